Context: an optimization exercise on an open-source flow, tuned for small area. The choices shown serve that exercise and are no tape-out recipe. At most, simulation tests tie the RTL to the original design; equivalence was not proved. The runs stand in the order in which they began. Some may have run side by side, so a run need not build on the results above it, and the first need not be the original design. Not every run is shown, and edits may drop behaviour that the tests do not exercise. Only the layout flow was run in run 3; the RTL was not checked for function there. Power figures rest on the tool's default switching activity, not on a simulated workload.

--- flow/config.mk ---
export PLATFORM = sky130hd
export DESIGN_NAME = l1_top
export DESIGN_NICKNAME = l1_top
export VERILOG_FILES = /design/flow/design.v
export SDC_FILE = /design/flow/constraint.sdc
export NUM_CORES = 4
export LEC_CHECK = 0
export CAP_MARGIN = 20
export CORE_MARGIN = 2
export CORE_UTILIZATION = 40
export SLEW_MARGIN = 20
--- flow/constraint.sdc ---
create_clock -name core_clock -period 4.5 [get_ports {clk}]
set_input_delay 0.9000 -clock core_clock [delete_from_list [all_inputs] [get_ports {clk}]]
set_output_delay 0.9000 -clock core_clock [all_outputs]
set_load 0.01 [all_outputs]
--- flow/design.v ---
`default_nettype none
package l1_pkg;
    typedef logic [$clog2(16)-1:0]                  t_l1_set;
    typedef logic                                             t_l1_way;
    typedef logic [8-1:0]                             t_l1_tag;
    typedef logic [8+$clog2(16)-1:0]        t_paddr;   
    typedef logic [32-1:0]                            t_cl;
    typedef enum logic [1:0] {
        MESI_I,
        MESI_S,
        MESI_E,
        MESI_M
    } t_mesi;
    typedef enum logic [1:0] {
        OP_RD,
        OP_WR,
        OP_FILL,
        OP_INV
    } t_req_op;
    typedef enum logic {
        MM_IDLE,
        MM_RUN
    } t_mm_state;
    typedef struct packed {
        t_req_op op;
        t_paddr  paddr;
        t_cl     wr_data;
        t_cl     fill_data;    
        logic    fill_shared;  
    } t_mempipe_req;
    typedef struct packed {
        t_req_op op;
        logic    hit;
        t_l1_way way;
        t_cl     rd_data;
    } t_mempipe_resp;
    typedef struct packed {
        t_l1_set set;
        t_l1_way way;
        t_l1_tag tag;
        t_mesi   state;
        t_cl     data;
        t_req_op op;
    } t_diff_rec;
endpackage
`default_nettype wire
`default_nettype none
module l1_top (
    input  logic          clk,
    input  logic          reset,
    input  logic          req_valid,
    output logic          req_ready,
    input  logic [78:0]   req,
    output logic          resp_valid,
    output logic [35:0]   resp,
    output logic          diff_valid,
    input  logic          diff_ready,
    output logic [48:0]   diff
);
    localparam logic [1:0] OP_RD   = 2'd0;
    localparam logic [1:0] OP_WR   = 2'd1;
    localparam logic [1:0] OP_FILL = 2'd2;
    localparam logic [1:0] OP_INV  = 2'd3;
    logic [1:0]  q_op;
    logic [7:0]  q_tag;
    logic [3:0]  q_set;
    logic [31:0] q_wdata;
    logic [31:0] q_fdata;
    logic        q_fs;
    assign {q_op, q_tag, q_set, q_wdata, q_fdata, q_fs} = req;
    logic [7:0]  tag_mem  [32];    
    logic [31:0] data_mem [32];
    logic [31:0] valid;            
    logic [15:0] victim;
    logic        run;
    logic        va, vb;
    logic [3:0]  a_set, b_set;
    logic [7:0]  a_tag, b_tag;
    logic [1:0]  a_op,  b_op;
    logic        a_fs,  b_fs;
    logic        a_hit, b_hit;
    logic        a_way, b_way;
    logic        a_push, b_push;
    logic [47:0] log_mem [4];      
    logic [1:0]  wr_ptr, rd_ptr;
    logic [2:0]  count;
    logic        accept;
    logic [7:0]  t0, t1;
    logic        v0, v1;
    logic        hit0, hit1, hit, way;
    logic        wr_line, inv_hit, flip;
    logic [31:0] new_data;
    assign req_ready = run && !(va && (a_set == q_set)) && !count[2] && !count[1];
    assign accept    = req_valid && req_ready;
    assign t0   = tag_mem[{q_set, 1'b0}];
    assign t1   = tag_mem[{q_set, 1'b1}];
    assign v0   = valid[{q_set, 1'b0}];
    assign v1   = valid[{q_set, 1'b1}];
    assign hit0 = v0 && (t0 == q_tag);
    assign hit1 = v1 && (t1 == q_tag);
    assign hit  = hit0 || hit1;
    assign way  = hit ? !hit0 : (!v0 ? 1'b0 : (!v1 ? 1'b1 : victim[q_set]));
    assign wr_line  = (q_op == OP_WR) || (q_op == OP_FILL) || ((q_op == OP_RD) && !hit);
    assign inv_hit  = (q_op == OP_INV) && hit;
    assign flip     = wr_line && !hit && v0 && v1;
    assign new_data = (q_op == OP_WR) ? q_wdata : q_fdata;
    always_ff @(posedge clk) begin
        for (int i = 0; i < 32; i++) begin
            if (accept && wr_line && ({q_set, way} == 5'(i))) begin
                tag_mem[i]  <= q_tag;
                data_mem[i] <= new_data;
            end
        end
    end
    always_ff @(posedge clk) begin
        if (!reset) begin
            valid  <= '0;
            victim <= '0;
        end else if (accept) begin
            if (wr_line || inv_hit) begin
                valid[{q_set, way}] <= wr_line;
            end
            if (flip) begin
                victim[q_set] <= !victim[q_set];
            end
        end
    end
    always_ff @(posedge clk) begin
        if (!reset) begin
            run        <= 1'b0;
            va         <= 1'b0;
            vb         <= 1'b0;
            resp_valid <= 1'b0;
        end else begin
            run        <= 1'b1;
            va         <= accept;
            vb         <= va;
            resp_valid <= vb;
        end
    end
    always_ff @(posedge clk) begin
        a_set  <= q_set;
        a_tag  <= q_tag;
        a_op   <= q_op;
        a_fs   <= q_fs;
        a_hit  <= hit;
        a_way  <= way;
        a_push <= wr_line || inv_hit;
        b_set  <= a_set;
        b_tag  <= a_tag;
        b_op   <= a_op;
        b_fs   <= a_fs;
        b_hit  <= a_hit;
        b_way  <= a_way;
        b_push <= a_push;
    end
    logic [31:0] line_data;
    logic [31:0] rd_data;
    assign line_data = data_mem[{b_set, b_way}];
    assign rd_data   = b_push ? line_data : ((b_op == OP_INV) ? 32'd0 : line_data);
    always_ff @(posedge clk) begin
        resp <= {b_op, b_hit, b_way, rd_data};
    end
    logic push, pop;
    assign push = vb && b_push;
    assign pop  = diff_valid && diff_ready;
    always_ff @(posedge clk) begin
        for (int i = 0; i < 4; i++) begin
            if (push && (wr_ptr == 2'(i))) begin
                log_mem[i] <= {b_set, b_way, b_tag, b_fs, line_data, b_op};
            end
        end
    end
    always_ff @(posedge clk) begin
        if (!reset) begin
            wr_ptr <= '0;
            rd_ptr <= '0;
            count  <= '0;
        end else begin
            if (push) wr_ptr <= wr_ptr + 1'b1;
            if (pop)  rd_ptr <= rd_ptr + 1'b1;
            case ({push, pop})
                2'b10:   count <= count + 1'b1;
                2'b01:   count <= count - 1'b1;
                default: count <= count;
            endcase
        end
    end
    logic [47:0] head;
    logic [1:0]  h_op;
    logic [1:0]  h_state;
    assign head       = log_mem[rd_ptr];
    assign h_op       = head[1:0];
    assign h_state    = (h_op == OP_WR)  ? 2'd3 :
                        (h_op == OP_INV) ? 2'd0 :
                        (head[34] ? 2'd1 : 2'd2);
    assign diff_valid = (count != '0);
    assign diff       = {head[47:35], h_state, head[33:0]};
endmodule
`default_nettype wire
--- flow/run.sh ---
#!/bin/bash
# synth_recipe.tcl (not shown) runs the flow's synth.tcl, then flattens the netlist and writes it again
# the make line also repeats each setting of config.mk as NAME=value (left out here)
make -C /OpenROAD-flow-scripts/flow DESIGN_CONFIG=/design/flow/config.mk WORK_HOME=/design/flow/orfs CLKGATE_MAP_FILE= SYNTH_SCRIPT=/design/flow/synth_recipe.tcl finish
==> results of run 1 <==
[worst min path at each step]
stage,cells past startpoint,start,end,slack [ns]
final,0,a_tag[5]$_DFF_P_,b_tag[5]$_DFF_P_,0.32
after global routing,0,a_way$_DFF_P_,b_way$_DFF_P_,0.33
after CTS,0,a_tag[5]$_DFF_P_,b_tag[5]$_DFF_P_,0.33
after detailed placement,0,a_way$_DFF_P_,b_way$_DFF_P_,0.31
after global placement,0,a_way$_DFF_P_,b_way$_DFF_P_,0.31
after floorplan,0,a_fs$_DFF_P_,b_fs$_DFF_P_,0.31
[synth_stat cells, drive strengths merged (11+ instances only)]
master,instances
a2111oi,27
a211oi,14
a21oi,75
a221oi,173
a222oi,65
a22o,168
a22oi,204
a31oi,16
a32o,12
and2,40
and3,16
buf,70
clkbuf,136
dfxtp,131
edfxtp,1472
ha,23
inv,67
mux2,38
mux2i,69
mux4,13
nand2,123
nand3,67
nand4,71
nor2,99
nor3,14
o21ai,20
o22ai,12
o32a,32
o32ai,23
xnor2,11
xor2,12
[power groups by stage]
stage / Combinational (mW) / Sequential [mW] / Clock [mW]
final: 2.01 / 16.5 / 13.1
after global routing: 2.11 / 16.6 / 13.8
after CTS: 1.94 / 16.6 / 13.2
after detailed placement: 1.93 / 16.9 / 0
after global placement: 1.90 / 16.9 / 0
after floorplan: 0.852 / 16.9 / 0
[critical path: cells and delay by family]
family | cells | cell delay [ns]
xor gates and xnor gates | 1 | 0.17
adders and majority gates | 3 | 0.65
buffers and inverters | 5 | 0.80
and+or+nand+nor | 5 | 0.83
AOI/OAI and AO/OA | 7 | 1.61
[area by class of cell]
cell class / count / share of cell area (%)
clock buffers: 212 / 5.77
flip-flops and latches: 1603 / 63.7
well taps: 1930 / 3.28
diodes: 1 / 0.00340
repair buffers: 580 / 8.68
clock inverters: 76 / 1.18
inverters: 68 / 0.364
multi-input cells: 1509 / 17.0
[metal layers]
metal  global-route usage (%)  wire length, um  up-vias
met1                     35.5            78700    19100
met2                     40.1            90500     2236
met5                        0                0        -
li1                         -                -    15200
met4                     7.51             5550        0
met3                     4.82            19100      306
[what timing repair did]
| action | in CTS | in global routing |
|---|---|---|
| pin swaps | 0 | 11 |
| setup buffers | 0 | 1 |
| gates resized for setup | 16 | 83 |
| endpoints found under the setup margin | 1221 | 602 |
[sequential cells by signal, indices dropped and copies added (netlist names), 2 cells and up]
| name | flops |
|---|---|
| a_op | 2 |
| a_set | 4 |
| a_tag | 8 |
| b_op | 2 |
| b_set | 4 |
| b_tag | 8 |
| count | 3 |
| data_mem | 1024 |
| log_mem | 192 |
| rd_ptr | 2 |
| resp | 36 |
| tag_mem | 256 |
| valid | 32 |
| victim | 16 |
| wr_ptr | 2 |
[cell families (layout without fill, tap and decap cells)]
| kind of cell | count (synthesis) | in the layout | share of synthesized area [%] |
|---|---|---|---|
| compound gates | 871 | 871 | 12.0 |
| simple gates | 471 | 471 | 3.93 |
| buf+inv | 274 | 936 | 1.83 |
| other cells | 0 | 1 | 0 |
| xor+xnor | 23 | 23 | 0.340 |
| mux | 120 | 120 | 2.38 |
| fa+ha+maj | 24 | 24 | 0.520 |
| flops | 1603 | 1603 | 79.0 |
==> impl_metrics.env, run 1 <==
export IMPL_outcome="complete, no violations"
export IMPL_worstPathMaxFanout=16
export IMPL_synth_warnings=4
export IMPL_drc=0
export IMPL_switching_power_mw=7.04
export IMPL_syn_area_per_cell_sq_um=17.5
export IMPL_regToRegStartpoint="tag_mem[9][1]$_DFFE_PP_"
export IMPL_grt_remaining_overflow=0
export IMPL_core_area_sq_um=147000
export IMPL_seq_area_sq_um=46800
export IMPL_drtPass1Iterations=8
export IMPL_relSlewSlack_pct=22.5
export IMPL_dieWidth_um=389
export IMPL_cellLeakagePower_nw=23.9
export IMPL_worstReg2RegEnd="valid[10]$_SDFFE_PN0P_"
export IMPL_setup_slack_ns=0.188
export IMPL_peakVddDrop_mv=0.254
export IMPL_multi_input_area_sq_um=12500
export IMPL_ys_seq_area_share_pct=79.0
export IMPL_chipHeight_um=389
export IMPL_worstSetupEndpoint="valid[10]$_SDFFE_PN0P_"
export IMPL_reg2reg_depth=16
export IMPL_layout_commonest_cell="edfxtp_1"
export IMPL_cts_buffers_inserted=157
export IMPL_post_dp_cell_area_sq_um=67900
export IMPL_yosysTopAreaCellShare_pct=74.6
export IMPL_final_setup_viol_count=0
export IMPL_clock_sinks=1603
export IMPL_ctsLongestPathBuffers=3
export IMPL_synth_flop_cell="edfxtp_1"
export IMPL_max_cap_viol_count=0
export IMPL_synth_cells=3386
export IMPL_clock_latency_ns=0.82
export IMPL_pwr_share_seq_pct=52.3
export IMPL_skew_ns=0.0454
export IMPL_grt_pass1_vias=35400
export IMPL_worst_pin_slew_ns=1.16
export IMPL_grt_pass1_wl_um=272000
export IMPL_drv_slew=0
export IMPL_combPwrFrac_pct=6.3
export IMPL_setup_tns_ns=0
export IMPL_io_buffers=170
export IMPL_drt_initial_drc_count=5957
export IMPL_utilization_pct=49.8
export IMPL_hold_path_class="flip-flop to flip-flop"
export IMPL_die_area_sq_um=151000
export IMPL_worst_path_most_repeated_cell="ha_4"
export IMPL_cp_arrival_ns=5.00
export IMPL_num_rows=141
export IMPL_r2r_slack_ns=0.60
export IMPL_internal_power_mw=24.6
export IMPL_vias=36800
export IMPL_holdWs_ns=0.320
export IMPL_ys_types=69
export IMPL_clockRootBuffer="clkbuf_16"
export IMPL_crit_required_ns=5.18
export IMPL_clk_pin_slew_ns=0.06
export IMPL_grt_max_degree=41
export IMPL_h_tree_depth=4
export IMPL_synth_top_area_cell="edfxtp_1"
export IMPL_synth_edf_count=1472
export IMPL_grt_use_total_pct=25.3
export IMPL_syn_nets=3493
export IMPL_syn_cell_area_sq_um=59200
export IMPL_initial_utilization_pct=40.2
export IMPL_synth_async_reset_ratio_pct=0
export IMPL_final_cell_mix="edfxtp_1, buf_4, a22oi_1"
export IMPL_critPathKind="primary input to flip-flop"
export IMPL_finalHoldViolations=0
export IMPL_antenna_found_initial=4
export IMPL_holdBufCountCts=0
export IMPL_vias_per_cell=6.16
export IMPL_period_share_pct=95.8
export IMPL_setup_worst_path_start="req[66]"
export IMPL_place_hpwl_um=119000
export IMPL_synthTopCellsByArea="edfxtp_1, dfxtp_1, a22oi_1"
export IMPL_period_minus_slack_ns=4.31
export IMPL_max_clock_freq_mhz=232
export IMPL_post_place_ws_ns=-1.33
export IMPL_switching_share_pct=22.3
export IMPL_worst_path_max_delay_cell="o41ai_4"
export IMPL_postRouteAntennaNets=0
export IMPL_dpl_cell_count=5689
export IMPL_design_area_sq_um=73500
export IMPL_end_kind="flip-flop"
export IMPL_layout_cells_non_filler=5979
export IMPL_p_per_area_nw_per_um2=431
export IMPL_critical_path_startpoint_type="primary input"
export IMPL_layout_nets=4026
export IMPL_drive_above_1_share_pct=20.9
export IMPL_slowest_delay_ns=0.42
export IMPL_wire_per_inst_um=32.4
export IMPL_path_cells="clkbuf_4, buf_4, ha_4, buf_12, buf_12, a222oi_1, a311oi_1, buf_4, a2111oi_4, a31oi_1, xnor2_1, nand2_1, o41ai_4, nand2_2, ha_4, and3_4, ha_4, nand2_1, or2_4, a2111oi_4, o32ai_2"
export IMPL_ios=171
export IMPL_globalplace_congestion=0.883
export IMPL_nFillCells=12100
export IMPL_power_mw=31.7
export IMPL_area_growth_pct=24.1
export IMPL_pwr_share_clk_pct=41.4
export IMPL_tritoncts="done"
export IMPL_synth_seq_cells=1603
export IMPL_wirelength_um=194000
==> inputs of run 2 (changes only) <==
--- a/flow/config.mk
+++ b/flow/config.mk
@@ -7,5 +7,6 @@
 export LEC_CHECK = 0
 export CAP_MARGIN = 20
 export CORE_MARGIN = 2
-export CORE_UTILIZATION = 40
+export CORE_UTILIZATION = 55
+export CTS_BUF_LIST = sky130_fd_sc_hd__clkbuf_4
 export SLEW_MARGIN = 20
==> impl_metrics.env, run 2 <==
export IMPL_core_area_sq_um=107000
export IMPL_dpl_cell_count=5155
export IMPL_worstPathMaxFanout=41
export IMPL_ys_seq_area_share_pct=79.0
export IMPL_final_setup_viol_count=0
export IMPL_h_tree_depth=5
export IMPL_rsz0062_at_grt="false"
export IMPL_grt_remaining_overflow=0
export IMPL_relSlewSlack_pct=22.3
export IMPL_die_area_sq_um=110000
export IMPL_layout_nets=4277
export IMPL_largest_register_ffs=1024
export IMPL_drive_above_1_share_pct=27.4
export IMPL_chipHeight_um=332
export IMPL_ys_types=69
export IMPL_critPathKind="flip-flop to output pin"
export IMPL_synth_async_reset_ratio_pct=0
export IMPL_critical_path_startpoint_type="flip-flop"
export IMPL_vias_per_cell=6.61
export IMPL_dieWidth_um=332
export IMPL_layout_cells_non_filler=5857
export IMPL_clk_pin_slew_ns=0.06
export IMPL_slowest_delay_ns=0.62
export IMPL_peakVddDrop_mv=0.281
export IMPL_drtPass1Iterations=6
export IMPL_path_buf_inv=3
export IMPL_worst_path_max_delay_cell="clkdlybuf4s50_1"
export IMPL_synth_top_area_cell="edfxtp_1"
export IMPL_globalplace_congestion=0.888
export IMPL_period_minus_slack_ns=4.26
export IMPL_place_hpwl_um=119000
export IMPL_regMostFlops="data_mem"
export IMPL_initial_utilization_pct=55.4
export IMPL_post_dp_cell_area_sq_um=67100
export IMPL_period_share_pct=94.6
export IMPL_cp_arrival_ns=3.36
export IMPL_ctsLongestPathBuffers=4
export IMPL_max_cap_viol_count=0
export IMPL_vias=38700
export IMPL_max_clock_freq_mhz=235
export IMPL_path_cells="inv_1, ha_2, buf_12, a222oi_1, mux2i_1, clkdlybuf4s50_1"
export IMPL_syn_nets=3493
export IMPL_skew_ns=0.150
export IMPL_wirelength_um=196000
export IMPL_final_cell_mix="edfxtp_1, clkbuf_4, buf_4"
export IMPL_p_per_area_nw_per_um2=417
export IMPL_clockRootBuffer="clkbuf_4"
export IMPL_finalHoldViolations=0
export IMPL_wire_per_inst_um=33.5
export IMPL_yosysTopAreaCellShare_pct=74.6
export IMPL_yosys_top_cells_count="edfxtp_1, a22oi_1, a221oi_1"
export IMPL_drt_initial_drc_count=6152
export IMPL_synth_edf_count=1472
export IMPL_synth_seq_cells=1603
export IMPL_tritoncts="done"
export IMPL_clock_sinks=1603
export IMPL_antenna_found_initial=7
export IMPL_area_growth_pct=22.1
export IMPL_outcome="complete, no violations"
export IMPL_ios=171
export IMPL_drc=0
export IMPL_synthTopCellsByArea="edfxtp_1, dfxtp_1, a22oi_1"
export IMPL_syn_cell_area_sq_um=59200
export IMPL_worst_pin_slew_ns=1.16
export IMPL_clock_latency_ns=1.27
export IMPL_synth_warnings=4
export IMPL_cts_buffers_inserted=399
export IMPL_num_rows=120
export IMPL_layout_commonest_cell="edfxtp_1"
export IMPL_synth_flop_cell="edfxtp_1"
export IMPL_cellLeakagePower_nw=24.4
export IMPL_grt_use_total_pct=35.3
export IMPL_grt_pass1_wl_um=276000
export IMPL_synth_most_common_cell="edfxtp_1"
export IMPL_hold_path_class="primary input to flip-flop"
export IMPL_holdWs_ns=0.188
export IMPL_post_place_ws_ns=-1.54
export IMPL_synth_cells=3386
export IMPL_drv_slew=0
export IMPL_grt_max_degree=43
export IMPL_cpLargestDelayFamily="buffers and inverters"
export IMPL_setup_slack_ns=0.243
export IMPL_end_kind="output pin"
export IMPL_crit_required_ns=3.60
export IMPL_syn_area_per_cell_sq_um=17.5
export IMPL_grt_pass1_vias=38000
export IMPL_design_area_sq_um=72400
export IMPL_postRouteAntennaNets=0
export IMPL_io_buffers=170
export IMPL_largestRegisters="data_mem x1024, tag_mem x256, log_mem x192"
==> run 2: cell types whose count changed in the layout (fill, tap and decap cells not counted), sizes merged <==
cell | previous run | this run
clkbuf | 213 | 583
inv | 76 | 74
diode | 1 | 2
dlymetal6s2s | 0 | 1
bufinv | 12 | 2
clkinv | 54 | 90
buf | 414 | 422
clkinvlp | 2 | 3
==> run 2: what timing repair did <==
| action | CTS | global route |
|---|---|---|
| setup endpoints to repair | 60 | 193 |
| setup buffers | 1 | 16 |
| hold buffers | 0 | 0 |
| gates resized for setup | 20 | 50 |
| pin swaps | 4 | 25 |
==> run 2: logic make-up (layout without fill, tap and decap cells) <==
| logic type | after synthesis | after routing | synth area share (%) |
|---|---|---|---|
| XOR/XNOR | 23 | 23 | 0.340 |
| adder cells (fa/ha/maj) | 24 | 24 | 0.520 |
| AO/OA/AOI/OAI | 871 | 871 | 12.0 |
| other | 0 | 2 | 0 |
| AND/OR/NAND/NOR | 471 | 471 | 3.93 |
| flip-flops | 1603 | 1603 | 79.0 |
| multiplexers | 120 | 120 | 2.38 |
| buffers and inverters | 274 | 1340 | 1.83 |
==> run 2: cell type report <==
cell class	count	area [sq um]
clock inverters	101	458
repair buffers	589	6380
diodes	2	5.00
well taps	1403	1760
inverters	68	268
flip-flops and latches	1603	46800
clock buffers	582	4370
fillers	7314	34500
multi-input cells	1509	12300
==> run 2: worst paths after layout <==
path                               start                endpoint  slack (ns)  cells after the start
setup / recovery  rd_ptr[1]$_SDFFE_PN0P_                diff[47]        0.24                      6
setup reg to reg  valid[31]$_SDFFE_PN0P_  valid[16]$_SDFFE_PN0P_        0.43                     17
hold / removal                    req[0]            a_fs$_DFF_P_        0.19                      1
hold reg to reg          a_op[0]$_DFF_P_         b_op[0]$_DFF_P_        0.30                      0
==> run 2: worst reg2reg max path: cells and delay by family, from the launching register on <==
family | cells | cell delay, ns
flip-flops | 1 | 0.36
adder cells (fa/ha/maj) | 2 | 0.44
AO/OA/AOI/OAI | 4 | 1.10
AND/OR/NAND/NOR | 5 | 0.73
multiplexers | 4 | 1.04
buffers and inverters | 2 | 0.30
==> run 2: metal layers <==
layer	track usage, %	wire, um	vias up
met5	0	0	-
met4	10.5	4860	0
met3	8.93	25200	345
met2	53.5	89600	2855
met1	51.1	76600	19600
li1	-	-	15900
==> run 2: where the power goes <==
part / switching, mW / total, mW / leakage [nW] / internal [mW]
registers: 0.0504 / 16.5 / 14.3 / 16.5
logic: 1.26 / 2.01 / 7.15 / 0.747
clock network: 5.62 / 11.6 / 2.90 / 6.01
==> run 2: through the flow <==
step / total power, mW / setup TNS [ns] / utilization (%)
floorplan: 17.7 / -865.85 / -
global placement: 18.7 / -1311.91 / 62.7
detailed placement: 18.8 / -1332.69 / 62.7
CTS: 30.2 / 0 / 67.3
global route: 31.2 / 0 / 67.7
finish: 30.2 / 0 / 67.7
==> inputs of run 3 (changes only) <==
==> flow/design.v (replaced) <==
`default_nettype none
package l1_pkg;
    typedef logic [$clog2(16)-1:0]                  t_l1_set;
    typedef logic                                             t_l1_way;
    typedef logic [8-1:0]                             t_l1_tag;
    typedef logic [8+$clog2(16)-1:0]        t_paddr;   
    typedef logic [32-1:0]                            t_cl;
    typedef enum logic [1:0] {
        MESI_I,
        MESI_S,
        MESI_E,
        MESI_M
    } t_mesi;
    typedef enum logic [1:0] {
        OP_RD,
        OP_WR,
        OP_FILL,
        OP_INV
    } t_req_op;
    typedef enum logic {
        MM_IDLE,
        MM_RUN
    } t_mm_state;
    typedef struct packed {
        t_req_op op;
        t_paddr  paddr;
        t_cl     wr_data;
        t_cl     fill_data;    
        logic    fill_shared;  
    } t_mempipe_req;
    typedef struct packed {
        t_req_op op;
        logic    hit;
        t_l1_way way;
        t_cl     rd_data;
    } t_mempipe_resp;
    typedef struct packed {
        t_l1_set set;
        t_l1_way way;
        t_l1_tag tag;
        t_mesi   state;
        t_cl     data;
        t_req_op op;
    } t_diff_rec;
endpackage
`default_nettype wire
`default_nettype none
module l1_aoi222 (
    input  logic a0, a1, b0, b1, c0, c1,
    output logic y
);
    assign y = !((a0 && a1) || (b0 && b1) || (c0 && c1));
endmodule
module l1_aoi22 (
    input  logic a0, a1, b0, b1,
    output logic y
);
    assign y = !((a0 && a1) || (b0 && b1));
endmodule
module l1_nand4 (
    input  logic a, b, c, d,
    output logic y
);
    assign y = !(a && b && c && d);
endmodule
module l1_nand3 (
    input  logic a, b, c,
    output logic y
);
    assign y = !(a && b && c);
endmodule
module l1_nand2 (
    input  logic a, b,
    output logic y
);
    assign y = !(a && b);
endmodule
module l1_or3 (
    input  logic a, b, c,
    output logic y
);
    assign y = a || b || c;
endmodule
module l1_or2 (
    input  logic a, b,
    output logic y
);
    assign y = a || b;
endmodule
module l1_mux32 (
    input  logic [31:0] s,
    input  logic [31:0] d,
    output logic        y
);
    logic [10:0] n;
    logic [2:0]  p;
    for (genvar j = 0; j < 10; j++) begin : g_aoi
        l1_aoi222 u_aoi (
            .a0(s[3*j]),   .a1(d[3*j]),
            .b0(s[3*j+1]), .b1(d[3*j+1]),
            .c0(s[3*j+2]), .c1(d[3*j+2]),
            .y(n[j])
        );
    end
    l1_aoi22 u_aoi_last (.a0(s[30]), .a1(d[30]), .b0(s[31]), .b1(d[31]), .y(n[10]));
    l1_nand4 u_n0 (.a(n[0]), .b(n[1]), .c(n[2]),  .d(n[3]), .y(p[0]));
    l1_nand4 u_n1 (.a(n[4]), .b(n[5]), .c(n[6]),  .d(n[7]), .y(p[1]));
    l1_nand3 u_n2 (.a(n[8]), .b(n[9]), .c(n[10]), .y(p[2]));
    l1_or3   u_o  (.a(p[0]), .b(p[1]), .c(p[2]), .y(y));
endmodule
module l1_mux16 (
    input  logic [15:0] s,
    input  logic [15:0] d,
    output logic        y
);
    logic [5:0] n;
    logic [1:0] p;
    for (genvar j = 0; j < 5; j++) begin : g_aoi
        l1_aoi222 u_aoi (
            .a0(s[3*j]),   .a1(d[3*j]),
            .b0(s[3*j+1]), .b1(d[3*j+1]),
            .c0(s[3*j+2]), .c1(d[3*j+2]),
            .y(n[j])
        );
    end
    l1_nand2 u_last (.a(s[15]), .b(d[15]), .y(n[5]));
    l1_nand4 u_n0 (.a(n[0]), .b(n[1]), .c(n[2]), .d(n[3]), .y(p[0]));
    l1_nand2 u_n1 (.a(n[4]), .b(n[5]), .y(p[1]));
    l1_or2   u_o  (.a(p[0]), .b(p[1]), .y(y));
endmodule
module l1_mux4 (
    input  logic [3:0] s,
    input  logic [3:0] d,
    output logic       y
);
    logic [1:0] n;
    l1_aoi22 u_a0 (.a0(s[0]), .a1(d[0]), .b0(s[1]), .b1(d[1]), .y(n[0]));
    l1_aoi22 u_a1 (.a0(s[2]), .a1(d[2]), .b0(s[3]), .b1(d[3]), .y(n[1]));
    l1_nand2 u_n  (.a(n[0]), .b(n[1]), .y(y));
endmodule
`default_nettype wire
`default_nettype none
module l1_top (
    input  logic          clk,
    input  logic          reset,
    input  logic          req_valid,
    output logic          req_ready,
    input  logic [78:0]   req,
    output logic          resp_valid,
    output logic [35:0]   resp,
    output logic          diff_valid,
    input  logic          diff_ready,
    output logic [48:0]   diff
);
    localparam logic [1:0] OP_RD   = 2'd0;
    localparam logic [1:0] OP_WR   = 2'd1;
    localparam logic [1:0] OP_FILL = 2'd2;
    localparam logic [1:0] OP_INV  = 2'd3;
    logic [1:0]  q_op;
    logic [7:0]  q_tag;
    logic [3:0]  q_set;
    logic [31:0] q_wdata;
    logic [31:0] q_fdata;
    logic        q_fs;
    assign {q_op, q_tag, q_set, q_wdata, q_fdata, q_fs} = req;
    logic [7:0]  tag_mem  [32];    
    logic [31:0] data_mem [32];
    logic [31:0] valid;            
    logic [15:0] victim;
    logic        run;
    logic        va, vb;
    logic [1:0]  r_op;
    logic [7:0]  r_tag;
    logic [3:0]  r_set;
    logic        r_fs;
    logic [31:0] r_data;
    logic [7:0]  r_t0, r_t1;
    logic        r_v0, r_v1, r_vic;
    logic [3:0]  b_set;
    logic [1:0]  b_op;
    logic        b_hit;
    logic        b_way;
    logic [15:0] log_hdr [4];      
    logic [31:0] log_dat [4];
    logic [1:0]  al_ptr, wr_ptr, rd_ptr;
    logic [2:0]  count;
    logic        accept;
    logic [15:0] q_sel;
    logic [18:0] set_rd;           
    logic [31:0] new_data;
    assign req_ready = run && !(va && (r_set == q_set)) && !count[2] && !count[1];
    assign accept    = req_valid && req_ready;
    assign new_data  = (q_op == OP_WR) ? q_wdata : q_fdata;
    always_comb begin
        for (int i = 0; i < 16; i++) begin
            q_sel[i] = (q_set == 4'(i));
        end
    end
    for (genvar b = 0; b < 19; b++) begin : g_lk
        logic [15:0] col;
        for (genvar i = 0; i < 16; i++) begin : g_col
            if (b < 8) begin : g_t0
                assign col[i] = tag_mem[2*i][b];
            end else if (b == 8) begin : g_v0
                assign col[i] = valid[2*i];
            end else if (b < 17) begin : g_t1
                assign col[i] = tag_mem[2*i+1][b-9];
            end else if (b == 17) begin : g_v1
                assign col[i] = valid[2*i+1];
            end else begin : g_vic
                assign col[i] = victim[i];
            end
        end
        l1_mux16 u_mux (.s(q_sel), .d(col), .y(set_rd[b]));
    end
    always_ff @(posedge clk) begin
        r_op   <= q_op;
        r_tag  <= q_tag;
        r_set  <= q_set;
        r_fs   <= q_fs;
        r_data <= new_data;
        {r_vic, r_v1, r_t1, r_v0, r_t0} <= set_rd;
    end
    logic        hit0, hit1, hit, way;
    logic        wr_line, inv_hit, flip, rec;
    logic [15:0] r_sel;
    logic [1:0]  line_we_w, valid_we_w;
    assign hit0 = r_v0 && (r_t0 == r_tag);
    assign hit1 = r_v1 && (r_t1 == r_tag);
    assign hit  = hit0 || hit1;
    assign way  = hit ? !hit0 : (!r_v0 ? 1'b0 : (!r_v1 ? 1'b1 : r_vic));
    assign wr_line  = (r_op == OP_WR) || (r_op == OP_FILL) || ((r_op == OP_RD) && !hit);
    assign inv_hit  = (r_op == OP_INV) && hit;
    assign rec      = wr_line || inv_hit;
    assign flip     = wr_line && !hit && r_v0 && r_v1;
    always_comb begin
        for (int i = 0; i < 16; i++) begin
            r_sel[i] = (r_set == 4'(i));
        end
    end
    assign line_we_w[0]  = va && wr_line && !way;
    assign line_we_w[1]  = va && wr_line && way;
    assign valid_we_w[0] = va && rec && !way;
    assign valid_we_w[1] = va && rec && way;
    always_ff @(posedge clk) begin
        for (int s = 0; s < 16; s++) begin
            for (int w = 0; w < 2; w++) begin
                if (r_sel[s] && line_we_w[w]) begin
                    tag_mem[2*s+w]  <= r_tag;
                    data_mem[2*s+w] <= r_data;
                end
            end
        end
    end
    always_ff @(posedge clk) begin
        for (int s = 0; s < 16; s++) begin
            if (!reset) begin
                valid[2*s]   <= 1'b0;
                valid[2*s+1] <= 1'b0;
                victim[s]    <= 1'b0;
            end else begin
                for (int w = 0; w < 2; w++) begin
                    if (r_sel[s] && valid_we_w[w]) begin
                        valid[2*s+w] <= wr_line;
                    end
                end
                if (r_sel[s] && va && flip) begin
                    victim[s] <= !victim[s];
                end
            end
        end
    end
    always_ff @(posedge clk) begin
        for (int i = 0; i < 4; i++) begin
            if (va && rec && (al_ptr == 2'(i))) begin
                log_hdr[i] <= {r_set, way, r_tag, r_fs, r_op};
            end
        end
    end
    always_ff @(posedge clk) begin
        if (!reset) begin
            run        <= 1'b0;
            va         <= 1'b0;
            vb         <= 1'b0;
            resp_valid <= 1'b0;
        end else begin
            run        <= 1'b1;
            va         <= accept;
            vb         <= va;
            resp_valid <= vb;
        end
    end
    always_ff @(posedge clk) begin
        b_set <= r_set;
        b_op  <= r_op;
        b_hit <= hit;
        b_way <= way;
    end
    logic        b_inv_miss;
    logic        b_rec;
    logic [31:0] line_sel;
    logic [31:0] line_data;
    assign b_inv_miss = (b_op == OP_INV) && !b_hit;
    assign b_rec      = !b_inv_miss && !((b_op == OP_RD) && b_hit);
    always_comb begin
        for (int i = 0; i < 32; i++) begin
            line_sel[i] = ({b_set, b_way} == 5'(i)) && !b_inv_miss;
        end
    end
    for (genvar b = 0; b < 32; b++) begin : g_rd
        logic [31:0] col;
        for (genvar i = 0; i < 32; i++) begin : g_col
            assign col[i] = data_mem[i][b];
        end
        l1_mux32 u_mux (.s(line_sel), .d(col), .y(line_data[b]));
    end
    always_ff @(posedge clk) begin
        resp <= {b_op, b_hit, b_way, line_data};
    end
    logic push, pop;
    assign push = vb && b_rec;
    assign pop  = diff_valid && diff_ready;
    always_ff @(posedge clk) begin
        for (int i = 0; i < 4; i++) begin
            if (push && (wr_ptr == 2'(i))) begin
                log_dat[i] <= line_data;
            end
        end
    end
    always_ff @(posedge clk) begin
        if (!reset) begin
            al_ptr <= '0;
            wr_ptr <= '0;
            rd_ptr <= '0;
            count  <= '0;
        end else begin
            if (va && rec) al_ptr <= al_ptr + 1'b1;
            if (push)      wr_ptr <= wr_ptr + 1'b1;
            if (pop)       rd_ptr <= rd_ptr + 1'b1;
            case ({push, pop})
                2'b10:   count <= count + 1'b1;
                2'b01:   count <= count - 1'b1;
                default: count <= count;
            endcase
        end
    end
    logic [3:0]  rd_sel;
    logic [47:0] head;             
    logic [15:0] hdr;
    logic [1:0]  h_op;
    logic [1:0]  h_state;
    always_comb begin
        for (int i = 0; i < 4; i++) begin
            rd_sel[i] = (rd_ptr == 2'(i));
        end
    end
    for (genvar b = 0; b < 48; b++) begin : g_hd
        logic [3:0] col;
        for (genvar i = 0; i < 4; i++) begin : g_col
            if (b < 16) begin : g_h
                assign col[i] = log_hdr[i][b];
            end else begin : g_d
                assign col[i] = log_dat[i][b-16];
            end
        end
        l1_mux4 u_mux (.s(rd_sel), .d(col), .y(head[b]));
    end
    assign hdr        = head[15:0];
    assign h_op       = hdr[1:0];
    assign h_state    = (h_op == OP_WR)  ? 2'd3 :
                        (h_op == OP_INV) ? 2'd0 :
                        (hdr[2] ? 2'd1 : 2'd2);
    assign diff_valid = (count != '0);
    assign diff       = {hdr[15:3], h_state, head[47:16], h_op};
endmodule
`default_nettype wire
--- a/flow/config.mk
+++ b/flow/config.mk
@@ -8,5 +8,8 @@
 export CAP_MARGIN = 20
 export CORE_MARGIN = 2
 export CORE_UTILIZATION = 55
-export CTS_BUF_LIST = sky130_fd_sc_hd__clkbuf_4
+export CTS_BUF_LIST = sky130_fd_sc_hd__clkbuf_8
+export CTS_CLUSTER_DIAMETER = 50
+export CTS_CLUSTER_SIZE = 14
 export SLEW_MARGIN = 20
+export SYNTH_HIERARCHICAL = 1
==> impl_metrics.env, run 3 <==
export IMPL_chipHeight_um=328
export IMPL_grt_remaining_overflow=0
export IMPL_clockRootBuffer="clkbuf_8"
export IMPL_peakVddDrop_mv=0.265
export IMPL_period_share_pct=94.3
export IMPL_synth_flop_cell="edfxtp_1"
export IMPL_dieWidth_um=328
export IMPL_ios=171
export IMPL_drtPass1Iterations=7
export IMPL_outcome="complete, no violations"
export IMPL_ys_seq_area_share_pct=82.3
export IMPL_cellLeakagePower_nw=21.0
export IMPL_vias_per_cell=6.72
export IMPL_synth_seq_cells=1643
export IMPL_synth_most_common_cell="edfxtp_1"
export IMPL_vias=32700
export IMPL_clock_sinks=1643
export IMPL_grt_pass1_vias=32000
export IMPL_antenna_found_initial=11
export IMPL_largestRegisters="data_mem x1024, tag_mem x256, log_dat x128"
export IMPL_ys_types=44
export IMPL_critPathKind="flip-flop to output pin"
export IMPL_final_cell_mix="edfxtp_1, a222oi_1, clkdlybuf4s50_1"
export IMPL_syn_nets=3056
export IMPL_synth_warnings=11
export IMPL_die_area_sq_um=108000
export IMPL_p_per_area_nw_per_um2=414
export IMPL_holdPathStages=0
export IMPL_holdBufCountCts=0
export IMPL_synth_async_reset_ratio_pct=0
export IMPL_max_cap_viol_count=0
export IMPL_cp_arrival_ns=3.34
export IMPL_h_tree_depth=4
export IMPL_layout_nets=3470
export IMPL_clock_latency_ns=0.88
export IMPL_grt_pass1_wl_um=224000
export IMPL_synth_cells=2957
export IMPL_largest_register_ffs=1024
export IMPL_place_hpwl_um=94300
export IMPL_synthTopCellsByArea="edfxtp_1, a222oi_1, dfxtp_1"
export IMPL_area_growth_pct=14.0
export IMPL_num_rows=118
export IMPL_syn_cell_area_sq_um=57900
export IMPL_hold_path_class="flip-flop to flip-flop"
export IMPL_core_area_sq_um=104000
export IMPL_cts_buffers_inserted=152
export IMPL_ctsLongestPathBuffers=3
export IMPL_finalHoldViolations=0
export IMPL_drive_above_1_share_pct=17.9
export IMPL_synth_top_area_cell="edfxtp_1"
export IMPL_period_minus_slack_ns=4.24
export IMPL_clk_pin_slew_ns=0.09
export IMPL_end_kind="output pin"
export IMPL_tritoncts="done"
export IMPL_crit_required_ns=3.60
export IMPL_worstPathMaxFanout=48
export IMPL_io_buffers=170
export IMPL_grt_use_total_pct=29.2
export IMPL_initial_utilization_pct=55.7
export IMPL_wire_per_inst_um=32.3
export IMPL_drt_initial_drc_count=5675
export IMPL_globalplace_congestion=0.843
export IMPL_setup_tns_ns=0
export IMPL_dpl_cell_count=4596
export IMPL_drc=0
export IMPL_synth_edf_count=1472
export IMPL_layout_commonest_cell="edfxtp_1"
export IMPL_max_clock_freq_mhz=236
export IMPL_worst_pin_slew_ns=1.19
export IMPL_syn_area_per_cell_sq_um=19.6
export IMPL_layout_cells_non_filler=4871
export IMPL_yosys_top_cells_count="edfxtp_1, a222oi_1, dfxtp_1"
export IMPL_reg2reg_depth=7
export IMPL_final_setup_viol_count=0
export IMPL_grt_max_degree=64
export IMPL_yosysTopAreaCellShare_pct=76.4
export IMPL_regMostFlops="data_mem"
export IMPL_drv_slew=0
export IMPL_relSlewSlack_pct=20.2
export IMPL_postRouteAntennaNets=0
export IMPL_rsz0062_at_grt="false"
export IMPL_cts_setup_buffers=0
export IMPL_wirelength_um=157000
export IMPL_critical_path_startpoint_type="flip-flop"
export IMPL_skew_ns=0.0476
export IMPL_cts_resized_gates=1
[run 3: cell types whose count changed in the layout (fill, tap and decap cells not counted), sizes merged, moves of 28 or more]
cell and delta:
clkinv -69, buf -280, a22oi -76, a22o -168, o32a -32, mux2i -30
dfxtp +40, clkbuf -426, or3 +28, a21oi -57, a222oi +350, nand2 +43
a221oi -173
[run 3: layout make-up]
type / instances / area, sq um
Sequential cell: 1643 / 47600
Clock inverter: 113 / 925
Fill cell: 7255 / 38000
Antenna cell: 4 / 10.0
Inverter: 31 / 116
Tap cell: 1380 / 1730
Clock buffer: 157 / 2160
Multi-Input combinational cell: 1232 / 10400
Timing Repair Buffer: 311 / 3010
[run 3: cells by family after synthesis]
group / Yosys count / synth area share [%]
flip-flops: 1643 / 82.3
AO/OA/AOI/OAI: 589 / 10.5
AND/OR/NAND/NOR: 532 / 4.53
buffers and inverters: 82 / 0.657
multiplexers: 71 / 1.32
XOR/XNOR: 24 / 0.363
adder cells (fa/ha/maj): 16 / 0.359
[run 3: worst paths after layout]
check,from,endpoint,slack (ns)
max,rd_ptr[1]$_SDFFE_PN0P_,diff[35],0.26
min,b_op[1]$_DFF_P_,resp[35]$_DFF_P_,0.38
max reg2reg,r_tag[6]$_DFF_P_,data_mem[19][12]$_DFFE_PP_,0.61
min reg2reg,b_op[1]$_DFF_P_,resp[35]$_DFF_P_,0.38
[run 3: per-layer routing]
layer	wire [um]	track usage (%)	vias to the layer above
met3	16300	5.53	226
met1	63600	42.0	17000
met5	0	0	-
met2	73800	46.1	1912
li1	-	-	13600
met4	3690	8.16	0
[run 3: modules after synthesis (local to each module, per instance), excerpt]
| module | cell area (sq um) | flip-flops and latches | cells | copies in the design |
|---|---|---|---|---|
| l1_aoi222 | 10.0 | 0 | 1 | 415 |
| l1_nand3 | 5.00 | 0 | 1 | 32 |
| l1_or3 | 6.26 | 0 | 1 | 32 |
| l1_nand2 | 3.75 | 0 | 1 | 86 |
| l1_aoi22 | 12.5 | 0 | 1 | 128 |
| l1_or2 | 6.26 | 0 | 1 | 19 |
| l1_top | 50800 | 1643 | 2162 | 1 |
| l1_nand4 | 6.26 | 0 | 1 | 83 |
[run 3: per-stage QoR]
stage / utilization, % / instance area (sq um) / power (mW) / hold WS, ns / setup WS [ns]
3_5_place_dp: 60.5 / 62800 / 18.6 / 0.360 / 0.713
2_1_floorplan: - / 57900 / 17.9 / 0.343 / 0.0977
3_3_place_gp: 60.4 / 62800 / 18.5 / 0.349 / 0.784
4_1_cts: 63.4 / 65900 / 27.5 / 0.372 / 0.147
6_report: 63.5 / 66000 / 27.3 / 0.376 / 0.257
5_1_grt: 63.5 / 66000 / 28.2 / 0.385 / 0.0910
[run 3: power by group]
group | total, mW | internal [mW] | switching (mW)
clock network | 9.10 | 4.04 | 5.06
logic | 1.16 | 0.472 | 0.683
registers | 17.1 | 16.8 | 0.271
total | 27.3 | 21.3 | 6.01
[run 3: worst max-delay path, stage by stage, from the launching register on]
cell	delay [ns]
dfxtp_1	0.37
inv_1	0.19
ha_4	0.79
a22oi_2	0.09
nand2_1	0.20
mux2i_1	0.25
clkdlybuf4s50_1	0.57
==> inputs of run 4 (changes only) <==
--- a/flow/design.v
+++ b/flow/design.v
@@ -140,6 +140,20 @@
 endmodule
 `default_nettype wire
 `default_nettype none
+module l1_mux4b (
+    input  logic [3:0] s,
+    input  logic [3:0] d,
+    input  logic       sb,
+    input  logic       db,
+    output logic       y
+);
+    logic [1:0] n;
+    l1_aoi22  u_a0 (.a0(s[0]), .a1(d[0]), .b0(s[1]), .b1(d[1]), .y(n[0]));
+    l1_aoi222 u_a1 (.a0(s[2]), .a1(d[2]), .b0(s[3]), .b1(d[3]), .c0(sb), .c1(db), .y(n[1]));
+    l1_nand2  u_n  (.a(n[0]), .b(n[1]), .y(y));
+endmodule
+`default_nettype wire
+`default_nettype none
 module l1_top (
     input  logic          clk,
     input  logic          reset,
@@ -180,15 +194,20 @@
     logic [1:0]  b_op;
     logic        b_hit;
     logic        b_way;
+    logic [3:0]  c_set;
+    logic [1:0]  c_op;
+    logic        c_hit;
+    logic        c_way;
+    logic        c_push;
     logic [15:0] log_hdr [4];      
     logic [31:0] log_dat [4];
     logic [1:0]  al_ptr, wr_ptr, rd_ptr;
-    logic [2:0]  count;
+    logic [3:0]  fill;
     logic        accept;
     logic [15:0] q_sel;
     logic [18:0] set_rd;           
     logic [31:0] new_data;
-    assign req_ready = run && !(va && (r_set == q_set)) && !count[2] && !count[1];
+    assign req_ready = run && !(va && (r_set == q_set)) && !fill[1];
     assign accept    = req_valid && req_ready;
     assign new_data  = (q_op == OP_WR) ? q_wdata : q_fdata;
     always_comb begin
@@ -272,7 +291,7 @@
     end
     always_ff @(posedge clk) begin
         for (int i = 0; i < 4; i++) begin
-            if (va && rec && (al_ptr == 2'(i))) begin
+            if (va && rec && (al_ptr == (2'(i) ^ (2'(i) >> 1)))) begin
                 log_hdr[i] <= {r_set, way, r_tag, r_fs, r_op};
             end
         end
@@ -295,16 +314,43 @@
         b_op  <= r_op;
         b_hit <= hit;
         b_way <= way;
+        c_set <= b_set;
+        c_op  <= b_op;
+        c_hit <= b_hit;
+        c_way <= b_way;
+    end
+    logic b_rec;
+    logic push, pop;
+    assign b_rec = !((b_op == OP_INV) && !b_hit) && !((b_op == OP_RD) && b_hit);
+    assign push  = vb && b_rec;
+    assign pop   = diff_valid && diff_ready;
+    always_ff @(posedge clk) begin
+        if (!reset) begin
+            al_ptr <= '0;
+            wr_ptr <= '0;
+            rd_ptr <= '0;
+            fill   <= '0;
+            c_push <= 1'b0;
+        end else begin
+            if (va && rec) al_ptr <= {al_ptr[0], !al_ptr[1]};
+            if (push)      wr_ptr <= {wr_ptr[0], !wr_ptr[1]};
+            if (pop)       rd_ptr <= {rd_ptr[0], !rd_ptr[1]};
+            case ({push, pop})
+                2'b10:   fill <= {fill[2:0], 1'b1};
+                2'b01:   fill <= {1'b0, fill[3:1]};
+                default: fill <= fill;
+            endcase
+            c_push <= push;
+        end
     end
-    logic        b_inv_miss;
-    logic        b_rec;
+    logic        c_inv_miss;
     logic [31:0] line_sel;
     logic [31:0] line_data;
-    assign b_inv_miss = (b_op == OP_INV) && !b_hit;
-    assign b_rec      = !b_inv_miss && !((b_op == OP_RD) && b_hit);
+    logic [1:0]  c_slot;
+    assign c_inv_miss = (c_op == OP_INV) && !c_hit;
     always_comb begin
         for (int i = 0; i < 32; i++) begin
-            line_sel[i] = ({b_set, b_way} == 5'(i)) && !b_inv_miss;
+            line_sel[i] = ({c_set, c_way} == 5'(i)) && !c_inv_miss;
         end
     end
     for (genvar b = 0; b < 32; b++) begin : g_rd
@@ -314,36 +360,15 @@
         end
         l1_mux32 u_mux (.s(line_sel), .d(col), .y(line_data[b]));
     end
-    always_ff @(posedge clk) begin
-        resp <= {b_op, b_hit, b_way, line_data};
-    end
-    logic push, pop;
-    assign push = vb && b_rec;
-    assign pop  = diff_valid && diff_ready;
+    assign resp   = {c_op, c_hit, c_way, line_data};
+    assign c_slot = {!wr_ptr[0], wr_ptr[1]};
     always_ff @(posedge clk) begin
         for (int i = 0; i < 4; i++) begin
-            if (push && (wr_ptr == 2'(i))) begin
+            if (c_push && (c_slot == (2'(i) ^ (2'(i) >> 1)))) begin
                 log_dat[i] <= line_data;
             end
         end
     end
-    always_ff @(posedge clk) begin
-        if (!reset) begin
-            al_ptr <= '0;
-            wr_ptr <= '0;
-            rd_ptr <= '0;
-            count  <= '0;
-        end else begin
-            if (va && rec) al_ptr <= al_ptr + 1'b1;
-            if (push)      wr_ptr <= wr_ptr + 1'b1;
-            if (pop)       rd_ptr <= rd_ptr + 1'b1;
-            case ({push, pop})
-                2'b10:   count <= count + 1'b1;
-                2'b01:   count <= count - 1'b1;
-                default: count <= count;
-            endcase
-        end
-    end
     logic [3:0]  rd_sel;
     logic [47:0] head;             
     logic [15:0] hdr;
@@ -351,9 +376,13 @@
     logic [1:0]  h_state;
     always_comb begin
         for (int i = 0; i < 4; i++) begin
-            rd_sel[i] = (rd_ptr == 2'(i));
+            rd_sel[i] = (rd_ptr == (2'(i) ^ (2'(i) >> 1)));
         end
     end
+    logic       bypass;
+    logic [3:0] rd_sel_d;
+    assign bypass   = c_push && !fill[1];
+    assign rd_sel_d = rd_sel & {4{!bypass}};
     for (genvar b = 0; b < 48; b++) begin : g_hd
         logic [3:0] col;
         for (genvar i = 0; i < 4; i++) begin : g_col
@@ -363,14 +392,18 @@
                 assign col[i] = log_dat[i][b-16];
             end
         end
-        l1_mux4 u_mux (.s(rd_sel), .d(col), .y(head[b]));
+        if (b < 16) begin : g_hm
+            l1_mux4 u_mux (.s(rd_sel), .d(col), .y(head[b]));
+        end else begin : g_dm
+            l1_mux4b u_mux (.s(rd_sel_d), .d(col), .sb(bypass), .db(line_data[b-16]), .y(head[b]));
+        end
     end
     assign hdr        = head[15:0];
     assign h_op       = hdr[1:0];
     assign h_state    = (h_op == OP_WR)  ? 2'd3 :
                         (h_op == OP_INV) ? 2'd0 :
                         (hdr[2] ? 2'd1 : 2'd2);
-    assign diff_valid = (count != '0);
+    assign diff_valid = fill[0];
     assign diff       = {hdr[15:3], h_state, head[47:16], h_op};
 endmodule
 `default_nettype wire
==> flow/flow/run.sh (new file) <==
#!/bin/bash
# The standard layout (standard.sh, standard synthesis unchanged) with
# two placement/CTS choices made here:
#  - each port is buffered with the smallest buffer, sky130_fd_sc_hd__buf_1;
#  - clock tree synthesis inserts no dummy loads.
# make's and each tool's full output: flow_make.log here, orfs/logs/ per step.
set -o pipefail
bash standard.sh \
    "BUFFER_PORTS_ARGS=-buffer_cell sky130_fd_sc_hd__buf_1" \
    "CTS_ARGS=-sink_clustering_enable -repair_clock_nets -dont_use_dummy_load -buf_list sky130_fd_sc_hd__clkbuf_8 -sink_clustering_size 14 -sink_clustering_max_diameter 50" \
    finish > flow_make.log 2>&1
==> flow/standard.sh (new file) <==
#!/bin/bash
# synth_recipe.tcl (not shown) runs the flow's synth.tcl, then flattens the netlist and writes it again
# the make line also repeats each setting of config.mk as NAME=value (left out here)
make -C /OpenROAD-flow-scripts/flow DESIGN_CONFIG=/design/flow/config.mk WORK_HOME=/design/flow/orfs CLKGATE_MAP_FILE= SYNTH_SCRIPT=/design/flow/synth_recipe.tcl "${@:-finish}"
removed: flow/run.sh
==> impl_metrics.env, run 4 <==
export IMPL_area_growth_pct=15.3
export IMPL_die_area_sq_um=106000
export IMPL_io_buffers=170
export IMPL_switching_power_mw=5.40
export IMPL_finalHoldViolations=0
export IMPL_period_share_pct=112
export IMPL_p_per_area_nw_per_um2=384
export IMPL_ios=171
export IMPL_max_clock_freq_mhz=199
export IMPL_reg2reg_depth=8
export IMPL_synth_async_reset_ratio_pct=0
export IMPL_layout_commonest_cell="edfxtp_1"
export IMPL_synth_flop_cell="edfxtp_1"
export IMPL_num_rows=118
export IMPL_largest_register_ffs=1024
export IMPL_pwr_share_clk_pct=29.1
export IMPL_wire_per_inst_um=34.0
export IMPL_ctsLongestPathBuffers=3
export IMPL_dpl_cell_count=4576
export IMPL_clk_pin_slew_ns=0.09
export IMPL_worstReg2RegEnd="data_mem[4][21]$_DFFE_PP_"
export IMPL_wirelength_um=166000
export IMPL_drtPass1Iterations=10
export IMPL_largestRegisters="data_mem x1024, tag_mem x256, log_dat x128"
export IMPL_crit_required_ns=3.60
export IMPL_r2r_slack_ns=0.66
export IMPL_synth_seq_cells=1617
export IMPL_synthTopCellsByArea="edfxtp_1, a222oi_1, dfxtp_1"
export IMPL_min_to="r_tag[1]$_DFF_P_"
export IMPL_cellLeakagePower_nw=20.8
export IMPL_place_hpwl_um=88800
export IMPL_worst_pin_slew_ns=1.21
export IMPL_max_cap_viol_count=0
export IMPL_drive_above_1_share_pct=23.4
export IMPL_utilization_pct=63.8
export IMPL_ys_seq_area_share_pct=82.5
export IMPL_peakVddDrop_mv=0.237
export IMPL_synth_warnings=11
export IMPL_synth_cells=2918
export IMPL_clock_latency_ns=0.87
export IMPL_failed_checks="negative setup slack"
export IMPL_grt_max_degree=42
export IMPL_pwr_share_seq_pct=66.4
export IMPL_final_setup_viol_count=62
export IMPL_final_cell_mix="edfxtp_1, a222oi_1, buf_4"
export IMPL_nFillCells=7157
export IMPL_drt_initial_drc_count=6409
export IMPL_grt_pass1_wl_um=231000
export IMPL_layout_cells_non_filler=4873
export IMPL_seq_area_sq_um=47100
export IMPL_synth_most_common_cell="edfxtp_1"
export IMPL_syn_cell_area_sq_um=57100
export IMPL_synth_edf_count=1472
export IMPL_ys_types=49
export IMPL_end_kind="output pin"
export IMPL_synth_top_area_cell="edfxtp_1"
export IMPL_regMostFlops="data_mem"
export IMPL_relSlewSlack_pct=19.3
export IMPL_h_tree_depth=4
export IMPL_initial_utilization_pct=55.3
export IMPL_hp_start="req[70]"
export IMPL_rsz0062_at_grt="true"
export IMPL_chipHeight_um=326
export IMPL_internal_power_mw=19.9
export IMPL_core_area_sq_um=103000
export IMPL_layout_nets=3578
export IMPL_grt_use_total_pct=30.6
export IMPL_hold_path_class="primary input to flip-flop"
export IMPL_yosys_top_cells_count="edfxtp_1, a222oi_1, nand2_1"
export IMPL_syn_nets=3004
export IMPL_holdPathStages=1
export IMPL_postRouteAntennaNets=0
export IMPL_globalplace_congestion=0.849
export IMPL_cts_buffers_inserted=147
export IMPL_drv_slew=0
export IMPL_dieWidth_um=326
export IMPL_regToRegStartpoint="r_tag[2]$_DFF_P_"
export IMPL_critical_path_startpoint_type="flip-flop"
export IMPL_grt_pass1_vias=32500
export IMPL_yosysTopAreaCellShare_pct=77.4
export IMPL_multi_input_area_sq_um=10700
export IMPL_setup_slack_ns=-0.522
export IMPL_grt_remaining_overflow=0
export IMPL_holdBufCountCts=0
export IMPL_clock_sinks=1617
export IMPL_skew_ns=0.0642
export IMPL_cp_arrival_ns=4.12
export IMPL_clockRootBuffer="clkbuf_8"
export IMPL_worstPathMaxFanout=6
export IMPL_syn_area_per_cell_sq_um=19.6
export IMPL_switching_share_pct=21.4
export IMPL_critPathKind="flip-flop to output pin"
export IMPL_combPwrFrac_pct=4.5
export IMPL_vias_per_cell=6.87
export IMPL_antenna_found_initial=8
export IMPL_drc=0
export IMPL_tritoncts="done"
export IMPL_period_minus_slack_ns=5.02
export IMPL_vias=33500
export IMPL_outcome="finished with violations"
## run 4: changes by cell type after synthesis, sizes merged, moves of 15 or more
cell	change
nor2	+21
or3	+15
a222oi	+32
a22oi	-32
dfxtp	-26
and3	-15
o21a	-16
inv	-19
## run 4: power by group through the flow
stage                     sequential [mW]  clock [mW]  combinational [mW]
after floorplan                      17.0           0               0.434
after CTS                            16.8        7.48                1.06
after detailed placement             17.1           0               0.935
after global placement               17.1           0               0.911
after global routing                 16.8        8.02                1.20
final                                16.8        7.36                1.14
## run 4: cell families after synthesis
family	share of synthesized area, %
flip-flops	82.5
XOR/XNOR	0.307
AND/OR/NAND/NOR	4.63
AO/OA/AOI/OAI	10.5
buffers and inverters	0.579
adder cells (fa/ha/maj)	0.0658
multiplexers	1.38
## run 4: how the worst max path moves through the flow
stage	endpoint	slack [ns]	startpoint
after floorplan	diff[10]	0.06	c_op[0]$_DFF_P_
after global placement	diff[23]	0.22	c_way$_DFF_P_
after detailed placement	diff[19]	0.17	c_hit$_DFF_P_
after CTS	diff[23]	-0.36	c_hit$_DFF_P_
after global routing	diff[24]	-0.60	c_hit$_DFF_P_
final	diff[23]	-0.52	c_hit$_DFF_P_
## run 4: critical path, cell delays in order (launching register included)
cell      delay [ns]
dfxtp_2         0.34
inv_4           0.07
a31oi_4         0.12
buf_4           0.16
buf_6           0.11
buf_6           0.12
buf_4           0.15
nand2_8         0.09
buf_12          0.14
buf_6           0.10
nor2_4          0.08
buf_12          0.16
a222oi_1        0.40
nand4_1         0.17
or3_4           0.44
a222oi_1        0.35
nand2_1         0.11
buf_2           0.15
## run 4: routing by layer
layer	part of all wire [%]	track usage, %
met3	13	7.72
met4	3.1	10.2
met1	38	44.2
met2	46	46.1
met5	0	0.133
## run 4: metrics by stage
stage	hold slack [ns]	power, mW	worst slack [ns]	setup TNS (ns)	area (sq um)
3_3_place_gp	0.328	18.0	0.218	0	61400
2_1_floorplan	0.310	17.5	0.0621	0	57100
6_report	0.127	25.3	-0.522	-14.58	65800
4_1_cts	0.0505	25.3	-0.360	-8.96	65000
3_5_place_dp	0.319	18.1	0.173	0	61400
5_1_grt	0.0848	26.0	-0.602	-21.76	65800
## run 4: final cells by class
cell class	instances	area share (%)
tap	1380	2.62
inverter	12	0.0722
timing repair buffer	467	6.37
clock buffer	147	3.07
multi-input combinational	1247	16.2
sequential	1617	71.6
antenna	3	0.0114
## run 4: Yosys stat by module, one instance, submodules excluded, a selection
module,area (sq um),flops+latches,copies in the design,cells inside
l1_top,50100,1617,1,2123
l1_nand3,5.00,0,32,1
l1_aoi222,10.0,0,447,1
l1_or2,6.26,0,19,1
l1_aoi22,12.5,0,96,1
l1_nand4,6.26,0,83,1
l1_nand2,3.75,0,86,1
l1_or3,6.26,0,32,1
## run 4: repair_timing
| item | 4_1_cts | 5_1_grt |
|---|---|---|
| endpoints found under the hold margin | 0 | 0 |
| pin swaps | 172 | 111 |
| gates cloned | 15 | 7 |
| endpoints found under the setup margin | 64 | 63 |
| setup buffers | 89 | 36 |
| resized for setup | 139 | 104 |
==> inputs of run 5 (changes only) <==
--- a/flow/design.v
+++ b/flow/design.v
@@ -140,20 +140,6 @@
 endmodule
 `default_nettype wire
 `default_nettype none
-module l1_mux4b (
-    input  logic [3:0] s,
-    input  logic [3:0] d,
-    input  logic       sb,
-    input  logic       db,
-    output logic       y
-);
-    logic [1:0] n;
-    l1_aoi22  u_a0 (.a0(s[0]), .a1(d[0]), .b0(s[1]), .b1(d[1]), .y(n[0]));
-    l1_aoi222 u_a1 (.a0(s[2]), .a1(d[2]), .b0(s[3]), .b1(d[3]), .c0(sb), .c1(db), .y(n[1]));
-    l1_nand2  u_n  (.a(n[0]), .b(n[1]), .y(y));
-endmodule
-`default_nettype wire
-`default_nettype none
 module l1_top (
     input  logic          clk,
     input  logic          reset,
@@ -194,11 +180,6 @@
     logic [1:0]  b_op;
     logic        b_hit;
     logic        b_way;
-    logic [3:0]  c_set;
-    logic [1:0]  c_op;
-    logic        c_hit;
-    logic        c_way;
-    logic        c_push;
     logic [15:0] log_hdr [4];      
     logic [31:0] log_dat [4];
     logic [1:0]  al_ptr, wr_ptr, rd_ptr;
@@ -314,43 +295,16 @@
         b_op  <= r_op;
         b_hit <= hit;
         b_way <= way;
-        c_set <= b_set;
-        c_op  <= b_op;
-        c_hit <= b_hit;
-        c_way <= b_way;
-    end
-    logic b_rec;
-    logic push, pop;
-    assign b_rec = !((b_op == OP_INV) && !b_hit) && !((b_op == OP_RD) && b_hit);
-    assign push  = vb && b_rec;
-    assign pop   = diff_valid && diff_ready;
-    always_ff @(posedge clk) begin
-        if (!reset) begin
-            al_ptr <= '0;
-            wr_ptr <= '0;
-            rd_ptr <= '0;
-            fill   <= '0;
-            c_push <= 1'b0;
-        end else begin
-            if (va && rec) al_ptr <= {al_ptr[0], !al_ptr[1]};
-            if (push)      wr_ptr <= {wr_ptr[0], !wr_ptr[1]};
-            if (pop)       rd_ptr <= {rd_ptr[0], !rd_ptr[1]};
-            case ({push, pop})
-                2'b10:   fill <= {fill[2:0], 1'b1};
-                2'b01:   fill <= {1'b0, fill[3:1]};
-                default: fill <= fill;
-            endcase
-            c_push <= push;
-        end
     end
-    logic        c_inv_miss;
+    logic        b_inv_miss;
+    logic        b_rec;
     logic [31:0] line_sel;
     logic [31:0] line_data;
-    logic [1:0]  c_slot;
-    assign c_inv_miss = (c_op == OP_INV) && !c_hit;
+    assign b_inv_miss = (b_op == OP_INV) && !b_hit;
+    assign b_rec      = !b_inv_miss && !((b_op == OP_RD) && b_hit);
     always_comb begin
         for (int i = 0; i < 32; i++) begin
-            line_sel[i] = ({c_set, c_way} == 5'(i)) && !c_inv_miss;
+            line_sel[i] = ({b_set, b_way} == 5'(i)) && !b_inv_miss;
         end
     end
     for (genvar b = 0; b < 32; b++) begin : g_rd
@@ -360,15 +314,36 @@
         end
         l1_mux32 u_mux (.s(line_sel), .d(col), .y(line_data[b]));
     end
-    assign resp   = {c_op, c_hit, c_way, line_data};
-    assign c_slot = {!wr_ptr[0], wr_ptr[1]};
+    always_ff @(posedge clk) begin
+        resp <= {b_op, b_hit, b_way, line_data};
+    end
+    logic push, pop;
+    assign push = vb && b_rec;
+    assign pop  = diff_valid && diff_ready;
     always_ff @(posedge clk) begin
         for (int i = 0; i < 4; i++) begin
-            if (c_push && (c_slot == (2'(i) ^ (2'(i) >> 1)))) begin
+            if (push && (wr_ptr == (2'(i) ^ (2'(i) >> 1)))) begin
                 log_dat[i] <= line_data;
             end
         end
     end
+    always_ff @(posedge clk) begin
+        if (!reset) begin
+            al_ptr <= '0;
+            wr_ptr <= '0;
+            rd_ptr <= '0;
+            fill   <= '0;
+        end else begin
+            if (va && rec) al_ptr <= {al_ptr[0], !al_ptr[1]};
+            if (push)      wr_ptr <= {wr_ptr[0], !wr_ptr[1]};
+            if (pop)       rd_ptr <= {rd_ptr[0], !rd_ptr[1]};
+            case ({push, pop})
+                2'b10:   fill <= {fill[2:0], 1'b1};
+                2'b01:   fill <= {1'b0, fill[3:1]};
+                default: fill <= fill;
+            endcase
+        end
+    end
     logic [3:0]  rd_sel;
     logic [47:0] head;             
     logic [15:0] hdr;
@@ -379,10 +354,6 @@
             rd_sel[i] = (rd_ptr == (2'(i) ^ (2'(i) >> 1)));
         end
     end
-    logic       bypass;
-    logic [3:0] rd_sel_d;
-    assign bypass   = c_push && !fill[1];
-    assign rd_sel_d = rd_sel & {4{!bypass}};
     for (genvar b = 0; b < 48; b++) begin : g_hd
         logic [3:0] col;
         for (genvar i = 0; i < 4; i++) begin : g_col
@@ -392,11 +363,7 @@
                 assign col[i] = log_dat[i][b-16];
             end
         end
-        if (b < 16) begin : g_hm
-            l1_mux4 u_mux (.s(rd_sel), .d(col), .y(head[b]));
-        end else begin : g_dm
-            l1_mux4b u_mux (.s(rd_sel_d), .d(col), .sb(bypass), .db(line_data[b-16]), .y(head[b]));
-        end
+        l1_mux4 u_mux (.s(rd_sel), .d(col), .y(head[b]));
     end
     assign hdr        = head[15:0];
     assign h_op       = hdr[1:0];
==> impl_metrics.env, run 5 <==
export IMPL_holdWs_ns=0.197
export IMPL_p_per_area_nw_per_um2=399
export IMPL_die_area_sq_um=108000
export IMPL_synth_most_common_cell="edfxtp_1"
export IMPL_ys_types=44
export IMPL_vias_per_cell=6.73
export IMPL_area_growth_pct=9.85
export IMPL_tritoncts="done"
export IMPL_cts_setup_buffers=0
export IMPL_synth_flop_cell="edfxtp_1"
export IMPL_max_cap_viol_count=0
export IMPL_syn_nets=3021
export IMPL_drt_initial_drc_count=5291
export IMPL_final_cell_mix="edfxtp_1, a222oi_1, nand2_1"
export IMPL_io_buffers=170
export IMPL_regMostFlops="data_mem"
export IMPL_cts_buffers_inserted=146
export IMPL_synth_async_reset_ratio_pct=0
export IMPL_critPathKind="flip-flop to output pin"
export IMPL_synthAdderAreaFrac_pct=0.0650
export IMPL_synth_compound_area_share_pct=10.2
export IMPL_syn_cell_area_sq_um=57700
export IMPL_place_hpwl_um=89700
export IMPL_ios=171
export IMPL_yosysTopAreaCellShare_pct=76.6
export IMPL_setup_slack_ns=0.706
export IMPL_r2r_slack_ns=0.79
export IMPL_drc=0
export IMPL_critical_path_startpoint_type="flip-flop"
export IMPL_synth_xor_area_share_pct=0.546
export IMPL_largestRegisters="data_mem x1024, tag_mem x256, log_dat x128"
export IMPL_wirelength_um=145000
export IMPL_period_share_pct=84.3
export IMPL_combPwrFrac_pct=3.7
export IMPL_synthTopCellsByArea="edfxtp_1, a222oi_1, dfxtp_1"
export IMPL_postRouteAntennaNets=0
export IMPL_switching_share_pct=21.0
export IMPL_globalplace_congestion=0.806
export IMPL_dpl_cell_count=4549
export IMPL_drtPass1Iterations=9
export IMPL_synth_comb_area_leader="compound AO/OA/AOI/OAI gates"
export IMPL_grt_max_degree=50
export IMPL_grt_remaining_overflow=0
export IMPL_worstReg2RegEnd="log_dat[0][8]$_DFFE_PP_"
export IMPL_synth_cells=2935
export IMPL_synth_seq_cells=1644
export IMPL_max_clock_freq_mhz=264
export IMPL_power_mw=25.3
export IMPL_synth_mux_area_share_pct=1.37
export IMPL_ctsLongestPathBuffers=3
export IMPL_cellLeakagePower_nw=19.7
export IMPL_wire_per_inst_um=30.9
export IMPL_worstSetupEndpoint="diff[31]"
export IMPL_end_kind="output pin"
export IMPL_layout_nets=3403
export IMPL_holdBufCountCts=0
export IMPL_internal_power_mw=20.0
export IMPL_crit_required_ns=3.60
export IMPL_vias=31600
export IMPL_core_area_sq_um=104000
export IMPL_clockRootBuffer="clkbuf_8"
export IMPL_syn_area_per_cell_sq_um=19.7
export IMPL_hold_path_class="primary input to flip-flop"
export IMPL_clk_pin_slew_ns=0.09
export IMPL_setup_worst_path_start="rd_ptr[0]$_SDFFE_PN0P_"
export IMPL_relSlewSlack_pct=25.3
export IMPL_period_minus_slack_ns=3.79
export IMPL_synthSimpleGateAreaFrac_pct=4.69
export IMPL_h_tree_depth=4
export IMPL_pwr_share_clk_pct=28.8
export IMPL_setup_tns_ns=0
export IMPL_clock_latency_ns=0.84
export IMPL_clock_sinks=1644
export IMPL_utilization_pct=61.1
export IMPL_ys_seq_area_share_pct=82.5
export IMPL_finalHoldViolations=0
export IMPL_chipHeight_um=328
export IMPL_num_rows=118
export IMPL_grt_use_total_pct=26.8
export IMPL_peakVddDrop_mv=0.293
export IMPL_antenna_found_initial=12
export IMPL_yosys_top_cells_count="edfxtp_1, a222oi_1, dfxtp_1"
export IMPL_layout_cells_non_filler=4701
export IMPL_skew_ns=0.0575
export IMPL_drv_slew=0
export IMPL_synth_edf_count=1472
export IMPL_regToRegStartpoint="b_hit$_DFF_P_"
export IMPL_worst_pin_slew_ns=1.12
export IMPL_synth_top_area_cell="edfxtp_1"
export IMPL_design_area_sq_um=63400
export IMPL_largest_register_ffs=1024
export IMPL_final_setup_viol_count=0
export IMPL_post_dp_cell_area_sq_um=61400
export IMPL_grt_pass1_wl_um=208000
export IMPL_layout_commonest_cell="edfxtp_1"
export IMPL_reg2reg_depth=8
export IMPL_pwr_share_seq_pct=67.5
export IMPL_initial_utilization_pct=55.6
export IMPL_dieWidth_um=328
export IMPL_outcome="complete, no violations"
export IMPL_drive_above_1_share_pct=16.3
export IMPL_cp_arrival_ns=2.89
export IMPL_rsz0062_at_grt="false"
export IMPL_synth_warnings=11
export IMPL_grt_pass1_vias=30200
export IMPL_switching_power_mw=5.31
export IMPL_worstPathMaxFanout=25
export IMPL_post_place_ws_ns=0.896
export IMPL_cts_resized_gates=0
-- run 5: cell families after synthesis --
logic type      Yosys count
compound gates          562
xor+xnor                 36
fa+ha+maj                 3
buf+inv                  65
flops                  1644
mux                      73
simple gates            552
-- run 5: area by class of cell --
cell class              instances  area [sq um]
repair buffers                288          1670
clock buffers                 146          2010
inverters                      11          41.3
well taps                    1380          1730
flip-flops and latches       1644         47700
diodes                          6          15.0
fillers                      7342         40400
multi-input cells            1226         10300
-- run 5: power groups by stage --
stage          registers (mW)  clock network (mW)  logic, mW
4_1_cts                  17.1                7.47      0.932
3_3_place_gp             17.4                   0      0.903
2_1_floorplan            17.3                   0      0.410
6_report                 17.1                7.29      0.945
3_5_place_dp             17.4                   0      0.929
5_1_grt                  17.1                8.01       1.00
-- run 5: Yosys stat by module (local to each module, per instance), excerpt --
module     cells  flip-flops and latches  copies in the design  cell area (sq um)
l1_top      2140                    1644                     1              50600
l1_aoi222      1                       0                   415               10.0
l1_nand3       1                       0                    32               5.00
l1_or3         1                       0                    32               6.26
l1_aoi22       1                       0                   128               12.5
l1_nand4       1                       0                    83               6.26
l1_or2         1                       0                    19               6.26
l1_nand2       1                       0                    86               3.75
-- run 5: critical path, stage by stage (launching register included) --
cell     delay [ns]
dfxtp_1        0.50
and2_2         0.78
buf_4          0.38
a22oi_2        0.11
nand2_1        0.09
buf_1          0.19
-- run 5: worst min path at each step --
stage | to | slack [ns] | from | cells past startpoint
4_1_cts | r_tag[3]$_DFF_P_ | 0.11 | req[72] | 1
6_report | r_tag[3]$_DFF_P_ | 0.20 | req[72] | 1
3_3_place_gp | resp[33]$_DFF_P_ | 0.36 | b_hit$_DFF_P_ | 0
3_5_place_dp | resp[34]$_DFF_P_ | 0.36 | b_op[0]$_DFF_P_ | 0
2_1_floorplan | resp[33]$_DFF_P_ | 0.34 | b_hit$_DFF_P_ | 0
5_1_grt | r_tag[2]$_DFF_P_ | 0.16 | req[71] | 1
-- run 5: routing by layer --
layer  part of all wire, %  vias to the layer above  track usage (%)
li1                      -                    13400                -
met1                    42                    16300             40.9
met2                    44                     1800             38.3
met3                    13                      168             8.34
met4                   1.4                        6             5.42
met5                 0.023                        -                0
==> inputs of run 6 (changes only) <==
--- a/flow/design.v
+++ b/flow/design.v
@@ -174,8 +174,8 @@
     logic [3:0]  r_set;
     logic        r_fs;
     logic [31:0] r_data;
-    logic [7:0]  r_t0, r_t1;
-    logic        r_v0, r_v1, r_vic;
+    logic        hit, way;         
+    logic        wr_line, rec, flip;
     logic [3:0]  b_set;
     logic [1:0]  b_op;
     logic        b_hit;
@@ -213,26 +213,31 @@
         end
         l1_mux16 u_mux (.s(q_sel), .d(col), .y(set_rd[b]));
     end
+    logic [7:0]  t0, t1;
+    logic        v0, v1, vic;
+    logic        q_hit0, q_hit1, q_hit, q_way;
+    logic        q_wr_line, q_inv_hit;
+    assign {vic, v1, t1, v0, t0} = set_rd;
+    assign q_hit0 = v0 && (t0 == q_tag);
+    assign q_hit1 = v1 && (t1 == q_tag);
+    assign q_hit  = q_hit0 || q_hit1;
+    assign q_way  = q_hit ? !q_hit0 : (!v0 ? 1'b0 : (!v1 ? 1'b1 : vic));
+    assign q_wr_line = (q_op == OP_WR) || (q_op == OP_FILL) || ((q_op == OP_RD) && !q_hit);
+    assign q_inv_hit = (q_op == OP_INV) && q_hit;
     always_ff @(posedge clk) begin
-        r_op   <= q_op;
-        r_tag  <= q_tag;
-        r_set  <= q_set;
-        r_fs   <= q_fs;
-        r_data <= new_data;
-        {r_vic, r_v1, r_t1, r_v0, r_t0} <= set_rd;
+        r_op    <= q_op;
+        r_tag   <= q_tag;
+        r_set   <= q_set;
+        r_fs    <= q_fs;
+        r_data  <= new_data;
+        hit     <= q_hit;
+        way     <= q_way;
+        wr_line <= q_wr_line;
+        rec     <= q_wr_line || q_inv_hit;
+        flip    <= q_wr_line && !q_hit && v0 && v1;
     end
-    logic        hit0, hit1, hit, way;
-    logic        wr_line, inv_hit, flip, rec;
     logic [15:0] r_sel;
     logic [1:0]  line_we_w, valid_we_w;
-    assign hit0 = r_v0 && (r_t0 == r_tag);
-    assign hit1 = r_v1 && (r_t1 == r_tag);
-    assign hit  = hit0 || hit1;
-    assign way  = hit ? !hit0 : (!r_v0 ? 1'b0 : (!r_v1 ? 1'b1 : r_vic));
-    assign wr_line  = (r_op == OP_WR) || (r_op == OP_FILL) || ((r_op == OP_RD) && !hit);
-    assign inv_hit  = (r_op == OP_INV) && hit;
-    assign rec      = wr_line || inv_hit;
-    assign flip     = wr_line && !hit && r_v0 && r_v1;
     always_comb begin
         for (int i = 0; i < 16; i++) begin
             r_sel[i] = (r_set == 4'(i));
==> impl_metrics.env, run 6 <==
export IMPL_max_clock_freq_mhz=280
export IMPL_crit_required_ns=3.60
export IMPL_relSlewSlack_pct=25.3
export IMPL_num_rows=118
export IMPL_synth_flop_cell="edfxtp_1"
export IMPL_clk_pin_slew_ns=0.07
export IMPL_finalHoldViolations=0
export IMPL_setup_tns_ns=0
export IMPL_clock_latency_ns=0.85
export IMPL_syn_nets=3003
export IMPL_cellLeakagePower_nw=19.3
export IMPL_max_cap_viol_count=0
export IMPL_drtPass1Iterations=11
export IMPL_drc=0
export IMPL_period_minus_slack_ns=3.57
export IMPL_cp_arrival_ns=2.67
export IMPL_slowest_delay_ns=0.49
export IMPL_outcome="complete, no violations"
export IMPL_h_tree_depth=4
export IMPL_layout_nets=3395
export IMPL_layout_commonest_cell="edfxtp_1"
export IMPL_layout_cells_non_filler=4688
export IMPL_drive_above_1_share_pct=16.4
export IMPL_worst_pin_slew_ns=1.12
export IMPL_ctsLongestPathBuffers=3
export IMPL_antenna_found_initial=10
export IMPL_ios=171
export IMPL_skew_ns=0.0656
export IMPL_wire_per_inst_um=34.2
export IMPL_period_share_pct=79.4
export IMPL_hold_path_class="primary input to flip-flop"
export IMPL_synth_top_area_cell="edfxtp_1"
export IMPL_synth_most_common_cell="edfxtp_1"
export IMPL_grt_use_total_pct=29.7
export IMPL_globalplace_congestion=0.892
export IMPL_syn_area_per_cell_sq_um=19.7
export IMPL_path_cells="and2_2, buf_12, a22oi_2, nand2_1, inv_1, mux2i_1, buf_1"
export IMPL_vias=32400
export IMPL_largestRegisters="data_mem x1024, tag_mem x256, log_dat x128"
export IMPL_path_buf_inv=3
export IMPL_synthTopCellsByArea="edfxtp_1, a222oi_1, dfxtp_1"
export IMPL_synth_warnings=11
export IMPL_die_area_sq_um=107000
export IMPL_ys_seq_area_share_pct=82.5
export IMPL_cts_buffers_inserted=148
export IMPL_peakVddDrop_mv=0.246
export IMPL_core_area_sq_um=103000
export IMPL_critPathKind="flip-flop to output pin"
export IMPL_critical_path_startpoint_type="flip-flop"
export IMPL_p_per_area_nw_per_um2=398
export IMPL_worstPathMaxFanout=38
export IMPL_initial_utilization_pct=55.5
export IMPL_cpLargestDelayFamily="simple AND/OR/NAND/NOR gates"
export IMPL_area_growth_pct=10.1
export IMPL_ys_types=43
export IMPL_postRouteAntennaNets=0
export IMPL_grt_max_degree=63
export IMPL_yosys_top_cells_count="edfxtp_1, a222oi_1, dfxtp_1"
export IMPL_regToRegStartpoint="b_set[0]$_DFF_P_"
export IMPL_setup_worst_path_start="rd_ptr[1]$_SDFFE_PN0P_"
export IMPL_utilization_pct=61.1
export IMPL_regMostFlops="data_mem"
export IMPL_grt_pass1_vias=31300
export IMPL_yosysTopAreaCellShare_pct=77.0
export IMPL_worstReg2RegEnd="log_dat[1][24]$_DFFE_PP_"
export IMPL_synth_async_reset_ratio_pct=0
export IMPL_r2r_slack_ns=0.94
export IMPL_synth_seq_cells=1630
export IMPL_syn_cell_area_sq_um=57400
export IMPL_reg2reg_depth=7
export IMPL_vias_per_cell=6.91
export IMPL_clock_sinks=1630
export IMPL_final_setup_viol_count=0
export IMPL_cts_setup_buffers=0
export IMPL_wirelength_um=160000
export IMPL_rsz0062_at_grt="false"
export IMPL_synth_edf_count=1472
export IMPL_cp_num_cells=7
export IMPL_largest_register_ffs=1024
export IMPL_grt_pass1_wl_um=224000
export IMPL_dieWidth_um=327
export IMPL_drt_initial_drc_count=5652
export IMPL_grt_remaining_overflow=0
export IMPL_worstSetupEndpoint="diff[34]"
export IMPL_synth_cells=2916
export IMPL_cts_resized_gates=0
export IMPL_holdBufCountCts=0
export IMPL_clockRootBuffer="clkbuf_8"
export IMPL_chipHeight_um=327
export IMPL_end_kind="output pin"
export IMPL_place_hpwl_um=91300
export IMPL_io_buffers=170
export IMPL_dpl_cell_count=4537
export IMPL_drv_slew=0
export IMPL_tritoncts="done"
export IMPL_worst_path_max_delay_cell="dfxtp_1"
export IMPL_final_cell_mix="edfxtp_1, a222oi_1, buf_1"
==> run 6: cell count changes in the layout (fill, tap and decap cells not counted), moves of 17 or more <==
cell      previous run  this run
o21ai_0              3        49
nand2_1            170       135
a21boi_1             0        23
dfxtp_2             25         8
mux2i_1             39         7
a21boi_0             3        26
==> run 6: per-stage QoR <==
| stage | area, sq um | worst slack (ns) | hold slack (ns) | power [mW] |
|---|---|---|---|---|
| after floorplan | 57400 | 0.593 | 0.310 | 17.6 |
| after global placement | 61100 | 0.649 | 0.346 | 18.1 |
| after detailed placement | 61100 | 0.518 | 0.363 | 18.1 |
| after CTS | 63200 | 0.802 | 0.102 | 25.3 |
| after global routing | 63200 | 0.718 | 0.124 | 25.9 |
| final | 63200 | 0.929 | 0.173 | 25.2 |
==> run 6: final cells by class <==
cell class              instances  area [sq um]
flip-flops and latches       1630         47400
fillers                      7435         40300
multi-input cells            1224         10200
clock buffers                 148          2040
repair buffers                295          1790
well taps                    1380          1730
inverters                       9          33.8
diodes                          2          5.00
==> run 6: worst min path at each step <==
| stage | depth (start not counted) | startpoint | slack [ns] | end |
|---|---|---|---|---|
| after floorplan | 0 | hit$_DFF_P_ | 0.31 | b_hit$_DFF_P_ |
| after detailed placement | 0 | b_op[1]$_DFF_P_ | 0.36 | resp[35]$_DFF_P_ |
| final | 1 | req[0] | 0.17 | r_fs$_DFF_P_ |
| after global placement | 0 | b_hit$_DFF_P_ | 0.35 | resp[33]$_DFF_P_ |
| after CTS | 1 | req[0] | 0.10 | r_fs$_DFF_P_ |
| after global routing | 1 | req[0] | 0.12 | r_fs$_DFF_P_ |
==> run 6: cell families after synthesis <==
kind of cell | count (synthesis) | share of synthesized area (%)
flip-flops | 1630 | 82.5
AO/OA/AOI/OAI | 651 | 11.2
AND/OR/NAND/NOR | 510 | 4.51
buffers and inverters | 62 | 0.597
multiplexers | 39 | 0.750
XOR/XNOR | 20 | 0.305
adder cells (fa/ha/maj) | 4 | 0.0872
==> run 6: layer usage <==
metal	up-vias	GRT usage, %	part of all wire, %
li1	13400	-	-
met1	16600	41.9	38
met2	2181	46.5	47
met3	286	7.27	12
met4	2	8.83	2.6
met5	-	0	0.0081
==> run 6: report_power, final <==
group / leakage, nW / total, mW / switching [mW] / internal [mW]
sequential: 14.6 / 17.0 / 0.259 / 16.7
combinational: 3.67 / 0.841 / 0.584 / 0.257
clock: 1.06 / 7.36 / 4.43 / 2.93
==> run 6: modules after synthesis, one instance, submodules excluded, excerpt <==
| module | flops+latches | area (sq um) | cells | copies in the design |
|---|---|---|---|---|
| l1_nand2 | 0 | 3.75 | 1 | 86 |
| l1_aoi22 | 0 | 12.5 | 1 | 128 |
| l1_nand3 | 0 | 5.00 | 1 | 32 |
| l1_or2 | 0 | 6.26 | 1 | 19 |
| l1_aoi222 | 0 | 10.0 | 1 | 415 |
| l1_nand4 | 0 | 6.26 | 1 | 83 |
| l1_top | 1630 | 50300 | 2121 | 1 |
| l1_or3 | 0 | 6.26 | 1 | 32 |
==> inputs of run 7 (changes only) <==
--- a/flow/flow/run.sh
+++ b/flow/flow/run.sh
@@ -7,5 +7,5 @@
 set -o pipefail
 bash standard.sh \
     "BUFFER_PORTS_ARGS=-buffer_cell sky130_fd_sc_hd__buf_1" \
-    "CTS_ARGS=-sink_clustering_enable -repair_clock_nets -dont_use_dummy_load -buf_list sky130_fd_sc_hd__clkbuf_8 -sink_clustering_size 14 -sink_clustering_max_diameter 50" \
+    "CTS_ARGS=-sink_clustering_enable -repair_clock_nets -dont_use_dummy_load -buf_list sky130_fd_sc_hd__clkbuf_16 -sink_clustering_size 30 -sink_clustering_max_diameter 90" \
     finish > flow_make.log 2>&1
--- a/flow/config.mk
+++ b/flow/config.mk
@@ -8,8 +8,8 @@
 export CAP_MARGIN = 20
 export CORE_MARGIN = 2
 export CORE_UTILIZATION = 55
-export CTS_BUF_LIST = sky130_fd_sc_hd__clkbuf_8
-export CTS_CLUSTER_DIAMETER = 50
-export CTS_CLUSTER_SIZE = 14
+export CTS_BUF_LIST = sky130_fd_sc_hd__clkbuf_16
+export CTS_CLUSTER_DIAMETER = 90
+export CTS_CLUSTER_SIZE = 30
 export SLEW_MARGIN = 20
 export SYNTH_HIERARCHICAL = 1
==> impl_metrics.env, run 7 <==
export IMPL_outcome="complete, no violations"
export IMPL_ys_seq_area_share_pct=82.5
export IMPL_synthTopCellsByArea="edfxtp_1, a222oi_1, dfxtp_1"
export IMPL_internal_power_mw=19.6
export IMPL_synth_compound_area_share_pct=11.2
export IMPL_p_per_area_nw_per_um2=393
export IMPL_combPwrFrac_pct=3.4
export IMPL_skew_ns=0.0586
export IMPL_synth_seq_cells=1630
export IMPL_cts_setup_buffers=0
export IMPL_max_cap_viol_count=0
export IMPL_synth_mux_area_share_pct=0.750
export IMPL_area_growth_pct=9.45
export IMPL_yosysTopAreaCellShare_pct=77.0
export IMPL_path_cells="nand2b_1, nand2b_1, nor3_2, buf_4, a222oi_1, nand4_1, or3_1"
export IMPL_vias=32100
export IMPL_cp_arrival_ns=3.84
export IMPL_hold_path_class="primary input to flip-flop"
export IMPL_n_antenna_cell=0
export IMPL_syn_area_per_cell_sq_um=19.7
export IMPL_initial_utilization_pct=55.5
export IMPL_slowest_delay_ns=0.60
export IMPL_synthSimpleGateAreaFrac_pct=4.51
export IMPL_wire_per_inst_um=34.5
export IMPL_period_minus_slack_ns=3.50
export IMPL_largestRegisters="data_mem x1024, tag_mem x256, log_dat x128"
export IMPL_ios=171
export IMPL_worst_path_most_repeated_cell="nand2b_1"
export IMPL_worstPathMaxFanout=31
export IMPL_design_area_sq_um=62800
export IMPL_layout_nets=3313
export IMPL_cts_buffers_inserted=66
export IMPL_route_met2_wl_um=73900
export IMPL_clockRootBuffer="clkbuf_16"
export IMPL_synth_warnings=11
export IMPL_holdBufCountCts=0
export IMPL_final_cell_mix="edfxtp_1, a222oi_1, buf_1"
export IMPL_vias_per_cell=6.97
export IMPL_pwr_share_seq_pct=68.7
export IMPL_synth_flop_cell="edfxtp_1"
export IMPL_layout_commonest_cell="edfxtp_1"
export IMPL_grt_pass1_vias=30700
export IMPL_die_area_sq_um=107000
export IMPL_synth_cells=2916
export IMPL_grt_max_degree=63
export IMPL_end_kind="flip-flop"
export IMPL_synthAdderAreaFrac_pct=0.0872
export IMPL_cts_resized_gates=0
export IMPL_clock_latency_ns=0.66
export IMPL_regMostFlops="data_mem"
export IMPL_peakVddDrop_mv=0.321
export IMPL_grt_remaining_overflow=0
export IMPL_synth_comb_area_leader="compound AO/OA/AOI/OAI gates"
export IMPL_max_clock_freq_mhz=286
export IMPL_crit_required_ns=4.84
export IMPL_syn_nets=3003
export IMPL_h_tree_depth=3
export IMPL_drive_above_1_share_pct=14.3
export IMPL_worst_pin_slew_ns=1.11
export IMPL_period_share_pct=77.8
export IMPL_ys_types=43
export IMPL_antenna_found_initial=4
export IMPL_nFillCells=7446
export IMPL_grt_use_total_pct=29.3
export IMPL_path_buf_inv=1
export IMPL_critical_path_startpoint_type="flip-flop"
export IMPL_wirelength_um=159000
export IMPL_postRouteAntennaNets=0
export IMPL_switching_share_pct=20.5
export IMPL_chipHeight_um=327
export IMPL_rsz0062_at_grt="false"
export IMPL_pwr_share_clk_pct=27.9
export IMPL_routed_top_layer="met4"
export IMPL_final_setup_viol_count=0
export IMPL_synth_most_common_cell="edfxtp_1"
export IMPL_switching_power_mw=5.06
export IMPL_grt_pass1_wl_um=221000
export IMPL_place_hpwl_um=91300
export IMPL_num_rows=118
export IMPL_synth_async_reset_ratio_pct=0
export IMPL_drv_slew=0
export IMPL_cellLeakagePower_nw=19.0
export IMPL_clk_pin_slew_ns=0.11
export IMPL_finalHoldViolations=0
export IMPL_met3_wirelength_um=19700
export IMPL_wl_met1_um=60700
export IMPL_core_area_sq_um=103000
export IMPL_setup_tns_ns=0
export IMPL_clock_sinks=1630
export IMPL_drt_initial_drc_count=5427
export IMPL_worst_path_max_delay_cell="or3_1"
export IMPL_drtPass1Iterations=11
export IMPL_cpLargestDelayFamily="simple AND/OR/NAND/NOR gates"
export IMPL_synth_top_area_cell="edfxtp_1"
export IMPL_largest_register_ffs=1024
export IMPL_synth_xor_area_share_pct=0.305
export IMPL_drc=0
export IMPL_yosys_top_cells_count="edfxtp_1, a222oi_1, dfxtp_1"
export IMPL_post_dp_cell_area_sq_um=61100
export IMPL_syn_cell_area_sq_um=57400
export IMPL_tritoncts="done"
export IMPL_io_buffers=170
export IMPL_globalplace_congestion=0.892
export IMPL_synth_edf_count=1472
export IMPL_critPathKind="flip-flop to flip-flop"
export IMPL_relSlewSlack_pct=26.1
export IMPL_dieWidth_um=327
export IMPL_ctsLongestPathBuffers=3
==> run 7: cell counts after synthesis <==
Identical to the previous run, type by type.
==> run 7: per-module statistics from Yosys (local to each module, per instance), a selection <==
| module | flops+latches | copies in the design | area (sq um) | cells inside |
|---|---|---|---|---|
| l1_or3 | 0 | 32 | 6.26 | 1 |
| l1_nand2 | 0 | 86 | 3.75 | 1 |
| l1_aoi22 | 0 | 128 | 12.5 | 1 |
| l1_nand4 | 0 | 83 | 6.26 | 1 |
| l1_top | 1630 | 1 | 50300 | 2121 |
| l1_nand3 | 0 | 32 | 5.00 | 1 |
| l1_aoi222 | 0 | 415 | 10.0 | 1 |
| l1_or2 | 0 | 19 | 6.26 | 1 |
==> run 7: logic make-up after synthesis <==
logic type | after synthesis
DFF | 1630
AOI/OAI and AO/OA | 651
and+or+nand+nor | 510
buffers and inverters | 62
muxes | 39
xor gates and xnor gates | 20
adders and majority gates | 4
==> run 7: per-layer routing <==
| metal | track usage [%] | vias to the layer above |
|---|---|---|
| li1 | - | 13200 |
| met1 | 40.7 | 16500 |
| met4 | 8.54 | 0 |
| met5 | 0 | - |
| met3 | 7.88 | 269 |
| met2 | 46.1 | 2040 |
==> run 7: metrics by stage <==
step / setup slack (ns) / util (%) / hold WS [ns] / cells / power, mW
after floorplan: 0.593 / - / 0.310 / 2916 / 17.6
after global placement: 0.649 / 59.1 / 0.346 / 4537 / 18.1
after detailed placement: 0.518 / 59.1 / 0.363 / 4537 / 18.1
after CTS: 0.991 / 60.7 / 0.303 / 4603 / 24.8
after global routing: 0.882 / 60.7 / 0.308 / 4604 / 25.3
final: 1.00 / 60.7 / 0.321 / 4604 / 24.7
==> run 7: power by group through the flow <==
stage          clock, mW  sequential [mW]  combinational [mW]
5_1_grt             7.46             17.0               0.894
4_1_cts             6.98             16.9               0.829
3_3_place_gp           0             17.3               0.808
3_5_place_dp           0             17.3               0.827
2_1_floorplan          0             17.2               0.414
6_report            6.88             16.9               0.839
==> run 7: path summary, 6_finish.rpt <==
| path | start | end | slack, ns | cells after the start |
|---|---|---|---|---|
| setup / recovery | b_set[0]$_DFF_P_ | log_dat[3][12]$_DFFE_PP_ | 1.00 | 7 |
| hold / removal | req[0] | r_fs$_DFF_P_ | 0.32 | 1 |
| setup reg to reg | b_set[0]$_DFF_P_ | log_dat[3][12]$_DFFE_PP_ | 1.00 | 7 |
| hold reg to reg | b_hit$_DFF_P_ | resp[33]$_DFF_P_ | 0.37 | 0 |
==> run 7: final cells by class <==
class	count	area, sq um	area share [%]
clock buffers	66	1650	2.63
inverters	9	33.8	0.0538
multi-input cells	1224	10200	16.3
flip-flops and latches	1630	47400	75.4
well taps	1380	1730	2.75
repair buffers	295	1790	2.85
==> inputs of run 8 (changes only) <==
--- a/flow/flow/run.sh
+++ b/flow/flow/run.sh
@@ -7,5 +7,5 @@
 set -o pipefail
 bash standard.sh \
     "BUFFER_PORTS_ARGS=-buffer_cell sky130_fd_sc_hd__buf_1" \
-    "CTS_ARGS=-sink_clustering_enable -repair_clock_nets -dont_use_dummy_load -buf_list sky130_fd_sc_hd__clkbuf_16 -sink_clustering_size 30 -sink_clustering_max_diameter 90" \
+    "CTS_ARGS=-sink_clustering_enable -repair_clock_nets -dont_use_dummy_load -buf_list sky130_fd_sc_hd__clkbuf_8 -sink_clustering_size 16 -sink_clustering_max_diameter 60" \
     finish > flow_make.log 2>&1
--- a/flow/config.mk
+++ b/flow/config.mk
@@ -8,8 +8,8 @@
 export CAP_MARGIN = 20
 export CORE_MARGIN = 2
 export CORE_UTILIZATION = 55
-export CTS_BUF_LIST = sky130_fd_sc_hd__clkbuf_16
-export CTS_CLUSTER_DIAMETER = 90
-export CTS_CLUSTER_SIZE = 30
+export CTS_BUF_LIST = sky130_fd_sc_hd__clkbuf_8
+export CTS_CLUSTER_DIAMETER = 60
+export CTS_CLUSTER_SIZE = 16
 export SLEW_MARGIN = 20
 export SYNTH_HIERARCHICAL = 1
==> impl_metrics.env, run 8 <==
export IMPL_outcome="complete, no violations"
export IMPL_drtPass1Iterations=10
export IMPL_switching_share_pct=21.0
export IMPL_ctsLongestPathBuffers=3
export IMPL_final_cell_mix="edfxtp_1, a222oi_1, buf_1"
export IMPL_final_setup_viol_count=0
export IMPL_critical_path_startpoint_type="flip-flop"
export IMPL_vias_per_cell=6.92
export IMPL_chipHeight_um=327
export IMPL_met3_wirelength_um=19900
export IMPL_wl_met1_um=61400
export IMPL_layout_cells_non_filler=4664
export IMPL_syn_area_per_cell_sq_um=19.7
export IMPL_worstPathMaxFanout=38
export IMPL_largest_register_ffs=1024
export IMPL_internal_power_mw=19.3
export IMPL_crit_required_ns=3.60
export IMPL_cp_arrival_ns=2.67
export IMPL_pwr_share_clk_pct=27.3
export IMPL_period_minus_slack_ns=3.57
export IMPL_cts_resized_gates=0
export IMPL_synth_cells=2916
export IMPL_clock_latency_ns=0.82
export IMPL_p_per_area_nw_per_um2=390
export IMPL_drive_above_1_share_pct=15.7
export IMPL_power_mw=24.5
export IMPL_globalplace_congestion=0.892
export IMPL_syn_cell_area_sq_um=57400
export IMPL_yosys_top_cells_count="edfxtp_1, a222oi_1, dfxtp_1"
export IMPL_yosysTopAreaCellShare_pct=77.0
export IMPL_syn_nets=3003
export IMPL_wire_per_inst_um=34.3
export IMPL_io_buffers=170
export IMPL_setup_tns_ns=0
export IMPL_place_hpwl_um=91300
export IMPL_cts_buffers_inserted=121
export IMPL_cellLeakagePower_nw=19.1
export IMPL_grt_remaining_overflow=0
export IMPL_ys_seq_area_share_pct=82.5
export IMPL_worst_pin_slew_ns=1.14
export IMPL_die_area_sq_um=107000
export IMPL_synth_warnings=11
export IMPL_dieWidth_um=327
export IMPL_rsz0062_at_grt="false"
export IMPL_slowest_delay_ns=0.51
export IMPL_clockRootBuffer="clkbuf_8"
export IMPL_max_clock_freq_mhz=280
export IMPL_combPwrFrac_pct=3.4
export IMPL_switching_power_mw=5.15
export IMPL_cts_setup_buffers=0
export IMPL_postRouteAntennaNets=0
export IMPL_skew_ns=0.0596
export IMPL_hold_path_class="primary input to flip-flop"
export IMPL_synth_most_common_cell="edfxtp_1"
export IMPL_grt_pass1_vias=31100
export IMPL_critPathKind="flip-flop to output pin"
export IMPL_holdBufCountCts=0
export IMPL_ys_types=43
export IMPL_wirelength_um=160000
export IMPL_core_area_sq_um=103000
export IMPL_finalHoldViolations=0
export IMPL_initial_utilization_pct=55.5
export IMPL_clock_sinks=1630
export IMPL_cpLargestDelayFamily="simple AND/OR/NAND/NOR gates"
export IMPL_tritoncts="done"
export IMPL_vias=32300
export IMPL_area_growth_pct=9.49
export IMPL_layout_nets=3368
export IMPL_layout_commonest_cell="edfxtp_1"
export IMPL_path_cells="nor2b_4, buf_12, a22oi_2, nand2_1, inv_1, mux2i_1, buf_1"
export IMPL_drt_initial_drc_count=5370
export IMPL_dpl_cell_count=4537
export IMPL_end_kind="output pin"
export IMPL_h_tree_depth=3
export IMPL_drc=0
export IMPL_grt_use_total_pct=29.5
export IMPL_path_buf_inv=3
export IMPL_max_cap_viol_count=0
export IMPL_peakVddDrop_mv=0.355
export IMPL_drv_slew=0
export IMPL_route_met2_wl_um=74000
export IMPL_synth_flop_cell="edfxtp_1"
export IMPL_num_rows=118
export IMPL_synth_top_area_cell="edfxtp_1"
export IMPL_grt_max_degree=63
export IMPL_synthTopCellsByArea="edfxtp_1, a222oi_1, dfxtp_1"
export IMPL_relSlewSlack_pct=24.2
export IMPL_nFillCells=7476
export IMPL_largestRegisters="data_mem x1024, tag_mem x256, log_dat x128"
export IMPL_antenna_found_initial=4
export IMPL_worst_path_max_delay_cell="dfxtp_1"
export IMPL_grt_pass1_wl_um=223000
export IMPL_synth_edf_count=1472
export IMPL_ios=171
export IMPL_clk_pin_slew_ns=0.10
export IMPL_pwr_share_seq_pct=69.2
export IMPL_synth_async_reset_ratio_pct=0
export IMPL_routed_top_layer="met4"
export IMPL_synth_seq_cells=1630
export IMPL_period_share_pct=79.4
export IMPL_regMostFlops="data_mem"
[run 8: area by class of cell]
type	count	area (sq um)	share of cell area [%]
multi-input combinational	1224	10200	16.3
timing repair buffer	295	1790	2.85
clock buffer	121	1670	2.65
tap	1380	1730	2.75
inverter	9	33.8	0.0538
sequential	1630	47400	75.4
antenna	5	12.5	0.0199
[run 8: modules after synthesis (local to each module, per instance), a selection]
| module | copies in the design | cell area, sq um | cells | flip-flops and latches |
|---|---|---|---|---|
| l1_top | 1 | 50300 | 2121 | 1630 |
| l1_aoi22 | 128 | 12.5 | 1 | 0 |
| l1_aoi222 | 415 | 10.0 | 1 | 0 |
| l1_nand4 | 83 | 6.26 | 1 | 0 |
| l1_or2 | 19 | 6.26 | 1 | 0 |
| l1_or3 | 32 | 6.26 | 1 | 0 |
| l1_nand3 | 32 | 5.00 | 1 | 0 |
| l1_nand2 | 86 | 3.75 | 1 | 0 |
[run 8: metrics by stage]
stage | area (sq um) | hold WS (ns) | utilization (%) | worst slack [ns]
floorplan | 57400 | 0.310 | - | 0.593
global placement | 61100 | 0.346 | 59.1 | 0.649
detailed placement | 61100 | 0.363 | 59.1 | 0.518
CTS | 62800 | 0.158 | 60.7 | 0.817
global route | 62800 | 0.186 | 60.7 | 0.742
finish | 62800 | 0.201 | 60.7 | 0.929
[run 8: cell families after synthesis]
family,count (synthesis),synth area share (%)
buf+inv,62,0.597
fa+ha+maj,4,0.0872
simple gates,510,4.51
compound gates,651,11.2
flops,1630,82.5
mux,39,0.750
xor+xnor,20,0.305
[run 8: worst paths after layout]
kind / start / slack [ns] / cells past startpoint / to
setup reg to reg: b_set[0]$_DFF_P_ / 0.93 / 7 / log_dat[3][13]$_DFFE_PP_
setup / recovery: rd_ptr[0]$_SDFFE_PN0P_ / 0.93 / 7 / diff[34]
hold / removal: req[0] / 0.20 / 1 / r_fs$_DFF_P_
hold reg to reg: b_hit$_DFF_P_ / 0.35 / 0 / resp[33]$_DFF_P_
[run 8: per-layer routing]
layer	GRT usage (%)	up-vias
li1	-	13300
met1	41.0	16500
met2	46.3	2152
met3	7.86	287
met4	8.65	0
met5	0	-
[run 8: power by group through the flow]
stage               logic [mW]  registers (mW)  clock network [mW]
floorplan                0.414            17.2                   0
global placement         0.808            17.3                   0
detailed placement       0.827            17.3                   0
CTS                      0.829            16.9                6.81
global route             0.894            17.0                7.32
finish                   0.842            16.9                6.69
==> inputs of run 9 (changes only) <==
--- a/flow/design.v
+++ b/flow/design.v
@@ -51,24 +51,12 @@
 );
     assign y = !((a0 && a1) || (b0 && b1) || (c0 && c1));
 endmodule
-module l1_aoi22 (
-    input  logic a0, a1, b0, b1,
-    output logic y
-);
-    assign y = !((a0 && a1) || (b0 && b1));
-endmodule
 module l1_nand4 (
     input  logic a, b, c, d,
     output logic y
 );
     assign y = !(a && b && c && d);
 endmodule
-module l1_nand3 (
-    input  logic a, b, c,
-    output logic y
-);
-    assign y = !(a && b && c);
-endmodule
 module l1_nand2 (
     input  logic a, b,
     output logic y
@@ -92,7 +80,7 @@
     input  logic [31:0] d,
     output logic        y
 );
-    logic [10:0] n;
+    logic [11:0] n;
     logic [2:0]  p;
     for (genvar j = 0; j < 10; j++) begin : g_aoi
         l1_aoi222 u_aoi (
@@ -102,10 +90,11 @@
             .y(n[j])
         );
     end
-    l1_aoi22 u_aoi_last (.a0(s[30]), .a1(d[30]), .b0(s[31]), .b1(d[31]), .y(n[10]));
-    l1_nand4 u_n0 (.a(n[0]), .b(n[1]), .c(n[2]),  .d(n[3]), .y(p[0]));
-    l1_nand4 u_n1 (.a(n[4]), .b(n[5]), .c(n[6]),  .d(n[7]), .y(p[1]));
-    l1_nand3 u_n2 (.a(n[8]), .b(n[9]), .c(n[10]), .y(p[2]));
+    l1_nand2 u_last0 (.a(s[30]), .b(d[30]), .y(n[10]));
+    l1_nand2 u_last1 (.a(s[31]), .b(d[31]), .y(n[11]));
+    l1_nand4 u_n0 (.a(n[0]), .b(n[1]), .c(n[2]),  .d(n[3]),  .y(p[0]));
+    l1_nand4 u_n1 (.a(n[4]), .b(n[5]), .c(n[6]),  .d(n[7]),  .y(p[1]));
+    l1_nand4 u_n2 (.a(n[8]), .b(n[9]), .c(n[10]), .d(n[11]), .y(p[2]));
     l1_or3   u_o  (.a(p[0]), .b(p[1]), .c(p[2]), .y(y));
 endmodule
 module l1_mux16 (
@@ -134,9 +123,9 @@
     output logic       y
 );
     logic [1:0] n;
-    l1_aoi22 u_a0 (.a0(s[0]), .a1(d[0]), .b0(s[1]), .b1(d[1]), .y(n[0]));
-    l1_aoi22 u_a1 (.a0(s[2]), .a1(d[2]), .b0(s[3]), .b1(d[3]), .y(n[1]));
-    l1_nand2 u_n  (.a(n[0]), .b(n[1]), .y(y));
+    l1_aoi222 u_a0 (.a0(s[0]), .a1(d[0]), .b0(s[1]), .b1(d[1]), .c0(s[2]), .c1(d[2]), .y(n[0]));
+    l1_nand2  u_a1 (.a(s[3]), .b(d[3]), .y(n[1]));
+    l1_nand2  u_n  (.a(n[0]), .b(n[1]), .y(y));
 endmodule
 `default_nettype wire
 `default_nettype none
==> impl_metrics.env, run 9 <==
export IMPL_die_area_sq_um=106000
export IMPL_tritoncts="done"
export IMPL_num_rows=117
export IMPL_layout_nets=3389
export IMPL_cp_arrival_ns=4.52
export IMPL_pwr_share_clk_pct=27.1
export IMPL_chipHeight_um=325
export IMPL_end_kind="flip-flop"
export IMPL_critPathKind="primary input to flip-flop"
export IMPL_synth_xor_area_share_pct=0.309
export IMPL_clockRootBuffer="clkbuf_8"
export IMPL_wirelength_um=156000
export IMPL_synth_compound_area_share_pct=9.38
export IMPL_holdBufCountCts=0
export IMPL_grt_max_degree=63
export IMPL_grt_use_total_pct=29.0
export IMPL_synthTopCellsByArea="edfxtp_1, a222oi_1, dfxtp_1"
export IMPL_syn_nets=3035
export IMPL_postRouteAntennaNets=0
export IMPL_drtPass1Iterations=10
export IMPL_largest_register_ffs=1024
export IMPL_syn_area_per_cell_sq_um=19.2
export IMPL_drive_above_1_share_pct=11.5
export IMPL_antenna_found_initial=7
export IMPL_cellLeakagePower_nw=18.9
export IMPL_grt_pass1_wl_um=220000
export IMPL_globalplace_congestion=0.896
export IMPL_h_tree_depth=3
export IMPL_combPwrFrac_pct=3.3
export IMPL_skew_ns=0.0816
export IMPL_finalHoldViolations=0
export IMPL_clock_sinks=1630
export IMPL_io_buffers=170
export IMPL_drc=0
export IMPL_path_cells="buf_1, nand2b_1, nor2_1, buf_4, a222oi_1, nand4_1, or2_1, xor2_1, nor4_1, buf_4, nand4_1, and3_1, o21bai_1"
export IMPL_synth_mux_area_share_pct=0.759
export IMPL_critical_path_startpoint_type="primary input"
export IMPL_synth_most_common_cell="edfxtp_1"
export IMPL_vias_per_cell=6.86
export IMPL_hold_path_class="primary input to flip-flop"
export IMPL_slowest_delay_ns=0.69
export IMPL_setup_tns_ns=0
export IMPL_outcome="complete, no violations"
export IMPL_worst_pin_slew_ns=1.16
export IMPL_final_setup_viol_count=0
export IMPL_yosysTopAreaCellShare_pct=77.9
export IMPL_hp_start="req[0]"
export IMPL_period_share_pct=85.4
export IMPL_syn_cell_area_sq_um=56700
export IMPL_peakVddDrop_mv=0.316
export IMPL_path_buf_inv=3
export IMPL_synthAdderAreaFrac_pct=0.0882
export IMPL_synth_seq_cells=1630
export IMPL_relSlewSlack_pct=22.6
export IMPL_initial_utilization_pct=55.6
export IMPL_cts_setup_buffers=0
export IMPL_synth_edf_count=1472
export IMPL_period_minus_slack_ns=3.84
export IMPL_internal_power_mw=19.3
export IMPL_cts_buffers_inserted=118
export IMPL_yosys_top_cells_count="edfxtp_1, a222oi_1, nand2_1"
export IMPL_regMostFlops="data_mem"
export IMPL_ctsLongestPathBuffers=3
export IMPL_synthSimpleGateAreaFrac_pct=5.37
export IMPL_layout_commonest_cell="edfxtp_1"
export IMPL_ys_seq_area_share_pct=83.5
export IMPL_core_area_sq_um=102000
export IMPL_rsz0062_at_grt="false"
export IMPL_regToRegStartpoint="b_way$_DFF_P_"
export IMPL_clk_pin_slew_ns=0.08
export IMPL_synth_top_area_cell="edfxtp_1"
export IMPL_place_hpwl_um=89200
export IMPL_p_per_area_nw_per_um2=393
export IMPL_holdWs_ns=0.228
export IMPL_synth_warnings=11
export IMPL_setup_worst_path_start="req[65]"
export IMPL_clock_latency_ns=0.83
export IMPL_dieWidth_um=325
export IMPL_worstPathMaxFanout=10
export IMPL_ios=171
export IMPL_max_clock_freq_mhz=260
export IMPL_switching_power_mw=5.09
export IMPL_cts_resized_gates=0
export IMPL_utilization_pct=60.8
export IMPL_synth_async_reset_ratio_pct=0
export IMPL_largestRegisters="data_mem x1024, tag_mem x256, log_dat x128"
export IMPL_crit_required_ns=5.18
export IMPL_vias=32000
export IMPL_max_cap_viol_count=0
export IMPL_grt_remaining_overflow=0
export IMPL_synth_flop_cell="edfxtp_1"
export IMPL_ys_types=42
export IMPL_synth_cells=2948
export IMPL_area_growth_pct=9.37
export IMPL_pwr_share_seq_pct=69.6
export IMPL_synth_comb_area_leader="compound AO/OA/AOI/OAI gates"
export IMPL_cpLargestDelayFamily="simple AND/OR/NAND/NOR gates"
export IMPL_final_cell_mix="edfxtp_1, a222oi_1, nand2_1"
export IMPL_wire_per_inst_um=33.3
export IMPL_grt_pass1_vias=31100
export IMPL_drt_initial_drc_count=6026
export IMPL_worst_path_max_delay_cell="nor2_1"
export IMPL_drv_slew=0
export IMPL_switching_share_pct=20.9
-- run 9: changes by cell type in the layout (fill, tap and decap cells not counted), sizes merged --
cell / change
buf: -8
nand2: +112
nand4: +32
a22oi: -128
clkbuf: -3
a222oi: +48
nand3: -32
diode: -3
-- run 9: final cells by class --
cell class | count | area (sq um)
well taps | 1368 | 1710
flip-flops and latches | 1630 | 47400
multi-input cells | 1256 | 9570
diodes | 2 | 5.00
repair buffers | 287 | 1720
fillers | 7420 | 40000
clock buffers | 118 | 1620
inverters | 9 | 33.8
-- run 9: Yosys stat by module (local to each module, per instance), a selection --
| module | times used | cells | area [sq um] | flops+latches |
|---|---|---|---|---|
| l1_aoi222 | 463 | 1 | 10.0 | 0 |
| l1_nand2 | 198 | 1 | 3.75 | 0 |
| l1_nand4 | 115 | 1 | 6.26 | 0 |
| l1_or2 | 19 | 1 | 6.26 | 0 |
| l1_or3 | 32 | 1 | 6.26 | 0 |
| l1_top | 1 | 2121 | 50300 | 1630 |
-- run 9: power by group through the flow --
stage                     Clock [mW]  Combinational [mW]  Sequential (mW)
after floorplan                    0               0.398             17.2
after global placement             0               0.775             17.3
after detailed placement           0               0.785             17.3
after CTS                       6.72               0.787             17.0
after global routing            7.22               0.852             17.0
final                           6.60               0.795             17.0
-- run 9: worst reg2reg max path: cells and delay by family, from the launching register on --
kind | cells | cell delay, ns
flops | 1 | 0.56
compound gates | 1 | 0.46
simple gates | 5 | 1.97
buf+inv | 1 | 0.33
-- run 9: worst paths after layout --
check,endpoint,slack (ns),depth (start not counted)
max reg2reg,log_dat[3][30]$_DFFE_PP_,0.86,7
min reg2reg,resp[35]$_DFF_P_,0.36,0
min,r_fs$_DFF_P_,0.23,1
max,rec$_DFF_P_,0.66,13
-- run 9: kinds of logic after synthesis --
kind of cell    after synthesis
compound gates              571
xor+xnor                     20
flops                      1630
mux                          39
simple gates                622
fa+ha+maj                     4
buf+inv                      62
-- run 9: routing by layer --
| layer | part of all wire [%] | global-route usage [%] |
|---|---|---|
| met2 | 47 | 45.6 |
| met5 | 0.018 | 0 |
| met3 | 12 | 7.06 |
| met4 | 2.8 | 8.50 |
| met1 | 39 | 40.6 |
-- run 9: through the flow --
step	std cells	cell area, sq um	setup slack (ns)	total power [mW]
6_report	4670	62000	0.656	24.4
5_1_grt	4669	62000	0.416	25.1
4_1_cts	4668	62000	0.729	24.5
3_5_place_dp	4550	60400	0.0223	18.1
3_3_place_gp	4550	60400	0.119	18.1
2_1_floorplan	2948	56700	0.593	17.6
==> inputs of run 10 (changes only) <==
--- a/flow/config.mk
+++ b/flow/config.mk
@@ -11,5 +11,6 @@
 export CTS_BUF_LIST = sky130_fd_sc_hd__clkbuf_8
 export CTS_CLUSTER_DIAMETER = 60
 export CTS_CLUSTER_SIZE = 16
+export PLACE_DENSITY = 0.75
 export SLEW_MARGIN = 20
 export SYNTH_HIERARCHICAL = 1
==> impl_metrics.env, run 10 <==
export IMPL_ys_types=42
export IMPL_synth_edf_count=1472
export IMPL_critical_path_startpoint_type="flip-flop"
export IMPL_pwr_share_clk_pct=26.8
export IMPL_final_setup_viol_count=0
export IMPL_grt_pass1_wl_um=210000
export IMPL_cts_resized_gates=0
export IMPL_synth_warnings=11
export IMPL_initial_utilization_pct=55.6
export IMPL_syn_cell_area_sq_um=56700
export IMPL_path_cells="and2_2, buf_4, a222oi_1, nand2_1, buf_1"
export IMPL_h_tree_depth=3
export IMPL_clock_latency_ns=0.80
export IMPL_synthTopCellsByArea="edfxtp_1, a222oi_1, dfxtp_1"
export IMPL_die_area_sq_um=106000
export IMPL_yosysTopAreaCellShare_pct=77.9
export IMPL_drv_slew=0
export IMPL_setup_tns_ns=0
export IMPL_cp_arrival_ns=2.85
export IMPL_chipHeight_um=325
export IMPL_yosys_top_cells_count="edfxtp_1, a222oi_1, nand2_1"
export IMPL_power_mw=24.3
export IMPL_synth_cells=2948
export IMPL_synth_seq_cells=1630
export IMPL_internal_power_mw=19.2
export IMPL_ys_seq_area_share_pct=83.5
export IMPL_dieWidth_um=325
export IMPL_max_clock_freq_mhz=267
export IMPL_synth_async_reset_ratio_pct=0
export IMPL_period_share_pct=83.3
export IMPL_peakVddDrop_mv=0.246
export IMPL_largestRegisters="data_mem x1024, tag_mem x256, log_dat x128"
export IMPL_antenna_found_initial=5
export IMPL_drive_above_1_share_pct=11.0
export IMPL_ios=171
export IMPL_skew_ns=0.134
export IMPL_syn_area_per_cell_sq_um=19.2
export IMPL_ctsLongestPathBuffers=3
export IMPL_cellLeakagePower_nw=18.9
export IMPL_worst_pin_slew_ns=1.14
export IMPL_slowest_delay_ns=0.68
export IMPL_rsz0062_at_grt="false"
export IMPL_layout_nets=3381
export IMPL_drtPass1Iterations=13
export IMPL_wire_per_inst_um=31.5
export IMPL_vias=32500
export IMPL_grt_use_total_pct=27.3
export IMPL_grt_max_degree=63
export IMPL_finalHoldViolations=0
export IMPL_outcome="complete, no violations"
export IMPL_multi_input_area_sq_um=9580
export IMPL_place_hpwl_um=83500
export IMPL_critPathKind="flip-flop to output pin"
export IMPL_worst_path_max_delay_cell="and2_2"
export IMPL_cts_setup_buffers=0
export IMPL_vias_per_cell=6.98
export IMPL_clockRootBuffer="clkbuf_8"
export IMPL_postRouteAntennaNets=0
export IMPL_hold_path_class="primary input to flip-flop"
export IMPL_grt_pass1_vias=31000
export IMPL_cts_buffers_inserted=116
export IMPL_relSlewSlack_pct=24.1
export IMPL_pwr_share_seq_pct=69.9
export IMPL_syn_nets=3035
export IMPL_wirelength_um=147000
export IMPL_grt_remaining_overflow=0
export IMPL_crit_required_ns=3.60
export IMPL_num_rows=117
export IMPL_end_kind="output pin"
export IMPL_io_buffers=170
export IMPL_drc=0
export IMPL_period_minus_slack_ns=3.75
export IMPL_worstPathMaxFanout=30
export IMPL_synth_flop_cell="edfxtp_1"
export IMPL_seq_area_sq_um=47400
export IMPL_drt_initial_drc_count=7494
export IMPL_clk_pin_slew_ns=0.10
export IMPL_regMostFlops="data_mem"
export IMPL_switching_power_mw=5.03
export IMPL_final_cell_mix="edfxtp_1, a222oi_1, nand2_1"
export IMPL_switching_share_pct=20.7
export IMPL_design_area_sq_um=61800
export IMPL_holdBufCountCts=0
export IMPL_nFillCells=7094
export IMPL_tritoncts="done"
export IMPL_synth_most_common_cell="edfxtp_1"
export IMPL_area_growth_pct=9.01
export IMPL_globalplace_congestion=0.886
export IMPL_largest_register_ffs=1024
export IMPL_p_per_area_nw_per_um2=392
export IMPL_max_cap_viol_count=0
export IMPL_core_area_sq_um=102000
export IMPL_post_dp_cell_area_sq_um=60200
export IMPL_clock_sinks=1630
export IMPL_synth_top_area_cell="edfxtp_1"
export IMPL_combPwrFrac_pct=3.3
export IMPL_layout_commonest_cell="edfxtp_1"
-- run 10: final cells by class --
class	instances	area share, %
Inverter	9	0.0546
Multi-Input combinational cell	1256	15.5
Antenna cell	4	0.0162
Tap cell	1368	2.77
Timing Repair Buffer	281	2.48
Sequential cell	1630	76.6
Clock buffer	116	2.58
-- run 10: through the flow --
stage / cells / hold WS (ns) / util [%] / setup WS [ns]
2_1_floorplan: 2948 / 0.310 / - / 0.593
3_3_place_gp: 4544 / 0.360 / 59.0 / 0.802
3_5_place_dp: 4544 / 0.368 / 59.0 / 0.710
4_1_cts: 4660 / 0.180 / 60.6 / 0.679
5_1_grt: 4661 / 0.214 / 60.6 / 0.593
6_report: 4664 / 0.235 / 60.6 / 0.749
-- run 10: cells by family after synthesis --
logic type,Yosys count,share of synthesized area (%)
DFF,1630,83.5
xor gates and xnor gates,20,0.309
buffers and inverters,62,0.604
adders and majority gates,4,0.0882
AOI/OAI and AO/OA,571,9.38
and+or+nand+nor,622,5.37
muxes,39,0.759
-- run 10: modules after synthesis (local to each module, per instance), a selection --
module	times used	flip-flops and latches	area [sq um]	cells
l1_nand2	198	0	3.75	1
l1_or2	19	0	6.26	1
l1_aoi222	463	0	10.0	1
l1_or3	32	0	6.26	1
l1_nand4	115	0	6.26	1
l1_top	1	1630	50300	2121
-- run 10: final timing paths --
| path | end | startpoint | cells after the start | slack (ns) |
|---|---|---|---|---|
| setup / recovery | diff[24] | rd_ptr[1]$_SDFFE_PN0P_ | 5 | 0.75 |
| hold / removal | r_fs$_DFF_P_ | req[0] | 1 | 0.24 |
| setup reg to reg | log_dat[3][5]$_DFFE_PP_ | b_way$_DFF_P_ | 7 | 0.94 |
| hold reg to reg | resp[33]$_DFF_P_ | b_hit$_DFF_P_ | 0 | 0.39 |
-- run 10: layer usage --
metal	share of wire [%]	vias to the layer above	global-route usage [%]	wire length, um
met4	4.2	4	11.0	6100
met2	45	2721	41.4	66100
met3	15	369	6.31	21600
li1	-	13300	-	-
met1	36	16100	38.5	53000
met5	0.020	-	0	29
-- run 10: worst max-delay path, delay by kind of cell, from the launching register on --
| kind | cells | cell delay [ns] |
|---|---|---|
| flops | 1 | 0.50 |
| buf+inv | 2 | 0.59 |
| simple gates | 2 | 0.78 |
| compound gates | 1 | 0.14 |
-- run 10: power groups by stage --
stage          Combinational [mW]  Sequential [mW]  Clock, mW
2_1_floorplan               0.398             17.2          0
3_3_place_gp                0.765             17.3          0
3_5_place_dp                0.782             17.3          0
4_1_cts                     0.785             16.9       6.57
5_1_grt                     0.845             17.0       7.05
6_report                    0.803             16.9       6.51
==> inputs of run 11 (changes only) <==
--- a/flow/config.mk
+++ b/flow/config.mk
@@ -11,6 +11,6 @@
 export CTS_BUF_LIST = sky130_fd_sc_hd__clkbuf_8
 export CTS_CLUSTER_DIAMETER = 60
 export CTS_CLUSTER_SIZE = 16
-export PLACE_DENSITY = 0.75
+export PLACE_DENSITY = 0.9
 export SLEW_MARGIN = 20
 export SYNTH_HIERARCHICAL = 1
==> impl_metrics.env, run 11 <==
export IMPL_cp_arrival_ns=3.02
export IMPL_switching_share_pct=20.8
export IMPL_dieWidth_um=325
export IMPL_clock_sinks=1630
export IMPL_worst_pin_slew_ns=1.18
export IMPL_pwr_share_clk_pct=26.5
export IMPL_synthTopCellsByArea="edfxtp_1, a222oi_1, dfxtp_1"
export IMPL_vias=33400
export IMPL_die_area_sq_um=106000
export IMPL_wire_per_inst_um=31.2
export IMPL_cts_buffers_inserted=113
export IMPL_pwr_share_seq_pct=70.1
export IMPL_critical_path_startpoint_type="flip-flop"
export IMPL_syn_nets=3035
export IMPL_internal_power_mw=19.2
export IMPL_clock_latency_ns=0.83
export IMPL_period_minus_slack_ns=3.92
export IMPL_peakVddDrop_mv=0.240
export IMPL_layout_nets=3370
export IMPL_largestRegisters="data_mem x1024, tag_mem x256, log_dat x128"
export IMPL_ios=171
export IMPL_synth_async_reset_ratio_pct=0
export IMPL_antenna_found_initial=12
export IMPL_period_share_pct=87.1
export IMPL_holdBufCountCts=0
export IMPL_synth_warnings=11
export IMPL_regMostFlops="data_mem"
export IMPL_ys_seq_area_share_pct=83.5
export IMPL_clockRootBuffer="clkbuf_8"
export IMPL_ys_types=42
export IMPL_dpl_cell_count=4535
export IMPL_drt_initial_drc_count=8426
export IMPL_grt_max_degree=63
export IMPL_yosysTopAreaCellShare_pct=77.9
export IMPL_skew_ns=0.106
export IMPL_finalHoldViolations=0
export IMPL_layout_commonest_cell="edfxtp_1"
export IMPL_drv_slew=0
export IMPL_io_buffers=170
export IMPL_hold_path_class="primary input to flip-flop"
export IMPL_layout_cells_non_filler=4652
export IMPL_cellLeakagePower_nw=18.8
export IMPL_synth_cells=2948
export IMPL_grt_remaining_overflow=0
export IMPL_num_rows=117
export IMPL_nFillCells=6646
export IMPL_grt_use_total_pct=26.8
export IMPL_h_tree_depth=3
export IMPL_grt_pass1_vias=32500
export IMPL_globalplace_congestion=0.969
export IMPL_setup_worst_path_start="rd_ptr[1]$_SDFFE_PN0P_"
export IMPL_chipHeight_um=325
export IMPL_yosys_top_cells_count="edfxtp_1, a222oi_1, nand2_1"
export IMPL_synth_top_area_cell="edfxtp_1"
export IMPL_tritoncts="done"
export IMPL_drc=0
export IMPL_combPwrFrac_pct=3.4
export IMPL_p_per_area_nw_per_um2=393
export IMPL_drive_above_1_share_pct=11.7
export IMPL_crit_required_ns=3.60
export IMPL_rsz0062_at_grt="false"
export IMPL_relSlewSlack_pct=21.1
export IMPL_critPathKind="flip-flop to output pin"
export IMPL_hp_start="req[0]"
export IMPL_syn_area_per_cell_sq_um=19.2
export IMPL_syn_cell_area_sq_um=56700
export IMPL_postRouteAntennaNets=0
export IMPL_place_hpwl_um=86500
export IMPL_worstPathMaxFanout=48
export IMPL_outcome="complete, no violations"
export IMPL_clk_pin_slew_ns=0.10
export IMPL_vias_per_cell=7.17
export IMPL_cts_resized_gates=0
export IMPL_cts_setup_buffers=0
export IMPL_synth_edf_count=1472
export IMPL_end_kind="output pin"
export IMPL_final_cell_mix="edfxtp_1, a222oi_1, nand2_1"
export IMPL_ctsLongestPathBuffers=3
export IMPL_switching_power_mw=5.04
export IMPL_core_area_sq_um=102000
export IMPL_area_growth_pct=8.73
export IMPL_synth_most_common_cell="edfxtp_1"
export IMPL_final_setup_viol_count=0
export IMPL_max_clock_freq_mhz=255
export IMPL_wirelength_um=145000
export IMPL_grt_pass1_wl_um=211000
export IMPL_synth_flop_cell="edfxtp_1"
export IMPL_regToRegStartpoint="b_set[0]$_DFF_P_"
export IMPL_largest_register_ffs=1024
export IMPL_max_cap_viol_count=0
export IMPL_initial_utilization_pct=55.6
export IMPL_setup_tns_ns=0
export IMPL_drtPass1Iterations=13
export IMPL_synth_seq_cells=1630
## run 11: cell counts after synthesis
Identical to the previous run, type by type.
## run 11: routing by layer
layer  vias to the layer above  track usage (%)  part of all wire (%)
li1                      13300                -                     -
met2                      3456             41.5                    46
met1                     16100             36.0                    33
met5                         -                0                 0.061
met4                        10             11.7                   4.3
met3                       512             7.04                    17
## run 11: worst paths after layout
check | end | slack, ns | cells after the start
max | diff[35] | 0.58 | 5
min | r_fs$_DFF_P_ | 0.29 | 1
max reg2reg | log_dat[0][28]$_DFFE_PP_ | 0.72 | 7
min reg2reg | b_hit$_DFF_P_ | 0.38 | 0
## run 11: area by class of cell
class                   instances  area, sq um  area share (%)
inverters                       9         33.8          0.0548
diodes                          3         7.51          0.0122
repair buffers                273         1420            2.30
clock buffers                 113         1560            2.52
multi-input cells            1256         9550            15.5
flip-flops and latches       1630        47400            76.9
well taps                    1368         1710            2.77
## run 11: modules after synthesis (local to each module, per instance), excerpt
module,flip-flops and latches,area (sq um),copies in the design,cells
l1_top,1630,50300,1,2121
l1_aoi222,0,10.0,463,1
l1_nand4,0,6.26,115,1
l1_or2,0,6.26,19,1
l1_or3,0,6.26,32,1
l1_nand2,0,3.75,198,1
## run 11: logic make-up (layout without fill, tap and decap cells)
family,Yosys count,after routing,share of synthesized area [%]
adders and majority gates,4,4,0.0882
other,0,3,0
xor gates and xnor gates,20,20,0.309
and+or+nand+nor,622,622,5.37
DFF,1630,1630,83.5
AOI/OAI and AO/OA,571,571,9.38
buffers and inverters,62,395,0.604
muxes,39,39,0.759
## run 11: metrics by stage
step                      total power, mW  hold slack, ns  instance area (sq um)  setup WS [ns]  utilization (%)
after global placement               18.0           0.343                  60000          0.548             58.9
after global routing                 24.7           0.299                  61700          0.472             60.4
after detailed placement             18.1           0.365                  60100          0.315             58.9
after CTS                            24.2           0.256                  61600          0.534             60.4
after floorplan                      17.6           0.310                  56700          0.593                -
final                                24.2           0.286                  61700          0.583             60.5
## run 11: critical path, cell delays in order, from the launching register on
cell and delay (ns):
dfxtp_1 0.50, and2_2 0.95, a222oi_1 0.23, nand2_1 0.22, mux2i_1 0.21, buf_1 0.17
## run 11: power groups by stage
stage / combinational, mW / sequential (mW) / clock, mW
3_5_place_dp: 0.774 / 17.3 / 0
5_1_grt: 0.848 / 17.0 / 6.87
4_1_cts: 0.780 / 17.0 / 6.40
2_1_floorplan: 0.398 / 17.2 / 0
3_3_place_gp: 0.746 / 17.3 / 0
6_report: 0.811 / 17.0 / 6.42

separate check: timing with driven ports:
Ports are ideal in the flow. The routed layouts listed here were re-timed in OpenROAD.
Step 1: set_driving_cell puts a clkbuf_16 on clk and a buf_2 on each other input, an assumption about the parent block.
Step 2 times the ports against the registers' clock, not the clock port: input delays grow and output delays shrink by t, the midpoint of the rising clock arrivals with the driver on.
Three values: no drivers, after step 1, after step 2; two values: the first two.
run | t (ns) | setup WS [ns] | worst hold slack (ns)
run 1 | 0.878 | 0.188 / 0.201 / -0.633 | 0.320 / 0.320 / 0.320
run 2 | 1.265 | 0.243 / 0.174 / -0.832 | 0.188 / 0.149 / 0.302
run 3 | 0.923 | 0.257 / 0.187 / 0.612 | 0.376 / 0.376 / 0.376
run 4 | 0.901 | -0.522 / -0.590 / 0.311 | 0.127 / 0.082 / 0.321
run 5 | 0.887 | 0.706 / 0.638 / 0.788 | 0.197 / 0.157 / 0.371
run 6 | 0.887 | 0.929 / 0.865 / 0.404 | 0.173 / 0.135 / 0.328
run 7 | 0.703 | 1.001 / 1.001 / 0.358 | 0.321 / 0.281 / 0.367
run 8 | 0.845 | 0.929 / 0.865 / 0.367 | 0.201 / 0.164 / 0.355
run 9 | 0.856 | 0.656 / 0.698 / -0.158 | 0.228 / 0.187 / 0.357
run 10 | 0.815 | 0.749 / 0.682 / 0.663 | 0.235 / 0.192 / 0.389
run 11 | 0.835 | 0.583 / 0.507 / 0.173 | 0.286 / 0.234 / 0.382
With both steps, setup timing fails in run 1, run 2 and run 9, where it was met with ideal ports. The setup slack of run 2, which loses most, moves by -0.069 ns with the drivers and by -1.075 ns with both steps.
